Context: an optimization exercise on an open-source flow, tuned for small area. The choices shown serve that exercise and are no tape-out recipe.
At most, simulation tests tie the RTL to the original design; equivalence was not proved.
Order is by start time. A run may have started before the one above it ended, and the first run may already hold edits.
Some runs may be left out. An edit can pass the tests and still lose a function that they never use.
Function not checked in run 2: the RTL went through the layout flow alone.

==> constraint.sdc <==
create_clock -name core_clock -period 8.0 [get_ports {clk}]
set_input_delay 1.6000 -clock core_clock [delete_from_list [all_inputs] [get_ports {clk}]]
set_output_delay 1.6000 -clock core_clock [all_outputs]
set_load 0.01 [all_outputs]
==> run.sh <==
#!/bin/bash
# synth_recipe.tcl (not shown) runs the flow's synth.tcl, then flattens the netlist and writes it again
# the make line also repeats each setting of config.mk as NAME=value (left out here)
make -C /OpenROAD-flow-scripts/flow DESIGN_CONFIG=/design/flow/config.mk WORK_HOME=/design/flow/orfs CLKGATE_MAP_FILE= SYNTH_SCRIPT=/design/flow/synth_recipe.tcl finish
==> config.mk <==
export PLATFORM = sky130hd
export DESIGN_NAME = instr_fetch
export DESIGN_NICKNAME = instr_fetch
export VERILOG_FILES = /design/flow/design.v
export SDC_FILE = /design/flow/constraint.sdc
export NUM_CORES = 4
export LEC_CHECK = 0
export ABC_AREA = 0
export CAP_MARGIN = 20
export CORE_MARGIN = 2
export CORE_UTILIZATION = 50
export SLEW_MARGIN = 20
==> design.v <==
module instr_fetch #(
    parameter int unsigned   W       = 8,
    parameter int unsigned   IW      = 9,
    parameter logic [IW-1:0] HALT_OP = {IW{1'b1}}
) (
    input  logic          clk,
    input  logic          rst,
    input  logic          load_valid_i,
    input  logic [IW-1:0] load_data_i,
    input  logic          load_last_i,
    input  logic          start_i,
    input  logic [W-1:0]  pc_i,
    input  logic          stall_i,
    input  logic          flush_i,
    output logic [IW-1:0] instr_o,
    output logic          instr_valid_o,
    output logic          loading_c,
    output logic          done_o,
    output logic          load_err_o,
    output logic [W:0]    load_count_o
);
    localparam int unsigned DEPTH = 2 ** W;
    localparam int unsigned CNT_W = W + 1;
    typedef enum logic [1:0] {
        LOAD   = 2'd0,
        IDLE   = 2'd1,
        RUN    = 2'd2,
        HALTED = 2'd3
    } state_e;
    state_e           state_q;
    logic [IW-1:0]    instr_q;
    logic             instr_valid_q;
    logic             done_q;
    logic             load_err_q;
    logic [CNT_W-1:0] load_count_q;
    logic [IW-1:0] mem [DEPTH];
    logic load_full_c;
    logic mem_we_c;
    assign load_full_c = (load_count_q == CNT_W'(DEPTH));
    assign mem_we_c = (state_q == LOAD) && load_valid_i && !load_full_c && !rst;
    always_ff @(posedge clk) begin
        if (mem_we_c) begin
            mem[load_count_q[W-1:0]] <= load_data_i;
        end
    end
    always_ff @(posedge clk or posedge rst) begin
        if (rst) begin
            state_q       <= LOAD;
            instr_q       <= '0;
            instr_valid_q <= 1'b0;
            done_q        <= 1'b0;
            load_err_q    <= 1'b0;
            load_count_q  <= '0;
        end else begin
            unique case (state_q)
                LOAD: begin
                    if (load_valid_i) begin
                        if (load_full_c) begin
                            load_err_q <= 1'b1;
                        end else begin
                            load_count_q <= load_count_q + CNT_W'(1);
                        end
                        if (load_last_i) begin
                            state_q <= IDLE;
                        end
                    end else if (start_i) begin
                        state_q <= RUN;
                    end
                end
                IDLE: begin
                    if (start_i) begin
                        state_q <= RUN;
                    end
                end
                RUN: begin
                    if (flush_i) begin
                        instr_q       <= '0;
                        instr_valid_q <= 1'b0;
                    end else if (stall_i) begin
                        instr_q       <= instr_q;
                        instr_valid_q <= instr_valid_q;
                    end else if (instr_valid_q && (instr_q == HALT_OP)) begin
                        state_q       <= HALTED;
                        instr_valid_q <= 1'b0;
                        done_q        <= 1'b1;
                    end else begin
                        instr_q       <= mem[pc_i];
                        instr_valid_q <= 1'b1;
                    end
                end
                HALTED: begin
                    if (start_i) begin
                        state_q <= RUN;
                        done_q  <= 1'b0;
                    end
                end
                default: begin
                    state_q <= LOAD;
                end
            endcase
        end
    end
    assign instr_o       = instr_q;
    assign instr_valid_o = instr_valid_q;
    assign loading_c     = (state_q == LOAD);
    assign done_o        = done_q;
    assign load_err_o    = load_err_q;
    assign load_count_o  = load_count_q;
endmodule
==> insert_results.sql, run 1 <==
INSERT INTO impl_metrics (metric_group, metric, value, unit) VALUES
('layout', 'highest_count_cells_in_the_layout_ignoring_fill_and_taps', 'edfxtp_1, mux2i_1, mux4_2, nor2_1, clkbuf_16', ''),
('synthesis', 'synth-seq-area-share', '75.77', '%'),
('worst_setup_path', 'cp_max_fo', '62', ''),
('timing', 'tightestPinTransition', '1.387', 'ns'),
('detailed_routing', 'wire_per_inst', '33.60', 'um'),
('global_routing', 'grt.busiest_layer', 'met2', ''),
('timing', 'achievable-frequency', '204.9', 'MHz'),
('worst_setup_path', 'crit_arrival', '5.68', 'ns'),
('synthesis', 'synth_top_flop_cell', 'edfxtp_1', ''),
('clock_network', 'tritoncts', 'built', ''),
('clock_network', 'cts-root-buf', 'clkbuf_16', ''),
('clock_network', 'sinks_on_clock_net', '2327', ''),
('hold_path', 'worst_min_delay_path_class', 'flop to flop', ''),
('global_routing', 'use_met2', '41.29', '%'),
('layout', 'leading_cell_type_in_the_layout_fill_and_taps_excluded', 'edfxtp_1', ''),
('layout', 'filler_cell_count', '13900', ''),
('timing', 'rsz_0062_raised_after_global_routing', 'no', ''),
('timing', 'finalSetupViolations', '0', ''),
('global_routing', 'grt_antenna_before_repair', '5', ''),
('place', 'globalplace.congestion', '0.9017', ''),
('timing', 'min_period', '4.881', 'ns'),
('detailed_routing', 'num_vias', '46410', ''),
('die', 'die-width', '433.1', 'um'),
('timing', 'timing.max_slew.rel_slack', '7.501', '%'),
('timing', 'fin_worst_skew', '0.03974', 'ns'),
('status', 'outcome', 'no timing/DRC/antenna violations', ''),
('die', 'design.die.area', '187600', 'um2'),
('layout', 'fin_cells', '7289', ''),
('detailed_routing', 'drt_iter0_drcs', '6130', ''),
('timing', 'final.hold.worst_slack', '0.5993', 'ns'),
('clock_network', 'cts-hold-fix-buffers', '0', ''),
('layout', 'multi_input_comb_area', '20080', 'um2'),
('worst_setup_path', 'critical_path_required', '8.80', 'ns'),
('synthesis', 'synthesized_area_per_cell', '20.40', 'um2'),
('timing', 'final.period_utilization', '61.01', '%'),
('die', 'core_region_area', '183100', 'um2'),
('global_routing', 'grt_util_met1', '37.63', '%'),
('detailed_routing', 'postRouteWirelength', '244900', 'um'),
('clock_network', 'ctsLongestPathBuffers', '3', ''),
('worst_setup_path', 'critPathCaptureType', 'flop', ''),
('global_routing', 'number_of_global_route_vias_before_repair', '45390', ''),
('synthesis', 'number_of_enable_flip_flop_cells_after_synthesis', '2304', ''),
('flow_run', 'drv.max_cap_violation_count', '0', ''),
('clock_network', 'tritoncts.num_buffers', '227', ''),
('clock_network', 'clk_transition_reported_paths', '0.06', 'ns'),
('die', 'initial_standard_cell_utilization_of_the_core', '50.29', '%'),
('detailed_routing', 'via_per_inst', '6.367', ''),
('synthesis', 'postSynthRegisterBits', '2327', ''),
('detailed_routing', 'drt_pre_antenna_iters', '6', ''),
('die', 'boundary_pin_count', '46', ''),
('global_routing', 'overflow', '0', ''),
('clock_network', 'post-cts-setup-buffer-count', '0', ''),
('place', 'place.detailed.hpwl', '146000', 'um'),
('die', 'die_height', '433.1', 'um'),
('clock_network', 'insertion_delay_of_the_later_clocked_pin_in_the_worst_skew_pair', '0.87', 'ns'),
('global_routing', 'gr-usage-all-layers', '26.22', '%'),
('synthesis', 'asr_flop_ratio_synth', '0.9884', '%'),
('synthesis', 'area_of_the_mapped_netlist', '92070', 'um2'),
('clock_network', 'h-tree-depth', '4', ''),
('worst_setup_path', 'timing_worst_setup_path_type', 'input pin to flop', ''),
('timing', 'final_hold_viol_count', '0', ''),
('place', 'numPlacedInstances', '6858', ''),
('worst_setup_path', 'worst_setup_path_start_kind', 'input pin', ''),
('die', 'row_count', '157', ''),
('place', 'port-buffer-count', '45', ''),
('timing', 'setup-tns-final', '0', 'ns'),
('synthesis', 'synthesis.yosys.warnings', '1', ''),
('global_routing', 'grt_first_pass_wirelength', '347100', 'um'),
('synthesis', 'ys_types', '85', ''),
('timing', 'final_max_slew_viol_count', '0', ''),
('layout', 'share_of_cells_above_drive_strength_1', '16.61', '%'),
('global_routing', 'grt_start_max_net_pins', '181', ''),
('clock_network', 'cts_resized', '0', ''),
('layout', 'final_net_count', '4652', ''),
('detailed_routing', 'final_antenna_net_count', '0', ''),
('detailed_routing', 'detail_route.drc_violations', '0', ''),
('global_routing', 'met3_usage', '4.188', '%'),
('synthesis', 'postSynthCellCount', '4513', ''),
('layout', 'synthToLayoutAreaGrowth', '10.33', '%'),
('layout', 'layout.area.seq', '69760', 'um2');
## sequential cells by signal, indices dropped and copies added (netlist names), named ones only
name and cells:
load_count_q 9, state_q 1, instr_valid_q 1, mem 2304, done_q 1, load_err_q 1
instr_q 9
## final timing paths
kind / cells after the start / endpoint / from / slack (ns)
max: 9 / instr_q[2] / pc_i[2] / 3.12
min: 1 / load_err_q / load_err_q / 0.60
max reg2reg: 7 / mem[236][3] / flop / 3.59
min reg2reg: 1 / load_err_q / load_err_q / 0.60
max in group asynchronous: 3 / instr_q[8] / rst / 6.46
min in group asynchronous: 3 / load_count_q[1] / rst / 1.25
## cell usage after synthesis, types with 4 or more instances
cell type,n,share of area (%)
buf_12,24,0.52
o21ai_0,66,0.36
nand2_1,97,0.40
clkbuf_1,69,0.28
mux4_1,101,2.9
mux2_2,8,0.098
mux2i_1,373,4.1
ha_1,4,0.054
nor4_1,14,0.095
o2111ai_1,4,0.038
o32ai_1,6,0.057
a211o_1,4,0.038
inv_1,10,0.041
nand4_1,26,0.18
and2_1,11,0.075
xnor2_1,6,0.057
o22ai_1,89,0.60
a32o_1,4,0.043
o221ai_1,132,1.3
a211oi_1,13,0.11
buf_2,64,0.35
mux4_2,321,7.9
buf_8,29,0.47
a21oi_1,113,0.61
buf_1,16,0.065
o211ai_1,13,0.11
nand3_1,37,0.20
clkbuf_8,17,0.25
dfrtp_1,23,0.63
a22oi_1,21,0.17
nor3_1,43,0.23
buf_4,15,0.12
nor4b_1,4,0.038
nand2b_1,6,0.041
a2111oi_0,5,0.048
nor2b_1,9,0.061
buf_6,29,0.35
a31oi_1,7,0.048
nor2_1,306,1.2
edfxtp_1,2304,75
## worst max-delay path, cell delays in order
cell and delay, ns:
buf_4 0.55, nand2b_4 0.59, buf_12 0.44, o221ai_1 0.49
a21boi_0 0.37, nor4b_1 0.39, nand3_1 0.15, nor3_1 0.74
a22o_1 0.24
## area by class of cell
type | count | share of cell area [%]
tap | 2464 | 3.035
clock buffer | 293 | 5.899
multi-input combinational | 1909 | 19.77
clock inverter | 135 | 1.056
antenna | 2 | 0.004927
timing repair buffer | 148 | 1.509
sequential | 2327 | 68.68
inverter | 11 | 0.04681
## routing by layer
metal,wire [um],share of wire [%]
met2,116900,48
met5,16,0.0065
met1,100600,41
met4,8805,3.6
met3,18510,7.6
## cell families (layout without fill, tap and decap cells)
kind of cell    Yosys count  in the layout  share of synthesized area [%]
compound gates          513            513                          3.880
xor+xnor                  8              8                        0.07610
fa+ha+maj                 4              4                        0.05436
buf+inv                 277            587                          2.490
flops                  2327           2327                          75.77
mux                     804            804                          14.91
other cells               0              2                              0
simple gates            580            580                          2.816
## per-stage QoR
stage | instance area (um2) | setup slack [ns] | util [%]
6_report | 101600 | 3.119 | 55.48
5_1_grt | 101600 | 3.144 | 55.48
4_1_cts | 101500 | 3.355 | 55.46
3_5_place_dp | 94480 | 2.445 | 51.60
3_3_place_gp | 94460 | 2.146 | 51.59
2_1_floorplan | 92070 | 4.138 | -
Power of run 1 is not shown: the default activity estimate is doubtful for this run.
==> run 2, diff against run 1 <==
--- a/design.v
+++ b/design.v
@@ -1,3 +1,20 @@
+module if_mem_bit (
+    input  logic q,
+    input  logic we,
+    input  logic wen,
+    input  logic d,
+    output logic nq
+);
+    assign nq = (q | we) & (wen | d);
+endmodule
+module if_rd_term (
+    input  logic a0, s0,
+    input  logic a1, s1,
+    input  logic a2, s2,
+    output logic yn
+);
+    assign yn = ~((a0 & s0) | (a1 & s1) | (a2 & s2));
+endmodule
 module instr_fetch #(
     parameter int unsigned   W       = 8,
     parameter int unsigned   IW      = 9,
@@ -21,6 +38,7 @@
 );
     localparam int unsigned DEPTH = 2 ** W;
     localparam int unsigned CNT_W = W + 1;
+    localparam int unsigned NT    = (DEPTH + 2) / 3;   
     typedef enum logic [1:0] {
         LOAD   = 2'd0,
         IDLE   = 2'd1,
@@ -33,15 +51,55 @@
     logic             done_q;
     logic             load_err_q;
     logic [CNT_W-1:0] load_count_q;
-    logic [IW-1:0] mem [DEPTH];
+    logic [IW-1:0] mem_q [DEPTH];
+    logic [IW-1:0] mem_d [DEPTH];
     logic load_full_c;
     logic mem_we_c;
-    assign load_full_c = (load_count_q == CNT_W'(DEPTH));
+    assign load_full_c = load_count_q[W];
     assign mem_we_c = (state_q == LOAD) && load_valid_i && !load_full_c && !rst;
-    always_ff @(posedge clk) begin
-        if (mem_we_c) begin
-            mem[load_count_q[W-1:0]] <= load_data_i;
+    logic [DEPTH-1:0] wsel;
+    logic [DEPTH-1:0] we;
+    logic [DEPTH-1:0] wen;
+    always_comb begin
+        wsel = '0;
+        wsel[load_count_q[W-1:0]] = 1'b1;
+    end
+    assign we  = wsel & {DEPTH{mem_we_c}};
+    assign wen = ~we;
+    for (genvar w = 0; w < DEPTH; w++) begin : g_word
+        for (genvar b = 0; b < IW; b++) begin : g_bit
+            if_mem_bit u_bit (
+                .q  (mem_q[w][b]),
+                .we (we[w]),
+                .wen(wen[w]),
+                .d  (load_data_i[b]),
+                .nq (mem_d[w][b])
+            );
         end
+        always_ff @(posedge clk) begin
+            mem_q[w] <= mem_d[w];
+        end
+    end
+    logic [DEPTH-1:0] rsel;
+    always_comb begin
+        rsel = '0;
+        rsel[pc_i] = 1'b1;
+    end
+    logic [IW-1:0] rdata;
+    for (genvar b = 0; b < IW; b++) begin : g_rd
+        logic [NT-1:0] tn;
+        for (genvar t = 0; t < NT; t++) begin : g_t
+            localparam int unsigned A0 = 3 * t;
+            localparam int unsigned A1 = 3 * t + 1;
+            localparam int unsigned A2 = 3 * t + 2;
+            if_rd_term u_t (
+                .a0(mem_q[A0][b]),                          .s0(rsel[A0]),
+                .a1(A1 < DEPTH ? mem_q[A1 % DEPTH][b] : 1'b0), .s1(A1 < DEPTH ? rsel[A1 % DEPTH] : 1'b0),
+                .a2(A2 < DEPTH ? mem_q[A2 % DEPTH][b] : 1'b0), .s2(A2 < DEPTH ? rsel[A2 % DEPTH] : 1'b0),
+                .yn(tn[t])
+            );
+        end
+        assign rdata[b] = ~&tn;
     end
     always_ff @(posedge clk or posedge rst) begin
         if (rst) begin
@@ -84,7 +142,7 @@
                         instr_valid_q <= 1'b0;
                         done_q        <= 1'b1;
                     end else begin
-                        instr_q       <= mem[pc_i];
+                        instr_q       <= rdata;
                         instr_valid_q <= 1'b1;
                     end
                 end
--- a/config.mk
+++ b/config.mk
@@ -10,3 +10,5 @@
 export CORE_MARGIN = 2
 export CORE_UTILIZATION = 50
 export SLEW_MARGIN = 20
+export SYNTH_HIERARCHICAL = 1
+export SYNTH_MINIMUM_KEEP_SIZE = 0
==> run 2 against run 1 <==
The layout now fails its checks (setup timing). Clock-buffer cell count rose by 69. Synthesized area down 11%. Sequential cell count stayed put. Highest routed layer unchanged. Non-clock buffer count up 240. Clock skew is 0.012 ns lower. Global-route usage up 18 points. Worst hold slack got worse by 0.14 ns. Sequential share of layout area shrank 20 points. Via count increased by 63%.
==> insert_results.sql, run 2 <==
INSERT INTO impl_metrics (metric_group, metric, value, unit) VALUES
('hold_path', 'hold_path_startpoint', 'load_err_q', ''),
('detailed_routing', 'final_antenna_net_count', '0', ''),
('clock_network', 'tritoncts.num_buffers', '231', ''),
('hold_path', 'hold_depth', '1', ''),
('worst_setup_path', 'r2r_setup_slack', '3.21', 'ns'),
('timing', 'min_period', '8.173', 'ns'),
('die', 'die_height', '409.3', 'um'),
('synthesis', 'synthesized_area_per_cell', '11.84', 'um2'),
('clock_network', 'cts-root-buf', 'clkbuf_16', ''),
('layout', 'share_of_cells_above_drive_strength_1', '10.80', '%'),
('global_routing', 'grt_antenna_before_repair', '57', ''),
('layout', 'fin_cells', '9848', ''),
('layout', 'largest_register_ffs', '2304', ''),
('clock_network', 'cts-hold-fix-buffers', '0', ''),
('status', 'violations', 'setup timing', ''),
('clock_network', 'sinks_on_clock_net', '2327', ''),
('detailed_routing', 'wire_per_inst', '39.03', 'um'),
('detailed_routing', 'postRouteWirelength', '384400', 'um'),
('synthesis', 'yosysTopAreaCellShare', '56.16', '%'),
('synthesis', 'synth_top_cells_by_area', 'dfxtp_1, o22a_1, a222oi_1', ''),
('status', 'outcome', 'failed layout checks', ''),
('timing', 'final_max_slew_viol_count', '0', ''),
('layout', 'synthToLayoutAreaGrowth', '16.70', '%'),
('timing', 'finalSetupViolations', '1', ''),
('detailed_routing', 'drt_iter0_drcs', '14780', ''),
('synthesis', 'synth_top_flop_cell', 'dfxtp_1', ''),
('global_routing', 'gr-usage-all-layers', '43.93', '%'),
('clock_network', 'tritoncts', 'built', ''),
('worst_setup_path', 'cp_max_fo', '9', ''),
('worst_setup_path', 'crit_arrival', '8.89', 'ns'),
('worst_setup_path', 'timing.rr.start', 'load_count_q[3]', ''),
('clock_network', 'clk_transition_reported_paths', '0.06', 'ns'),
('synthesis', 'netlist_top_cells_count', 'dfxtp_1, o22a_1, a222oi_1', ''),
('synthesis', 'ys_types', '64', ''),
('global_routing', 'grt_start_max_net_pins', '136', ''),
('synthesis', 'postSynthRegisterBits', '2327', ''),
('detailed_routing', 'via_per_inst', '7.698', ''),
('clock_network', 'cts_resized', '0', ''),
('worst_setup_path', 'timing.reg2reg.worst_path_depth', '7', ''),
('layout', 'stdcell_area', '95850', 'um2'),
('synthesis', 'synth_top_cell_by_area', 'dfxtp_1', ''),
('hold_path', 'worst_min_delay_path_class', 'flop to flop', ''),
('timing', 'final.period_utilization', '102.2', '%'),
('place', 'place.detailed.hpwl', '265900', 'um'),
('synthesis', 'asr_flop_ratio_synth', '0.9884', '%'),
('flow_run', 'drv.max_cap_violation_count', '0', ''),
('global_routing', 'overflow', '0', ''),
('clock_network', 'post-cts-setup-buffer-count', '0', ''),
('timing', 'final.hold.worst_slack', '0.4608', 'ns'),
('global_routing', 'grt_first_pass_wirelength', '530900', 'um'),
('place', 'dpl_cell_area', '87840', 'um2'),
('die', 'core_region_area', '163000', 'um2'),
('clock_network', 'h-tree-depth', '4', ''),
('timing', 'fin_worst_skew', '0.02823', 'ns'),
('place', 'port-buffer-count', '45', ''),
('detailed_routing', 'drt_pre_antenna_iters', '14', ''),
('synthesis', 'synth-seq-area-share', '56.86', '%'),
('timing', 'final_hold_viol_count', '0', ''),
('synthesis', 'synthesis.yosys.warnings', '10', ''),
('timing', 'tightestPinTransition', '1.355', 'ns'),
('global_routing', 'number_of_global_route_vias_before_repair', '68330', ''),
('layout', 'final_net_count', '7477', ''),
('die', 'row_count', '148', ''),
('detailed_routing', 'detail_route.drc_violations', '0', ''),
('place', 'numPlacedInstances', '9381', ''),
('synthesis', 'postSynthCellCount', '6939', ''),
('clock_network', 'ctsLongestPathBuffers', '3', ''),
('detailed_routing', 'num_vias', '75810', ''),
('die', 'die-width', '409.3', 'um'),
('worst_setup_path', 'critPathCaptureType', 'flop', ''),
('layout', 'highest_count_cells_in_the_layout_ignoring_fill_and_taps', 'o22a_1, dfxtp_1, a222oi_1, nor2_1, buf_4', ''),
('worst_setup_path', 'critical_path_required', '8.71', 'ns'),
('timing', 'achievable-frequency', '122.3', 'MHz'),
('die', 'boundary_pin_count', '46', ''),
('worst_setup_path', 'worst_setup_path_start_kind', 'input pin', ''),
('synthesis', 'area_of_the_mapped_netlist', '82130', 'um2'),
('timing', 'rsz_0062_raised_after_global_routing', 'no', ''),
('clock_network', 'insertion_delay_of_the_later_clocked_pin_in_the_worst_skew_pair', '0.90', 'ns'),
('synthesis', 'number_of_enable_flip_flop_cells_after_synthesis', '0', ''),
('hold_path', 'timing.hold.worst_endpoint', 'load_err_q', ''),
('worst_setup_path', 'timing_worst_setup_path_type', 'input pin to flop', ''),
('worst_setup_path', 'r2r_end', 'mem_q[180][4]', ''),
('die', 'design.die.area', '167500', 'um2'),
('timing', 'setup_slack', '-0.1733', 'ns'),
('die', 'initial_standard_cell_utilization_of_the_core', '50.40', '%'),
('timing', 'timing.max_slew.rel_slack', '9.666', '%'),
('place', 'globalplace.congestion', '1.026', '');
[run 2: area by class of cell]
type                    count  area, um2
fillers                 13840      67110
flip-flops and latches   2327      46700
multi-input cells        4466      35220
clock buffers             362       6999
repair buffers            388       3241
well taps                2175       2721
clock inverters            69      779.5
inverters                  30      112.6
diodes                     31      77.57
[run 2: logic make-up (layout without fill, tap and decap cells)]
group	count (synthesis)	in the layout	synth area share [%]
adders and majority gates	9	9	0.1371
buffers and inverters	181	849	0.9522
xor gates and xnor gates	14	14	0.1722
and+or+nand+nor	1284	1284	7.502
other	1	67	0.004566
AOI/OAI and AO/OA	3123	3123	34.37
DFF	2327	2327	56.86
[run 2: critical path, stage by stage]
cell and delay [ns]:
clkdlybuf4s50_1 0.72, inv_1 0.12, ha_1 0.28, nand2b_1 0.21, o211ai_1 0.15, a22o_1 0.48
nand2_1 0.99, nor3_1 0.45, a222oi_1 1.16, nand4_1 0.66, nor4_1 1.21, nand4_1 0.35
nor4_1 0.36, o21ai_0 0.12
[run 2: modules after synthesis, one instance, submodules excluded]
| module | area, um2 | cells inside |
|---|---|---|
| if_rd_term | 10.01 | 1 |
| if_mem_bit | 8.758 | 1 |
| instr_fetch | 54200 | 3861 |
[run 2: worst max-delay path by stage]
stage            start    endpoint  slack (ns)  depth (start not counted)
2_1_floorplan  pc_i[0]  instr_q[0]        3.30                         12
3_3_place_gp   pc_i[0]  instr_q[4]       -0.31                         14
3_5_place_dp   pc_i[0]  instr_q[4]       -0.37                         14
4_1_cts        pc_i[0]  instr_q[4]        0.55                         14
5_1_grt        pc_i[0]  instr_q[4]        0.17                         14
6_report       pc_i[0]  instr_q[4]       -0.17                         14
[run 2: per-layer routing]
metal | part of all wire, % | vias to the layer above | track usage (%)
met4 | 7.6 | 49 | 29.24
met1 | 39 | 38400 | 57.90
met5 | 0.098 | - | 0
li1 | - | 30830 | -
met3 | 14 | 1145 | 15.40
met2 | 40 | 5385 | 60.21
[run 2: through the flow]
stage	utilization [%]	setup slack, ns	setup TNS (ns)
after floorplan	-	3.305	0
after global placement	53.81	-0.3136	-0.3136
after detailed placement	53.91	-0.3742	-0.3742
after CTS	58.68	0.5482	0
after global routing	58.77	0.1739	0
final	58.82	-0.1733	-0.1733
Power of run 2 is not shown: the default activity estimate is doubtful for this run.
==> run 3, diff against run 2 <==
--- a/design.v
+++ b/design.v
@@ -14,6 +14,36 @@
     output logic yn
 );
     assign yn = ~((a0 & s0) | (a1 & s1) | (a2 & s2));
+endmodule
+module if_rd_term1 (
+    input  logic a0, s0,
+    output logic yn
+);
+    assign yn = ~(a0 & s0);
+endmodule
+module if_nor2 (
+    input  logic a, b,
+    output logic y
+);
+    assign y = ~(a | b);
+endmodule
+module if_nand2 (
+    input  logic a, b,
+    output logic y
+);
+    assign y = ~(a & b);
+endmodule
+module if_nand4 (
+    input  logic a, b, c, d,
+    output logic y
+);
+    assign y = ~(a & b & c & d);
+endmodule
+module if_nor4 (
+    input  logic a, b, c, d,
+    output logic y
+);
+    assign y = ~(a | b | c | d);
 endmodule
 module instr_fetch #(
     parameter int unsigned   W       = 8,
@@ -38,7 +68,6 @@
 );
     localparam int unsigned DEPTH = 2 ** W;
     localparam int unsigned CNT_W = W + 1;
-    localparam int unsigned NT    = (DEPTH + 2) / 3;   
     typedef enum logic [1:0] {
         LOAD   = 2'd0,
         IDLE   = 2'd1,
@@ -57,22 +86,33 @@
     logic mem_we_c;
     assign load_full_c = load_count_q[W];
     assign mem_we_c = (state_q == LOAD) && load_valid_i && !load_full_c && !rst;
-    logic [DEPTH-1:0] wsel;
-    logic [DEPTH-1:0] we;
-    logic [DEPTH-1:0] wen;
+    logic [W-1:0]     addr;
+    logic [DEPTH-1:0] sel;
+    logic [DEPTH-1:0] seln;
+    logic [IW-1:0]    rdata;
+    logic [IW-1:0]    wdata;
+    assign addr = (state_q == LOAD) ? load_count_q[W-1:0] : pc_i;
+    logic [15:0] pl, pln, ph, phn;
     always_comb begin
-        wsel = '0;
-        wsel[load_count_q[W-1:0]] = 1'b1;
-    end
-    assign we  = wsel & {DEPTH{mem_we_c}};
-    assign wen = ~we;
+        pl = '0;
+        ph = '0;
+        pl[addr[3:0]] = 1'b1;
+        ph[addr[7:4]] = 1'b1;
+    end
+    assign pln = ~pl;
+    assign phn = ~ph;
+    for (genvar w = 0; w < DEPTH; w++) begin : g_dec
+        if_nor2  u_sel  (.a(phn[w / 16]), .b(pln[w % 16]), .y(sel[w]));
+        if_nand2 u_seln (.a(ph[w / 16]),  .b(pl[w % 16]),  .y(seln[w]));
+    end
+    assign wdata = mem_we_c ? load_data_i : rdata;
     for (genvar w = 0; w < DEPTH; w++) begin : g_word
         for (genvar b = 0; b < IW; b++) begin : g_bit
             if_mem_bit u_bit (
                 .q  (mem_q[w][b]),
-                .we (we[w]),
-                .wen(wen[w]),
-                .d  (load_data_i[b]),
+                .we (sel[w]),
+                .wen(seln[w]),
+                .d  (wdata[b]),
                 .nq (mem_d[w][b])
             );
         end
@@ -80,26 +120,28 @@
             mem_q[w] <= mem_d[w];
         end
     end
-    logic [DEPTH-1:0] rsel;
-    always_comb begin
-        rsel = '0;
-        rsel[pc_i] = 1'b1;
-    end
-    logic [IW-1:0] rdata;
     for (genvar b = 0; b < IW; b++) begin : g_rd
-        logic [NT-1:0] tn;
-        for (genvar t = 0; t < NT; t++) begin : g_t
-            localparam int unsigned A0 = 3 * t;
-            localparam int unsigned A1 = 3 * t + 1;
-            localparam int unsigned A2 = 3 * t + 2;
+        logic [85:0] tn;
+        logic [21:0] or1;
+        logic [5:0]  or2n;
+        for (genvar t = 0; t < 85; t++) begin : g_t
             if_rd_term u_t (
-                .a0(mem_q[A0][b]),                          .s0(rsel[A0]),
-                .a1(A1 < DEPTH ? mem_q[A1 % DEPTH][b] : 1'b0), .s1(A1 < DEPTH ? rsel[A1 % DEPTH] : 1'b0),
-                .a2(A2 < DEPTH ? mem_q[A2 % DEPTH][b] : 1'b0), .s2(A2 < DEPTH ? rsel[A2 % DEPTH] : 1'b0),
+                .a0(mem_q[3*t][b]),   .s0(sel[3*t]),
+                .a1(mem_q[3*t+1][b]), .s1(sel[3*t+1]),
+                .a2(mem_q[3*t+2][b]), .s2(sel[3*t+2]),
                 .yn(tn[t])
             );
         end
-        assign rdata[b] = ~&tn;
+        if_rd_term1 u_t85 (.a0(mem_q[255][b]), .s0(sel[255]), .yn(tn[85]));
+        for (genvar g = 0; g < 21; g++) begin : g_l1
+            if_nand4 u_n (.a(tn[4*g]), .b(tn[4*g+1]), .c(tn[4*g+2]), .d(tn[4*g+3]), .y(or1[g]));
+        end
+        if_nand2 u_l1last (.a(tn[84]), .b(tn[85]), .y(or1[21]));
+        for (genvar g = 0; g < 5; g++) begin : g_l2
+            if_nor4 u_n (.a(or1[4*g]), .b(or1[4*g+1]), .c(or1[4*g+2]), .d(or1[4*g+3]), .y(or2n[g]));
+        end
+        if_nor2 u_l2last (.a(or1[20]), .b(or1[21]), .y(or2n[5]));
+        assign rdata[b] = ~&or2n;
     end
     always_ff @(posedge clk or posedge rst) begin
         if (rst) begin
==> flow/run.sh (new file) <==
#!/bin/bash
set -euo pipefail
cd "$(dirname "$0")/.."
bash standard.sh \
  CTS_ARGS="-sink_clustering_enable -repair_clock_nets -dont_use_dummy_load -buf_list sky130_fd_sc_hd__clkbuf_4 -sink_clustering_size 10 -sink_clustering_max_diameter 40" \
  finish > flow_make.log 2>&1
==> standard.sh (new file) <==
#!/bin/bash
# synth_recipe.tcl (not shown) runs the flow's synth.tcl, then flattens the netlist and writes it again
# the make line also repeats each setting of config.mk as NAME=value (left out here)
make -C /OpenROAD-flow-scripts/flow DESIGN_CONFIG=/design/flow/config.mk WORK_HOME=/design/flow/orfs CLKGATE_MAP_FILE= SYNTH_SCRIPT=/design/flow/synth_recipe.tcl "${@:-finish}"
--- a/config.mk
+++ b/config.mk
@@ -8,7 +8,8 @@
 export ABC_AREA = 0
 export CAP_MARGIN = 20
 export CORE_MARGIN = 2
-export CORE_UTILIZATION = 50
+export CORE_UTILIZATION = 45
+export SETUP_SLACK_MARGIN = 0.4
 export SLEW_MARGIN = 20
 export SYNTH_HIERARCHICAL = 1
 export SYNTH_MINIMUM_KEEP_SIZE = 0
removed: run.sh
==> run 3 against run 2 <==
Now clean on timing, DRC and antenna. Design area decreased by 6.1%. Cell count down 2.7%. Routed wire length decreased by 28%. Non-clock buffer count is 100 higher. Clock-buffer cell count decreased by 16. Sequential cell count unchanged. Core utilization decreased by 7.8 points.
==> insert_results.sql, run 3 <==
INSERT INTO impl_metrics (metric_group, metric, value, unit) VALUES
('status', 'outcome', 'no timing/DRC/antenna violations', ''),
('synthesis', 'number_of_enable_flip_flop_cells_after_synthesis', '0', ''),
('synthesis', 'netlist_top_cells_count', 'dfxtp_1, o22a_1, a222oi_1', ''),
('synthesis', 'yosys.area_share.simple', '5.801', '%'),
('worst_setup_path', 'critical_path_required', '9.25', 'ns'),
('layout', 'layout.core_utilization', '51.02', '%'),
('clock_network', 'h-tree-depth', '5', ''),
('worst_setup_path', 'cp_max_fo', '90', ''),
('synthesis', 'area_of_the_mapped_netlist', '79850', 'um2'),
('die', 'core_region_area', '176300', 'um2'),
('clock_network', 'tritoncts.num_buffers', '346', ''),
('timing', 'fin_worst_skew', '0.1391', 'ns'),
('detailed_routing', 'num_vias', '66550', ''),
('detailed_routing', 'postRouteWirelength', '276400', 'um'),
('synthesis', 'synth-compound-area-share', '35.12', '%'),
('flow_run', 'drv.max_cap_violation_count', '0', ''),
('die', 'row_count', '154', ''),
('layout', 'highest_count_cells_in_the_layout_ignoring_fill_and_taps', 'o22a_1, dfxtp_1, a222oi_1, buf_4, clkbuf_4', ''),
('die', 'initial_standard_cell_utilization_of_the_core', '45.29', '%'),
('synthesis', 'ys_types', '58', ''),
('detailed_routing', 'drt_pre_antenna_iters', '13', ''),
('layout', 'final_net_count', '7258', ''),
('timing', 'min_period', '7.014', 'ns'),
('detailed_routing', 'drt_iter0_drcs', '8911', ''),
('die', 'boundary_pin_count', '46', ''),
('clock_network', 'post-cts-setup-buffer-count', '0', ''),
('clock_network', 'cts_resized', '0', ''),
('global_routing', 'grt_start_max_net_pins', '103', ''),
('place', 'place_ws', '0.1421', 'ns'),
('timing', 'setup_slack', '0.9864', 'ns'),
('global_routing', 'number_of_global_route_vias_before_repair', '63100', ''),
('synthesis', 'synthAdderAreaFrac', '0.04701', '%'),
('timing', 'final_max_slew_viol_count', '0', ''),
('die', 'die_height', '425.3', 'um'),
('clock_network', 'cts-root-buf', 'clkbuf_4', ''),
('place', 'port-buffer-count', '45', ''),
('worst_setup_path', 'critPathCaptureType', 'flop', ''),
('global_routing', 'grt_first_pass_wirelength', '408300', 'um'),
('place', 'place.detailed.hpwl', '181500', 'um'),
('synthesis', 'synth_mux_area_share', '0.1692', '%'),
('place', 'dpl_cell_area', '87310', 'um2'),
('place', 'globalplace.congestion', '0.8939', ''),
('worst_setup_path', 'worst_setup_path_start_kind', 'flop', ''),
('synthesis', 'synth-seq-area-share', '58.48', '%'),
('synthesis', 'synth_top_flop_cell', 'dfxtp_1', ''),
('global_routing', 'overflow', '0', ''),
('layout', 'largest_register_ffs', '2304', ''),
('synthesis', 'asr_flop_ratio_synth', '0.9884', '%'),
('synthesis', 'synth_comb_area_leader', 'compound AO/OA/AOI/OAI gates', ''),
('timing', 'timing.max_slew.rel_slack', '24.11', '%'),
('detailed_routing', 'wire_per_inst', '28.85', 'um'),
('timing', 'final_hold_viol_count', '0', ''),
('layout', 'stdcell_area', '89960', 'um2'),
('clock_network', 'sinks_on_clock_net', '2327', ''),
('global_routing', 'gr-usage-all-layers', '29.56', '%'),
('synthesis', 'synth_top_cell_by_area', 'dfxtp_1', ''),
('timing', 'setup-tns-final', '0', 'ns'),
('layout', 'synthToLayoutAreaGrowth', '12.65', '%'),
('timing', 'finalSetupViolations', '0', ''),
('timing', 'rsz_0062_raised_after_global_routing', 'no', ''),
('hold_path', 'worst_min_delay_path_class', 'flop to flop', ''),
('synthesis', 'postSynthRegisterBits', '2327', ''),
('detailed_routing', 'detail_route.drc_violations', '0', ''),
('clock_network', 'insertion_delay_of_the_later_clocked_pin_in_the_worst_skew_pair', '1.46', 'ns'),
('clock_network', 'clk_transition_reported_paths', '0.10', 'ns'),
('timing', 'achievable-frequency', '142.6', 'MHz'),
('synthesis', 'synthesized_area_fraction_occupied_by_xor_and_xnor_cells', '0.2397', '%'),
('timing', 'tightestPinTransition', '1.136', 'ns'),
('die', 'design.die.area', '180800', 'um2'),
('die', 'die-width', '425.3', 'um'),
('synthesis', 'synthesis.yosys.warnings', '10', ''),
('worst_setup_path', 'crit_arrival', '8.27', 'ns'),
('layout', 'share_of_cells_above_drive_strength_1', '12.49', '%'),
('synthesis', 'yosysTopAreaCellShare', '57.76', '%'),
('clock_network', 'cts-hold-fix-buffers', '0', ''),
('clock_network', 'ctsLongestPathBuffers', '4', ''),
('detailed_routing', 'via_per_inst', '6.947', ''),
('synthesis', 'postSynthCellCount', '6408', ''),
('timing', 'final.period_utilization', '87.67', '%'),
('clock_network', 'tritoncts', 'built', ''),
('synthesis', 'synth_top_cells_by_area', 'dfxtp_1, o22a_1, a222oi_1', ''),
('worst_setup_path', 'timing_worst_setup_path_type', 'flop to flop', ''),
('detailed_routing', 'final_antenna_net_count', '0', ''),
('synthesis', 'synthesized_area_per_cell', '12.46', 'um2'),
('global_routing', 'grt_antenna_before_repair', '7', '');
run 3: changes by cell type after synthesis, sizes merged, moves of 14 or more:
cell	previous run	this run
buf	73	12
nor2	407	315
or3	27	3
and3	16	2
nand3	94	5
inv	30	6
nor3	150	11
and2	16	1
clkbuf	78	1
o21ai	18	2
nand2	271	320
run 3: logic make-up (layout without fill, tap and decap cells):
family | after synthesis | in the layout
AO/OA/AOI/OAI | 3097 | 3097
XOR/XNOR | 15 | 15
adder cells (fa/ha/maj) | 3 | 3
buffers and inverters | 19 | 840
flip-flops | 2327 | 2327
multiplexers | 10 | 10
other | 0 | 11
AND/OR/NAND/NOR | 937 | 937
run 3: per-layer routing:
layer,track usage (%),wire (um),vias to the layer above
met5,0,46,-
met4,15.12,14290,6
met3,5.423,19970,558
met2,46.13,125000,2651
met1,39.11,117000,33810
li1,-,-,29530
run 3: worst paths after layout:
path | from | to | slack (ns) | cells past startpoint
max | state_q[0] | mem_q[203][1] | 0.99 | 16
min | load_err_q | load_err_q | 0.46 | 1
max reg2reg | state_q[0] | mem_q[203][1] | 0.99 | 16
min reg2reg | load_err_q | load_err_q | 0.46 | 1
max in group asynchronous | rst | instr_q[0] | 7.04 | 3
min in group asynchronous | rst | instr_q[6] | 0.56 | 3
run 3: metrics by stage:
| stage | std cells | hold slack (ns) |
|---|---|---|
| 4_1_cts | 9568 | 0.4470 |
| 3_5_place_dp | 9222 | 0.4449 |
| 5_1_grt | 9570 | 0.4874 |
| 2_1_floorplan | 6408 | 0.4475 |
| 3_3_place_gp | 9219 | 0.4459 |
| 6_report | 9580 | 0.4623 |
run 3: critical path: stages (launching register included):
cell	delay, ns
dfrtp_1	0.45
nor2_8	0.33
mux2i_2	0.71
ha_1	0.43
o21a_1	0.47
nor3_1	0.16
nand2_2	0.50
nor2_1	0.27
buf_4	0.25
a222oi_1	0.42
nand4_1	0.42
nor4_2	0.85
nand4_1	0.34
nor2_1	0.34
a21oi_4	0.16
buf_12	0.25
o22a_1	0.30
run 3: area by class of cell:
type / count / area, um2
Fill cell: 15900 / 86350
Sequential cell: 2327 / 46700
Multi-Input combinational cell: 4062 / 33320
Timing Repair Buffer: 488 / 4363
Tap cell: 2340 / 2928
Clock buffer: 346 / 2597
Antenna cell: 11 / 27.53
Inverter: 6 / 22.52
run 3: Yosys stat by module (local to each module, per instance):
module	flip-flops and latches	cells	copies in the design
instr_fetch	2327	2566	1
if_nor4	0	1	45
if_rd_term	0	1	765
if_mem_bit	0	1	2304
if_nand4	0	1	189
if_nand2	0	1	265
if_nor2	0	1	265
if_rd_term1	0	1	9
Power of run 3 is not shown: the default activity estimate is doubtful for this run.
==> run 4, diff against run 3 <==
--- a/design.v
+++ b/design.v
@@ -86,33 +86,38 @@
     logic mem_we_c;
     assign load_full_c = load_count_q[W];
     assign mem_we_c = (state_q == LOAD) && load_valid_i && !load_full_c && !rst;
-    logic [W-1:0]     addr;
-    logic [DEPTH-1:0] sel;
-    logic [DEPTH-1:0] seln;
+    logic [DEPTH-1:0] we;
+    logic [DEPTH-1:0] wen;
+    logic [DEPTH-1:0] rsel;
     logic [IW-1:0]    rdata;
-    logic [IW-1:0]    wdata;
-    assign addr = (state_q == LOAD) ? load_count_q[W-1:0] : pc_i;
-    logic [15:0] pl, pln, ph, phn;
+    logic [15:0] wl, wln, wh, whn;
+    logic [15:0] rl, rln, rh, rhn;
     always_comb begin
-        pl = '0;
-        ph = '0;
-        pl[addr[3:0]] = 1'b1;
-        ph[addr[7:4]] = 1'b1;
-    end
-    assign pln = ~pl;
-    assign phn = ~ph;
+        wl = '0;
+        wh = '0;
+        rl = '0;
+        rh = '0;
+        wl[load_count_q[3:0]] = 1'b1;
+        wh[load_count_q[7:4]] = mem_we_c;
+        rl[pc_i[3:0]] = 1'b1;
+        rh[pc_i[7:4]] = 1'b1;
+    end
+    assign wln = ~wl;
+    assign whn = ~wh;
+    assign rln = ~rl;
+    assign rhn = ~rh;
     for (genvar w = 0; w < DEPTH; w++) begin : g_dec
-        if_nor2  u_sel  (.a(phn[w / 16]), .b(pln[w % 16]), .y(sel[w]));
-        if_nand2 u_seln (.a(ph[w / 16]),  .b(pl[w % 16]),  .y(seln[w]));
-    end
-    assign wdata = mem_we_c ? load_data_i : rdata;
+        if_nor2  u_we   (.a(whn[w / 16]), .b(wln[w % 16]), .y(we[w]));
+        if_nand2 u_wen  (.a(wh[w / 16]),  .b(wl[w % 16]),  .y(wen[w]));
+        if_nor2  u_rsel (.a(rhn[w / 16]), .b(rln[w % 16]), .y(rsel[w]));
+    end
     for (genvar w = 0; w < DEPTH; w++) begin : g_word
         for (genvar b = 0; b < IW; b++) begin : g_bit
             if_mem_bit u_bit (
                 .q  (mem_q[w][b]),
-                .we (sel[w]),
-                .wen(seln[w]),
-                .d  (wdata[b]),
+                .we (we[w]),
+                .wen(wen[w]),
+                .d  (load_data_i[b]),
                 .nq (mem_d[w][b])
             );
         end
@@ -126,13 +131,13 @@
         logic [5:0]  or2n;
         for (genvar t = 0; t < 85; t++) begin : g_t
             if_rd_term u_t (
-                .a0(mem_q[3*t][b]),   .s0(sel[3*t]),
-                .a1(mem_q[3*t+1][b]), .s1(sel[3*t+1]),
-                .a2(mem_q[3*t+2][b]), .s2(sel[3*t+2]),
+                .a0(mem_q[3*t][b]),   .s0(rsel[3*t]),
+                .a1(mem_q[3*t+1][b]), .s1(rsel[3*t+1]),
+                .a2(mem_q[3*t+2][b]), .s2(rsel[3*t+2]),
                 .yn(tn[t])
             );
         end
-        if_rd_term1 u_t85 (.a0(mem_q[255][b]), .s0(sel[255]), .yn(tn[85]));
+        if_rd_term1 u_t85 (.a0(mem_q[255][b]), .s0(rsel[255]), .yn(tn[85]));
         for (genvar g = 0; g < 21; g++) begin : g_l1
             if_nand4 u_n (.a(tn[4*g]), .b(tn[4*g+1]), .c(tn[4*g+2]), .d(tn[4*g+3]), .y(or1[g]));
         end
==> run 4 against run 3 <==
Via count increased by 7.2%. First-iteration DRC count increased by 41%. Sequential cell count unchanged. Critical path type is now input pin to flop. Largest cell class unchanged.
==> insert_results.sql, run 4 <==
INSERT INTO impl_metrics (metric_group, metric, value, unit) VALUES
('synthesis', 'synthesized_area_per_cell', '12.05', 'um2'),
('global_routing', 'overflow', '0', ''),
('synthesis', 'synthesis.yosys.warnings', '10', ''),
('worst_setup_path', 'critPathMaxStageDelay', '0.94', 'ns'),
('die', 'core_region_area', '178600', 'um2'),
('detailed_routing', 'final_antenna_net_count', '0', ''),
('layout', 'fin_cells', '9580', ''),
('worst_setup_path', 'timing_worst_setup_path_type', 'input pin to flop', ''),
('clock_network', 'ctsLongestPathBuffers', '4', ''),
('timing', 'final.period_utilization', '74.88', '%'),
('worst_setup_path', 'crit_arrival', '7.24', 'ns'),
('synthesis', 'netlist_top_cells_count', 'dfxtp_1, o22a_1, a222oi_1', ''),
('clock_network', 'clk_transition_reported_paths', '0.12', 'ns'),
('place', 'place.detailed.hpwl', '207900', 'um'),
('clock_network', 'tritoncts.num_buffers', '352', ''),
('die', 'initial_standard_cell_utilization_of_the_core', '45.32', '%'),
('timing', 'final_max_slew_viol_count', '0', ''),
('worst_setup_path', 'cpLargestDelayFamily', 'simple AND/OR/NAND/NOR gates', ''),
('clock_network', 'cts-root-buf', 'clkbuf_4', ''),
('detailed_routing', 'num_vias', '71370', ''),
('place', 'dpl_cell_area', '85340', 'um2'),
('worst_setup_path', 'critPathCaptureType', 'flop', ''),
('synthesis', 'number_of_enable_flip_flop_cells_after_synthesis', '0', ''),
('timing', 'rsz_0062_raised_after_global_routing', 'no', ''),
('global_routing', 'grt_util_met1', '44.31', '%'),
('die', 'die-width', '428.1', 'um'),
('detailed_routing', 'via_per_inst', '7.450', ''),
('timing', 'tightestPinTransition', '1.245', 'ns'),
('global_routing', 'use_met2', '51.54', '%'),
('flow_run', 'drv.max_cap_violation_count', '0', ''),
('detailed_routing', 'detail_route.drc_violations', '0', ''),
('clock_network', 'tritoncts', 'built', ''),
('synthesis', 'synth-compound-area-share', '34.74', '%'),
('global_routing', 'grt.busiest_layer', 'met2', ''),
('hold_path', 'worst_min_delay_path_class', 'flop to flop', ''),
('timing', 'finalSetupViolations', '0', ''),
('synthesis', 'ys_types', '51', ''),
('synthesis', 'synth-seq-area-share', '57.69', '%'),
('clock_network', 'cts_resized', '0', ''),
('synthesis', 'yosys.area_share.simple', '7.053', '%'),
('layout', 'filler_cell_count', '16180', ''),
('clock_network', 'post-cts-setup-buffer-count', '0', ''),
('synthesis', 'synth_top_cells_by_area', 'dfxtp_1, o22a_1, a222oi_1', ''),
('die', 'die_height', '428.1', 'um'),
('detailed_routing', 'postRouteWirelength', '328600', 'um'),
('timing', 'final_hold_viol_count', '0', ''),
('global_routing', 'grt_start_max_net_pins', '133', ''),
('synthesis', 'synth_top_flop_cell', 'dfxtp_1', ''),
('detailed_routing', 'drt_iter0_drcs', '12560', ''),
('synthesis', 'synthesized_area_fraction_occupied_by_xor_and_xnor_cells', '0.1407', '%'),
('timing', 'achievable-frequency', '166.9', 'MHz'),
('timing', 'setup-tns-final', '0', 'ns'),
('synthesis', 'postSynthRegisterBits', '2327', ''),
('synthesis', 'synth_mux_area_share', '0.01236', '%'),
('die', 'design.die.area', '183300', 'um2'),
('synthesis', 'area_of_the_mapped_netlist', '80950', 'um2'),
('worst_setup_path', 'path_cells', 'clkdlybuf4s50_1 > inv_1 > ha_1 > nor2b_1 > a21oi_1 > o21ai_0 > nand2_1 > nor2_1 > a222oi_1 > nand4_1 > nor4_2 > nand4_1 > nor2_1 > o2bb2ai_1', ''),
('clock_network', 'insertion_delay_of_the_later_clocked_pin_in_the_worst_skew_pair', '1.40', 'ns'),
('synthesis', 'asr_flop_ratio_synth', '0.9884', '%'),
('layout', 'highest_count_cells_in_the_layout_ignoring_fill_and_taps', 'o22a_1, dfxtp_1, a222oi_1, nor2_1, clkbuf_4', ''),
('synthesis', 'yosysTopAreaCellShare', '56.98', '%'),
('timing', 'fin_worst_skew', '0.1104', 'ns'),
('status', 'outcome', 'no timing/DRC/antenna violations', ''),
('clock_network', 'h-tree-depth', '5', ''),
('global_routing', 'number_of_global_route_vias_before_repair', '66010', ''),
('worst_setup_path', 'cp_buf_inv_count', '2', ''),
('synthesis', 'synth_top_cell_by_area', 'dfxtp_1', ''),
('layout', 'share_of_cells_above_drive_strength_1', '7.880', '%'),
('clock_network', 'sinks_on_clock_net', '2327', ''),
('die', 'row_count', '155', ''),
('detailed_routing', 'wire_per_inst', '34.30', 'um'),
('die', 'boundary_pin_count', '46', ''),
('layout', 'largest_register_ffs', '2304', ''),
('global_routing', 'grt_antenna_before_repair', '18', ''),
('place', 'numPlacedInstances', '9210', ''),
('clock_network', 'cts-hold-fix-buffers', '0', ''),
('global_routing', 'met3_usage', '8.282', '%'),
('detailed_routing', 'drt_pre_antenna_iters', '15', ''),
('layout', 'synthToLayoutAreaGrowth', '8.775', '%'),
('place', 'port-buffer-count', '45', ''),
('global_routing', 'grt_first_pass_wirelength', '466200', 'um'),
('place', 'globalplace.congestion', '1.009', ''),
('worst_setup_path', 'worst_setup_path_start_kind', 'input pin', ''),
('global_routing', 'gr-usage-all-layers', '34.00', '%'),
('synthesis', 'synthAdderAreaFrac', '0.2318', '%'),
('layout', 'stdcell_area', '88050', 'um2'),
('timing', 'min_period', '5.991', 'ns'),
('synthesis', 'synth_comb_area_leader', 'compound AO/OA/AOI/OAI gates', ''),
('timing', 'timing.max_slew.rel_slack', '16.77', '%'),
('worst_setup_path', 'critical_path_required', '9.25', 'ns'),
('synthesis', 'postSynthCellCount', '6720', ''),
('worst_setup_path', 'crit_slowest_cell', 'nor4_2', ''),
('layout', 'final_net_count', '7249', ''),
('worst_setup_path', 'cp_max_fo', '16', '');
==> run 4: layer usage <==
metal	routed length, um	share of wire, %
met1	129200	39
met2	142200	43
met3	36690	11
met4	20430	6.2
met5	41	0.012
==> run 4: layout make-up <==
class                      count  area [um2]  share of cell area (%)
sequential                  2327       46700                   53.04
multi-input combinational   4366       34280                   38.94
tap                         2355        2947                   3.346
clock buffer                 352        2643                   3.001
timing repair buffer         145        1371                   1.557
inverter                      18       67.56                 0.07673
antenna                       17       42.54                 0.04831
==> run 4: path summary, 6_finish.rpt <==
kind	from	end	slack [ns]	cells past startpoint
worst max-delay path	pc_i[4]	instr_q[7]	2.01	14
worst max register to register	load_count_q[1]	mem_q[67][1]	3.17	7
min in group asynchronous	rst	load_count_q[6]	0.86	3
max in group asynchronous	rst	instr_q[5]	6.79	3
worst min-delay path	mem_q[218][4]	mem_q[218][4]	0.47	1
worst min register to register	mem_q[218][4]	mem_q[218][4]	0.47	1
==> run 4: per-stage QoR <==
step / setup WS [ns] / utilization, % / hold slack [ns]
after floorplan: 3.415 / - / 0.4475
after global placement: 0.6467 / 47.77 / 0.4511
after detailed placement: 0.9576 / 47.78 / 0.4605
after CTS: 2.455 / 49.26 / 0.4747
after global routing: 2.165 / 49.28 / 0.4803
final: 2.009 / 49.30 / 0.4722
==> run 4: logic make-up after synthesis <==
family,Yosys count
simple gates,1229
mux,1
flops,2327
fa+ha+maj,15
compound gates,3108
xor+xnor,13
buf+inv,27
==> run 4: per-module statistics from Yosys, one instance, submodules excluded <==
module	cells	flops+latches
instr_fetch	2622	2327
if_nor4	1	0
if_rd_term	1	0
if_mem_bit	1	0
if_nand4	1	0
if_nand2	1	0
if_nor2	1	0
if_rd_term1	1	0
Power of run 4 is not shown: the default activity estimate is doubtful for this run.
==> run 5, diff against run 4 <==
==> flow/run.sh (replaced) <==
#!/bin/bash
set -euo pipefail
cd "$(dirname "$0")/.."
bash standard.sh \
  CTS_ARGS="-sink_clustering_enable -repair_clock_nets -dont_use_dummy_load -buf_list sky130_fd_sc_hd__clkbuf_4 -sink_clustering_size 10 -sink_clustering_max_diameter 35" \
  finish > flow_make.log 2>&1
--- a/config.mk
+++ b/config.mk
@@ -8,8 +8,8 @@
 export ABC_AREA = 0
 export CAP_MARGIN = 20
 export CORE_MARGIN = 2
-export CORE_UTILIZATION = 45
-export SETUP_SLACK_MARGIN = 0.4
+export CORE_UTILIZATION = 40
+export SETUP_SLACK_MARGIN = 0.2
 export SLEW_MARGIN = 20
 export SYNTH_HIERARCHICAL = 1
 export SYNTH_MINIMUM_KEEP_SIZE = 0
==> run 5 against run 4 <==
Global-route usage is 3.1 points lower. Synthesized cell count did not move. Register-to-register slack better by 0.75 ns. Highest routed layer unchanged.
==> insert_results.sql, run 5 <==
INSERT INTO impl_metrics (metric_group, metric, value, unit) VALUES
('synthesis', 'yosysTopAreaCellShare', '56.98', '%'),
('synthesis', 'ys_types', '51', ''),
('timing', 'timing.max_slew.rel_slack', '10.68', '%'),
('layout', 'synthToLayoutAreaGrowth', '9.700', '%'),
('die', 'die-width', '453.9', 'um'),
('worst_setup_path', 'timing_worst_setup_path_type', 'input pin to flop', ''),
('timing', 'tightestPinTransition', '1.335', 'ns'),
('place', 'port-buffer-count', '45', ''),
('worst_setup_path', 'crit_slowest_cell', 'nor4_2', ''),
('place', 'place.detailed.hpwl', '209400', 'um'),
('worst_setup_path', 'worst_setup_path_start_kind', 'input pin', ''),
('synthesis', 'synthesized_area_per_cell', '12.05', 'um2'),
('clock_network', 'cts-root-buf', 'clkbuf_4', ''),
('die', 'die_height', '453.9', 'um'),
('synthesis', 'postSynthRegisterBits', '2327', ''),
('detailed_routing', 'via_per_inst', '7.233', ''),
('synthesis', 'asr_flop_ratio_synth', '0.9884', '%'),
('worst_setup_path', 'critPathMaxStageDelay', '1.01', 'ns'),
('timing', 'setup-tns-final', '0', 'ns'),
('flow_run', 'drv.max_cap_violation_count', '0', ''),
('layout', 'multi_input_comb_area', '34320', 'um2'),
('synthesis', 'synthesis.yosys.warnings', '10', ''),
('global_routing', 'gr-usage-all-layers', '30.89', '%'),
('hold_path', 'hold_depth', '1', ''),
('synthesis', 'synth-seq-area-share', '57.69', '%'),
('detailed_routing', 'num_vias', '71900', ''),
('timing', 'fin_worst_skew', '0.1288', 'ns'),
('clock_network', 'tritoncts', 'built', ''),
('timing', 'final_max_slew_viol_count', '0', ''),
('detailed_routing', 'drt_pre_antenna_iters', '15', ''),
('layout', 'highest_count_cells_in_the_layout_ignoring_fill_and_taps', 'o22a_1, dfxtp_1, a222oi_1, nor2_1, clkbuf_4', ''),
('global_routing', 'grt.busiest_layer', 'met2', ''),
('worst_setup_path', 'path_common_cell', 'nor2_1', ''),
('detailed_routing', 'final_antenna_net_count', '0', ''),
('place', 'globalplace.congestion', '0.9985', ''),
('detailed_routing', 'detail_route.drc_violations', '0', ''),
('detailed_routing', 'drt_iter0_drcs', '12470', ''),
('clock_network', 'tritoncts.num_buffers', '384', ''),
('global_routing', 'overflow', '0', ''),
('detailed_routing', 'postRouteWirelength', '333500', 'um'),
('synthesis', 'synth_top_cell_by_area', 'dfxtp_1', ''),
('layout', 'layout.core_utilization', '44.03', '%'),
('worst_setup_path', 'critical_path_required', '9.24', 'ns'),
('worst_setup_path', 'timing.reg2reg.worst_path_depth', '9', ''),
('timing', 'final_hold_viol_count', '0', ''),
('die', 'core_region_area', '201700', 'um2'),
('global_routing', 'number_of_global_route_vias_before_repair', '67160', ''),
('synthesis', 'netlist_top_cells_count', 'dfxtp_1, o22a_1, a222oi_1', ''),
('die', 'initial_standard_cell_utilization_of_the_core', '40.13', '%'),
('clock_network', 'cts_resized', '0', ''),
('global_routing', 'grt_antenna_before_repair', '16', ''),
('detailed_routing', 'wire_per_inst', '33.55', 'um'),
('global_routing', 'use_met2', '45.97', '%'),
('worst_setup_path', 'cp_max_fo', '13', ''),
('die', 'boundary_pin_count', '46', ''),
('layout', 'filler_cell_count', '18870', ''),
('timing', 'final.period_utilization', '81.39', '%'),
('clock_network', 'insertion_delay_of_the_later_clocked_pin_in_the_worst_skew_pair', '1.41', 'ns'),
('synthesis', 'area_of_the_mapped_netlist', '80950', 'um2'),
('layout', 'final_net_count', '7296', ''),
('hold_path', 'worst_min_delay_path_class', 'flop to flop', ''),
('timing', 'rsz_0062_raised_after_global_routing', 'no', ''),
('global_routing', 'met3_usage', '7.336', '%'),
('timing', 'achievable-frequency', '153.6', 'MHz'),
('layout', 'layout.area.seq', '46700', 'um2'),
('clock_network', 'h-tree-depth', '5', ''),
('worst_setup_path', 'crit_arrival', '7.75', 'ns'),
('timing', 'finalSetupViolations', '0', ''),
('clock_network', 'clk_transition_reported_paths', '0.08', 'ns'),
('clock_network', 'sinks_on_clock_net', '2327', ''),
('synthesis', 'postSynthCellCount', '6720', ''),
('global_routing', 'grt_util_met1', '40.57', '%'),
('status', 'outcome', 'no timing/DRC/antenna violations', ''),
('global_routing', 'grt_first_pass_wirelength', '472700', 'um'),
('synthesis', 'synth_top_cells_by_area', 'dfxtp_1, o22a_1, a222oi_1', ''),
('synthesis', 'synth_top_flop_cell', 'dfxtp_1', ''),
('synthesis', 'number_of_enable_flip_flop_cells_after_synthesis', '0', ''),
('timing', 'min_period', '6.512', 'ns'),
('layout', 'largest_register_ffs', '2304', ''),
('worst_setup_path', 'critPathCaptureType', 'flop', ''),
('worst_setup_path', 'path_cells', 'clkdlybuf4s50_1 > inv_1 > ha_1 > and2_1 > a21oi_1 > nor2_1 > o21ai_1 > buf_4 > nor2_1 > a222oi_1 > nand4_1 > nor4_2 > nand4_1 > nor2_1 > o2bb2ai_1', ''),
('layout', 'share_of_cells_above_drive_strength_1', '8.518', '%'),
('die', 'design.die.area', '206000', 'um2'),
('global_routing', 'grt_start_max_net_pins', '126', ''),
('clock_network', 'cts-hold-fix-buffers', '0', ''),
('die', 'row_count', '165', ''),
('clock_network', 'ctsLongestPathBuffers', '4', ''),
('clock_network', 'post-cts-setup-buffer-count', '0', '');
[run 5: final timing paths]
check	end	startpoint	slack, ns
worst max-delay path	instr_q[7]	pc_i[5]	1.49
worst min-delay path	mem_q[52][0]	mem_q[52][0]	0.47
min in group asynchronous	load_count_q[8]	rst	0.88
max in group asynchronous	instr_q[2]	rst	6.49
worst max register to register	mem_q[224][1]	load_count_q[0]	3.92
worst min register to register	mem_q[52][0]	mem_q[52][0]	0.47
[run 5: layer usage]
| metal | part of all wire, % | vias to the layer above |
|---|---|---|
| met3 | 11 | 1021 |
| li1 | - | 29970 |
| met5 | 0.021 | - |
| met1 | 40 | 36050 |
| met4 | 6.6 | 12 |
| met2 | 43 | 4840 |
[run 5: worst max-delay path: cells and delay by family]
kind	cells	cell delay, ns
and+or+nand+nor	7	2.59
buffers and inverters	3	1.35
AOI/OAI and AO/OA	4	1.90
adders and majority gates	1	0.27
[run 5: stage by stage]
step	cells	hold WS [ns]	cell area, um2	setup WS (ns)
after floorplan	6720	0.4475	80950	3.415
after detailed placement	9543	0.4612	85870	0.4661
final	9941	0.4747	88800	1.488
after global routing	9937	0.4816	88790	1.693
after global placement	9542	0.4527	85830	-0.06614
after CTS	9927	0.4734	88750	1.991
[run 5: kinds of logic after synthesis]
logic type      Yosys count  share of synthesized area, %
compound gates         3108                         34.74
flops                  2327                         57.69
simple gates           1229                         7.053
buf+inv                  27                        0.1329
fa+ha+maj                15                        0.2318
xor+xnor                 13                        0.1407
mux                       1                       0.01237
[run 5: cell type report]
class / count / share of cell area [%]
Clock buffer: 384 / 3.246
Inverter: 18 / 0.07608
Antenna cell: 14 / 0.03945
Timing Repair Buffer: 160 / 1.637
Multi-Input combinational cell: 4366 / 38.65
Sequential cell: 2327 / 52.59
Tap cell: 2672 / 3.765
[run 5: per-module statistics from Yosys, one instance, submodules excluded, a selection]
module	flip-flops and latches	cells inside	cell area, um2	times used
instr_fetch	2327	2622	48390	1
if_nor4	0	1	12.51	45
if_rd_term	0	1	10.01	765
if_mem_bit	0	1	8.758	2304
if_nand4	0	1	6.256	189
if_nor2	0	1	3.754	521
if_nand2	0	1	3.754	265
Power of run 5 is not shown: the default activity estimate is doubtful for this run.
==> run 6, diff against run 5 <==
--- a/config.mk
+++ b/config.mk
@@ -8,8 +8,7 @@
 export ABC_AREA = 0
 export CAP_MARGIN = 20
 export CORE_MARGIN = 2
-export CORE_UTILIZATION = 40
-export SETUP_SLACK_MARGIN = 0.2
+export CORE_UTILIZATION = 45
 export SLEW_MARGIN = 20
 export SYNTH_HIERARCHICAL = 1
 export SYNTH_MINIMUM_KEEP_SIZE = 0
==> run 6 against run 5 <==
Still clean. Fmax grew 9.6%. Non-clock buffer count down 16. Worst setup slack improved by 0.57 ns. Register-to-register slack lost 0.74 ns.
==> insert_results.sql, run 6 <==
INSERT INTO impl_metrics (metric_group, metric, value, unit) VALUES
('worst_setup_path', 'critPathCaptureType', 'flop', ''),
('timing', 'setup-tns-final', '0', 'ns'),
('timing', 'setup_slack', '2.060', 'ns'),
('timing', 'min_period', '5.940', 'ns'),
('layout', 'synthToLayoutAreaGrowth', '9.343', '%'),
('worst_setup_path', 'worst_setup_path_start_kind', 'input pin', ''),
('synthesis', 'synthesis.yosys.warnings', '10', ''),
('clock_network', 'cts-root-buf', 'clkbuf_4', ''),
('worst_setup_path', 'critical_path_required', '9.28', 'ns'),
('timing', 'rsz_0062_raised_after_global_routing', 'no', ''),
('synthesis', 'number_of_enable_flip_flop_cells_after_synthesis', '0', ''),
('detailed_routing', 'drt_pre_antenna_iters', '17', ''),
('synthesis', 'synth_top_cells_by_area', 'dfxtp_1, o22a_1, a222oi_1', ''),
('layout', 'largest_register_ffs', '2304', ''),
('worst_setup_path', 'cp_max_fo', '16', ''),
('place', 'place_ws', '0.9576', 'ns'),
('die', 'die-width', '428.1', 'um'),
('detailed_routing', 'wire_per_inst', '33.99', 'um'),
('worst_setup_path', 'r2r_end', 'mem_q[67][1]', ''),
('worst_setup_path', 'timing.rr.start', 'load_count_q[1]', ''),
('place', 'globalplace.congestion', '1.009', ''),
('clock_network', 'post-cts-setup-buffer-count', '0', ''),
('clock_network', 'h-tree-depth', '5', ''),
('clock_network', 'ctsLongestPathBuffers', '4', ''),
('timing', 'final_hold_viol_count', '0', ''),
('place', 'port-buffer-count', '45', ''),
('global_routing', 'grt_start_max_net_pins', '133', ''),
('die', 'die_height', '428.1', 'um'),
('die', 'core_region_area', '178600', 'um2'),
('timing', 'final_max_slew_viol_count', '0', ''),
('detailed_routing', 'route.met2.wl', '141700', 'um'),
('worst_setup_path', 'r2r_setup_slack', '3.18', 'ns'),
('detailed_routing', 'postRouteWirelength', '327900', 'um'),
('hold_path', 'hold_path_startpoint', 'mem_q[34][6]', ''),
('clock_network', 'clk_transition_reported_paths', '0.10', 'ns'),
('worst_setup_path', 'crit_slowest_cell', 'nor4_2', ''),
('synthesis', 'postSynthRegisterBits', '2327', ''),
('worst_setup_path', 'crit_arrival', '7.22', 'ns'),
('timing', 'achievable-frequency', '168.3', 'MHz'),
('timing', 'timing.max_slew.rel_slack', '18.39', '%'),
('clock_network', 'tritoncts', 'built', ''),
('die', 'boundary_pin_count', '46', ''),
('hold_path', 'worst_min_delay_path_class', 'flop to flop', ''),
('place', 'place.detailed.hpwl', '207900', 'um'),
('detailed_routing', 'wl_met1', '129100', 'um'),
('global_routing', 'number_of_global_route_vias_before_repair', '66650', ''),
('status', 'outcome', 'no timing/DRC/antenna violations', ''),
('layout', 'share_of_cells_above_drive_strength_1', '8.652', '%'),
('clock_network', 'cts-hold-fix-buffers', '0', ''),
('layout', 'highest_count_cells_in_the_layout_ignoring_fill_and_taps', 'o22a_1, dfxtp_1, a222oi_1, nor2_1, clkbuf_4', ''),
('layout', 'final_net_count', '7311', ''),
('synthesis', 'area_of_the_mapped_netlist', '80950', 'um2'),
('clock_network', 'cts_resized', '0', ''),
('clock_network', 'sinks_on_clock_net', '2327', ''),
('flow_run', 'drv.max_cap_violation_count', '0', ''),
('detailed_routing', 'top_signal_layer_used', 'met4', ''),
('die', 'row_count', '155', ''),
('clock_network', 'insertion_delay_of_the_later_clocked_pin_in_the_worst_skew_pair', '1.44', 'ns'),
('timing', 'tightestPinTransition', '1.221', 'ns'),
('synthesis', 'synth_top_flop_cell', 'dfxtp_1', ''),
('layout', 'fin_cells', '9646', ''),
('synthesis', 'synth_top_cell_by_area', 'dfxtp_1', ''),
('die', 'initial_standard_cell_utilization_of_the_core', '45.32', '%'),
('place', 'numPlacedInstances', '9210', ''),
('detailed_routing', 'drt_iter0_drcs', '12380', ''),
('synthesis', 'synth-seq-area-share', '57.69', '%'),
('worst_setup_path', 'path_cells', 'clkdlybuf4s50_1 > inv_1 > ha_1 > nor2b_1 > a21oi_1 > o21ai_0 > nand2_1 > nor2_1 > a222oi_1 > nand4_1 > nor4_2 > nand4_1 > nor2_1 > o2bb2ai_1', ''),
('global_routing', 'grt_antenna_before_repair', '14', ''),
('synthesis', 'ys_types', '51', ''),
('detailed_routing', 'num_vias', '71580', ''),
('detailed_routing', 'detail_route.drc_violations', '0', ''),
('worst_setup_path', 'timing.reg2reg.worst_path_depth', '7', ''),
('timing', 'final.period_utilization', '74.25', '%'),
('timing', 'fin_worst_skew', '0.1714', 'ns'),
('detailed_routing', 'met3_length', '35700', 'um'),
('global_routing', 'overflow', '0', ''),
('die', 'design.die.area', '183300', 'um2'),
('synthesis', 'yosysTopAreaCellShare', '56.98', '%'),
('clock_network', 'tritoncts.num_buffers', '415', ''),
('worst_setup_path', 'critPathMaxStageDelay', '0.90', 'ns'),
('synthesis', 'synthesized_area_per_cell', '12.05', 'um2'),
('detailed_routing', 'via_per_inst', '7.421', ''),
('global_routing', 'grt_first_pass_wirelength', '466800', 'um'),
('worst_setup_path', 'cp_buf_inv_count', '2', ''),
('global_routing', 'gr-usage-all-layers', '34.00', '%'),
('worst_setup_path', 'cpLargestDelayFamily', 'simple AND/OR/NAND/NOR gates', ''),
('worst_setup_path', 'timing_worst_setup_path_type', 'input pin to flop', ''),
('detailed_routing', 'final_antenna_net_count', '0', ''),
('hold_path', 'hold_depth', '1', ''),
('timing', 'finalSetupViolations', '0', ''),
('synthesis', 'asr_flop_ratio_synth', '0.9884', '%'),
('hold_path', 'timing.hold.worst_endpoint', 'mem_q[34][6]', ''),
('layout', 'layout.core_utilization', '49.56', '%'),
('synthesis', 'netlist_top_cells_count', 'dfxtp_1, o22a_1, a222oi_1', ''),
('synthesis', 'postSynthCellCount', '6720', '');
==> run 6: cell counts after synthesis <==
Identical to the previous run, type by type.
==> run 6: modules after synthesis (local to each module, per instance) <==
module / area (um2) / times used
if_mem_bit: 8.758 / 2304
if_nand2: 3.754 / 265
if_nand4: 6.256 / 189
if_nor2: 3.754 / 521
if_nor4: 12.51 / 45
if_rd_term: 10.01 / 765
if_rd_term1: 3.754 / 9
instr_fetch: 48390 / 1
==> run 6: cell families (layout without fill, tap and decap cells) <==
family / Yosys count / count (layout) / synth area share (%)
other: 0 / 21 / 0
and+or+nand+nor: 1229 / 1229 / 7.053
AOI/OAI and AO/OA: 3108 / 3108 / 34.74
DFF: 2327 / 2327 / 57.69
xor gates and xnor gates: 13 / 13 / 0.1407
adders and majority gates: 15 / 15 / 0.2318
muxes: 1 / 1 / 0.01237
buffers and inverters: 27 / 577 / 0.1329
==> run 6: through the flow <==
stage | cell area (um2) | hold WS [ns]
after floorplan | 80950 | 0.4475
after global placement | 85330 | 0.4511
after detailed placement | 85340 | 0.4605
after CTS | 88460 | 0.4722
after global routing | 88480 | 0.4805
final | 88510 | 0.4729
==> run 6: routing by layer <==
| metal | global-route usage [%] | vias up |
|---|---|---|
| li1 | - | 30050 |
| met1 | 44.10 | 35710 |
| met2 | 51.36 | 4744 |
| met3 | 8.023 | 1082 |
| met4 | 20.56 | 0 |
| met5 | 0 | - |
==> run 6: worst max path at each step <==
stage	slack [ns]	to	from	cells past startpoint
2_1_floorplan	3.42	instr_q[3]	pc_i[4]	13
3_3_place_gp	0.65	instr_q[3]	pc_i[5]	14
3_5_place_dp	0.96	instr_q[1]	pc_i[5]	14
4_1_cts	2.42	instr_q[1]	pc_i[5]	14
5_1_grt	2.24	instr_q[3]	pc_i[5]	14
6_report	2.06	instr_q[7]	pc_i[5]	14
==> run 6: area by class of cell <==
cell class | instances | area [um2]
Clock buffer | 415 | 3115
Tap cell | 2355 | 2947
Inverter | 18 | 67.56
Fill cell | 16150 | 90100
Antenna cell | 21 | 52.55
Multi-Input combinational cell | 4366 | 34280
Sequential cell | 2327 | 46700
Timing Repair Buffer | 144 | 1351
==> run 6: worst register-to-register path: stages, from the launching register on <==
cell and delay, ns:
dfrtp_1 0.63, inv_1 0.18, ha_1 0.36, o41ai_1 0.90
nand2_4 0.66, inv_2 1.05, nand2_1 0.53, o22a_1 0.29
Power of run 6 is not shown: the default activity estimate is doubtful for this run.

-- separate check: timing with driven ports --
Ports are ideal in the flow. The routed layouts listed here were re-timed in OpenROAD. Step 1 sets driving cells, clkbuf_16 on the clock port and buf_2 on the other inputs (assumed; they add their load-dependent delay and slew). Step 2 times the ports against the registers' clock, not the clock port: input delays grow and output delays shrink by t, the midpoint of the rising clock arrivals with the driver on. Slacks: no drivers / after step 1 / after step 2; pairs: no drivers / after step 1.
| run | shift t [ns] | setup slack, ns | clock arrival spread, ns | pins driven straight from the clock port |
|---|---|---|---|---|
| run 1 | 0.938 | 3.119 / 3.154 / 2.216 | 0.047 / 0.047 | 1 |
| run 2 | 0.977 | -0.173 / -0.105 / -1.082 | 0.036 / 0.036 | 1 |
| run 3 | 1.464 | 0.986 / 0.986 / -0.145 | 0.142 / 0.142 | 1 |
| run 4 | 1.446 | 2.009 / 2.064 / 0.619 | 0.151 / 0.151 | 1 |
| run 5 | 1.465 | 1.488 / 1.525 / 0.060 | 0.203 / 0.204 | 1 |
| run 6 | 1.441 | 2.060 / 2.115 / 0.674 | 0.186 / 0.186 | 1 |
With both steps, setup timing fails in run 3, where it was met with ideal ports. For run 5, which loses most, drivers alone change the setup slack by +0.037 ns; drivers and shift together by -1.428 ns.
